From an optimization exercise on the open Yosys and OpenROAD flow, aimed at small area; shortcuts taken in it are not production practice.
In this exercise RTL edits were held to simulation tests only and were not proved equivalent to the original.
Order is by start time. A run may have started before the one above it ended, and the first run may already hold edits.
Not every run is shown, and edits may drop behaviour that the tests do not exercise.
Power is estimated from default activity; no workload was simulated.

==> design.v <==
`default_nettype none
package dpram_pkg;
    typedef enum logic [0:0] {
        IDLE  = 1'b0,
        CLEAR = 1'b1
    } clr_state_t;
    localparam int RDW_OLD = 0;    
    localparam int RDW_NEW = 1;    
endpackage
`default_nettype wire
`default_nettype none
import dpram_pkg::*;
module dpram_clear_fsm
#(
    parameter int ADDR_WIDTH     = 9,
    parameter bit CLEAR_ON_RESET = 1'b1
) (
    input  logic                  clock,
    input  logic                  reset_n,
    input  logic                  clear_req,
    output logic                  busy,
    output logic                  sweep_we,
    output logic [ADDR_WIDTH-1:0] sweep_addr
);
    localparam logic [ADDR_WIDTH:0] c_last_addr = (ADDR_WIDTH+1)'((1 << ADDR_WIDTH) - 1);
    dpram_pkg::clr_state_t        r_state;
    dpram_pkg::clr_state_t        w_state_next;
    logic [ADDR_WIDTH:0] r_count;
    logic [ADDR_WIDTH:0] w_count_next;
    always_ff @(posedge clock or negedge reset_n) begin
        if (!reset_n) begin
            r_state <= CLEAR_ON_RESET ? CLEAR : IDLE;
            r_count <= '0;
        end else begin
            r_state <= w_state_next;
            r_count <= w_count_next;
        end
    end
    always_comb begin
        w_state_next = r_state;
        w_count_next = r_count;
        case (r_state)
            IDLE: begin
                if (clear_req) begin
                    w_state_next = CLEAR;
                    w_count_next = '0;
                end
            end
            CLEAR: begin
                if (r_count == c_last_addr) begin
                    w_state_next = IDLE;
                    w_count_next = '0;
                end else begin
                    w_count_next = r_count + 1'b1;
                end
            end
            default: begin
                w_state_next = IDLE;
                w_count_next = '0;
            end
        endcase
    end
    assign busy       = (r_state == CLEAR);
    assign sweep_we   = (r_state == CLEAR);
    assign sweep_addr = r_count[ADDR_WIDTH-1:0];
endmodule
`default_nettype wire
`default_nettype none
import dpram_pkg::*;
module dpram_clr
#(
    parameter int                    DATA_WIDTH     = 8,
    parameter int                    ADDR_WIDTH     = 9,
    parameter int                    RDW_MODE       = 0,
    parameter int                    OUT_REG        = 0,
    parameter logic [DATA_WIDTH-1:0] INIT_VALUE     = '0,
    parameter bit                    CLEAR_ON_RESET = 1'b1
) (
    input  logic                  clock,
    input  logic                  reset_n,
    input  logic                  clear_req,
    output logic                  busy,
    input  logic [ADDR_WIDTH-1:0] address_a,
    input  logic [DATA_WIDTH-1:0] data_a,
    input  logic                  wren_a,
    output logic [DATA_WIDTH-1:0] q_a,
    input  logic [ADDR_WIDTH-1:0] address_b,
    input  logic [DATA_WIDTH-1:0] data_b,
    input  logic                  wren_b,
    output logic [DATA_WIDTH-1:0] q_b,
    output logic                  collision
);
    localparam int c_depth = 1 << ADDR_WIDTH;
    logic                  w_sweep_we;
    logic [ADDR_WIDTH-1:0] w_sweep_addr;
    dpram_clear_fsm #(
        .ADDR_WIDTH     (ADDR_WIDTH),
        .CLEAR_ON_RESET (CLEAR_ON_RESET)
    ) u_clear_fsm (
        .clock      (clock),
        .reset_n    (reset_n),
        .clear_req  (clear_req),
        .busy       (busy),
        .sweep_we   (w_sweep_we),
        .sweep_addr (w_sweep_addr)
    );
    logic                  w_same_addr;
    logic                  w_wa_en;
    logic [ADDR_WIDTH-1:0] w_wa_addr;
    logic [DATA_WIDTH-1:0] w_wa_data;
    logic                  w_wb_en;
    assign w_same_addr = (address_a == address_b);
    assign w_wa_en     = busy ? w_sweep_we   : wren_a;
    assign w_wa_addr   = busy ? w_sweep_addr : address_a;
    assign w_wa_data   = busy ? INIT_VALUE   : data_a;
    assign w_wb_en     = !busy && wren_b && !(wren_a && w_same_addr);
    logic [DATA_WIDTH-1:0] r_mem [c_depth];
    always_ff @(posedge clock) begin
        if (w_wa_en) r_mem[w_wa_addr] <= w_wa_data;
        if (w_wb_en) r_mem[address_b] <= data_b;
    end
    logic [DATA_WIDTH-1:0] w_rd_a_next;
    logic [DATA_WIDTH-1:0] w_rd_b_next;
    always_comb begin
        w_rd_a_next = r_mem[address_a];
        w_rd_b_next = r_mem[address_b];
        if (RDW_MODE == RDW_NEW) begin
            if (w_wb_en && (address_b == address_a)) w_rd_a_next = data_b;
            if (w_wa_en && (w_wa_addr == address_a)) w_rd_a_next = w_wa_data;
            if (w_wb_en)                              w_rd_b_next = data_b;
            if (w_wa_en && (w_wa_addr == address_b)) w_rd_b_next = w_wa_data;
        end
        if (busy) begin
            w_rd_a_next = '0;
            w_rd_b_next = '0;
        end
    end
    logic [DATA_WIDTH-1:0] r_rd_a;
    logic [DATA_WIDTH-1:0] r_rd_b;
    logic                  r_collision;
    always_ff @(posedge clock or negedge reset_n) begin
        if (!reset_n) begin
            r_rd_a      <= '0;
            r_rd_b      <= '0;
            r_collision <= 1'b0;
        end else begin
            r_rd_a      <= w_rd_a_next;
            r_rd_b      <= w_rd_b_next;
            r_collision <= !busy && wren_a && wren_b && w_same_addr;
        end
    end
    logic [DATA_WIDTH-1:0] w_q_a_gated;
    logic [DATA_WIDTH-1:0] w_q_b_gated;
    assign w_q_a_gated = busy ? '0 : r_rd_a;
    assign w_q_b_gated = busy ? '0 : r_rd_b;
    assign collision   = r_collision;
    generate
        if (OUT_REG != 0) begin : g_out_reg
            logic [DATA_WIDTH-1:0] r_pipe_a;
            logic [DATA_WIDTH-1:0] r_pipe_b;
            always_ff @(posedge clock or negedge reset_n) begin
                if (!reset_n) begin
                    r_pipe_a <= '0;
                    r_pipe_b <= '0;
                end else begin
                    r_pipe_a <= w_q_a_gated;
                    r_pipe_b <= w_q_b_gated;
                end
            end
            assign q_a = r_pipe_a;
            assign q_b = r_pipe_b;
        end else begin : g_no_out_reg
            assign q_a = w_q_a_gated;
            assign q_b = w_q_b_gated;
        end
    endgenerate
endmodule
`default_nettype wire
==> run.sh <==
#!/bin/bash
# synth_recipe.tcl (not shown) runs the flow's synth.tcl, then flattens the netlist and writes it again
# the make line also repeats each setting of config.mk as NAME=value (left out here)
make -C /OpenROAD-flow-scripts/flow DESIGN_CONFIG=/design/flow/config.mk WORK_HOME=/design/flow/orfs CLKGATE_MAP_FILE= SYNTH_SCRIPT=/design/flow/synth_recipe.tcl finish
==> config.mk <==
export PLATFORM = sky130hd
export DESIGN_NAME = dpram_clr
export DESIGN_NICKNAME = dpram_clr
export VERILOG_FILES = /design/flow/design.v
export SDC_FILE = /design/flow/constraint.sdc
export NUM_CORES = 8
export LEC_CHECK = 0
export CAP_MARGIN = 20
export CORE_MARGIN = 2
export CORE_UTILIZATION = 30
export PLACE_DENSITY = 0.38
export SLEW_MARGIN = 20
export SYNTH_MEMORY_MAX_BITS = 8192
==> constraint.sdc <==
create_clock -name core_clock -period 10.0 [get_ports {clock}]
set_input_delay 2.0000 -clock core_clock [delete_from_list [all_inputs] [get_ports {clock}]]
set_output_delay 2.0000 -clock core_clock [all_outputs]
set_load 0.01 [all_outputs]
==> results of run 1 <==
critical path, delay by kind of cell:
family / cells / cell delay, ns
simple gates: 3 / 1.60
compound gates: 4 / 2.39
buf+inv: 3 / 1.35
sequential cells by signal, indices dropped and copies added, names as in the netlist:
register / cells
u_clear_fsm.r_state: 1
r_rd_b: 8
u_clear_fsm.r_count: 10
r_rd_a: 8
r_collision: 1
r_mem: 4096
metal layers:
layer / wire length (um) / vias up / share of wire, %
li1: - / 74600 / -
met1: 523000 / 97200 / 42
met2: 540000 / 11100 / 43
met3: 123000 / 1858 / 9.9
met4: 59300 / 50 / 4.8
met5: 345 / - / 0.028
placed cells by master, fill, tap and decap left out, types with 34 or more instances in the layout:
cell type and n:
nand2_1 4262, o21ai_0 4162, edfxtp_1 4096, mux4_2 2134, o22ai_1 617, mux2i_1 555, clkbuf_16 549, buf_4 527
nor2_1 484, a21oi_1 148, a22oi_1 132, nor2_2 125, clkbuf_1 125, diode_2 107, clkinv_1 104, buf_12 102
o221ai_1 85, a211oi_1 82, nand3_1 77, nor3_1 66, mux2_2 66, clkinv_2 66, nor2b_1 50, bufinv_16 45
nand2_4 37, a31oi_1 34
area by class of cell:
cell class | count | area [um2] | area share, %
timing repair buffer | 696 | 6790 | 2.54
clock inverter | 261 | 2680 | 1.00
multi-input combinational | 13500 | 106000 | 39.7
tap | 10600 | 13200 | 4.94
inverter | 17 | 92.6 | 0.0346
antenna | 107 | 268 | 0.100
sequential | 4124 | 124000 | 46.3
clock buffer | 678 | 14300 | 5.34
kinds of logic (layout without fill, tap and decap cells):
kind of cell	Yosys count	after routing	synth area share (%)
flip-flops	4124	4124	51.6
adder cells (fa/ha/maj)	1	1	0.00522
AO/OA/AOI/OAI	5473	5473	12.4
AND/OR/NAND/NOR	5264	5264	8.64
XOR/XNOR	13	13	0.0475
buffers and inverters	2447	1652	4.56
other	0	107	0
multiplexers	2759	2759	22.7
power by group through the flow:
stage          combinational, mW  sequential (mW)  clock, mW
2_1_floorplan               1.40             19.1          0
3_3_place_gp                2.78             19.1          0
3_5_place_dp                2.79             19.1          0
4_1_cts                     2.79             18.7       19.8
5_1_grt                     2.84             18.7       20.3
6_report                    2.86             18.7       19.6
through the flow:
stage	power (mW)	setup WS, ns	cells	utilization [%]
detailed placement	21.9	2.72	28900	31.4
finish	41.2	3.55	30000	33.5
global route	41.9	3.96	29900	33.5
floorplan	20.5	5.16	20100	-
CTS	41.3	3.98	29800	33.5
global placement	21.8	2.01	28900	31.3
worst paths after layout:
| path | start | to | slack, ns | depth (start not counted) |
|---|---|---|---|---|
| worst max register to register | u_clear_fsm.r_state$_DFF_PN1_ | r_mem[237][2]$_DFFE_PP_ | 4.10 | 7 |
| worst min register to register | u_clear_fsm.r_count[9]$_DFFE_PN0P_ | u_clear_fsm.r_count[9]$_DFFE_PN0P_ | 0.57 | 2 |
| max in group asynchronous | reset_n | r_rd_b[0]$_DFF_PN0_ | 8.46 | 2 |
| worst min-delay path | u_clear_fsm.r_count[9]$_DFFE_PN0P_ | u_clear_fsm.r_count[9]$_DFFE_PN0P_ | 0.57 | 2 |
| min in group asynchronous | reset_n | u_clear_fsm.r_count[4]$_DFFE_PN0P_ | 0.99 | 2 |
| worst max-delay path | address_b[5] | r_rd_b[1]$_DFF_PN0_ | 3.55 | 10 |
==> flow_metrics.tcl, run 1 <==
set metrics [dict create \
    syn_area_per_cell_um2 11.9 \
    synth_edf_count 4096 \
    swShare_pct 25.6 \
    critPathLaunchType "input port" \
    first_global_vias 169000 \
    yosys.area.top_type_share_pct 51.3 \
    initial_utilization_pct 30.1 \
    synth_common_cells "nand2_1 (4308), o21ai_0 (4175), edfxtp_1 (4096), mux4_2 (2134), clkbuf_1 (1566)" \
    nFillCells 77800 \
    die_area_mm2 0.806 \
    post_cts_resized 0 \
    drc 0 \
    async_reset_ff_share_pct 0.679 \
    p_per_area_mw_per_mm2 154 \
    fmaxAchievable_mhz 155 \
    hpwlAfterDp_um 805000 \
    drt_wl_total_um 1250000 \
    pwr-share-comb_pct 6.9 \
    htree_levels 6 \
    first_iter_violations 28100 \
    dieHeight_um 898 \
    finalSetupViolations 0 \
    cts_buffer_depth 4 \
    yosysMostFrequentCell "nand2_1" \
    critPathArrivalTime_ns 7.53 \
    final-hold-violation-count 0 \
    insertion_delay_ns 1.17 \
    min_period_over_period_pct 64.5 \
    die_width_um 898 \
    firstDrtPassIters 6 \
    nNetsFinal 18900 \
    core_area_mm2 0.797 \
    num_rows 328 \
    crit_top_cell "buf_4" \
    cts-hold-fix-buffers 0 \
    intPower_mw 30.7 \
    cpPeakStageDelay_ns 1.28 \
    grt_antenna_before_repair 127 \
    synth_warnings 2 \
    synth-seq-cells 4124 \
    clock_skew_ns 0.0684 \
    maxSlewHeadroom_pct 12.7 \
    cts_root_buf "clkbuf_16" \
    synth_area_mm2 0.240 \
    grt_util_met3_pct 6.74 \
    met1_usage_pct 42.2 \
    cts_buffers 528 \
    worst_ir_drop_vdd_uv 203 \
    syn_inst 20100 \
    status "finished clean" \
    critPathSlowestCell "o22ai_1" \
    yosys_most_used_dff "edfxtp_1" \
    path_clk_slew_ns 0.06 \
    rsz0062_at_grt "no" \
    cp_cell_sequence "buf_2 > buf_4 > and2_4 > buf_4 > nand2_2 > o22ai_1 > a22oi_1 > o2111ai_1 > nor3_1 > a31oi_1" \
    max_cap_violations 0 \
    hp-class "register to register" \
    synthTopCellsByArea "edfxtp_1 (51%), mux4_2 (20%), o21ai_0 (8.7%), nand2_1 (6.8%), clkbuf_1 (2.5%)" \
    gr-total-overflow 0 \
    area_growth_pct 11.6 \
    wl_per_cell_um 41.6 \
    synth_cell_type_count 75 \
    vias 185000 \
    seqPwrFrac_pct 45.4 \
    tns_ns 0 \
    gp_congestion 0.955 \
    path_max_fanout 26 \
    layout-drive-gt1-share_pct 20.2 \
    stdcell_area_mm2 0.267 \
    ys_seq_area_share_pct 51.6 \
    clkSinkCount 4124 \
    grtUsageMet2_pct 44.0 \
    syn_nets 20100 \
    synth_top_area_cell "edfxtp_1" \
    portBuffers 56 \
    fin_crit_ns 6.45 \
    track_usage_pct 29.8 \
    vias_per_cell 6.17 \
    crit_type "input port to register" \
    whs_ns 0.573 \
    worstMarginPinSlew_ns 1.31 \
    final_max_slew_viol_count 0 \
    cts_tree "built" \
    cts_setup_buffers 0 \
    clkPwrFrac_pct 47.7 \
    p_switching_mw 10.5 \
    grt_start_max_net_pins 108 \
    grt_pass1_wl_um 1650000 \
    ioPinCount 57 \
    leakage_nw 73.0 \
    busiest_layer "met2" \
    postPlaceCellArea_mm2 0.250 \
    crit_required_ns 11.08 \
    end_kind "register" \
    ant_nets 0 \
]
==> run 2: changes to the inputs <==
==> design.v (replaced) <==
`default_nettype none
package dpram_pkg;
    localparam int DATA_WIDTH = 8;
    localparam int ADDR_WIDTH = 9;
    localparam int DEPTH      = 1 << ADDR_WIDTH;
endpackage
`default_nettype wire
`default_nettype none
module dpram_wcell (
    input  logic h,
    input  logic q,
    input  logic sa_n,
    input  logic xa_n,
    input  logic sb_n,
    input  logic xb_n,
    output logic d
);
    logic t;
    assign t = ~((sa_n | xa_n) & (sb_n | xb_n));
    assign d = ~((h & q) | t);
endmodule
module dpram_inv (
    input  logic a,
    output logic y
);
    assign y = ~a;
endmodule
module dpram_dec (
    input  logic hi,
    input  logic lo,
    output logic s_n
);
    assign s_n = ~(hi & lo);
endmodule
module dpram_hold (
    input  logic sa_n,
    input  logic wloa_n,
    input  logic sb_n,
    input  logic wlob_n,
    output logic h
);
    assign h = (sa_n | wloa_n) & (sb_n | wlob_n);
endmodule
module dpram_rsel2 (
    input  logic [1:0] s_n,
    input  logic [1:0] q,
    output logic       y
);
    assign y = ~((s_n[0] | q[0]) & (s_n[1] | q[1]));
endmodule
module dpram_or16 (input logic [15:0] a, output logic y);
    logic [3:0] n;
    assign n[0] = ~|a[3:0];
    assign n[1] = ~|a[7:4];
    assign n[2] = ~|a[11:8];
    assign n[3] = ~|a[15:12];
    assign y = ~&n;
endmodule
module dpram_rdsel512 (
    input  logic [511:0] s_n,
    input  logic [511:0] q,
    output logic         y
);
    logic [255:0] l0;
    logic [15:0]  l1;
    genvar g;
    generate
        for (g = 0; g < 256; g++) begin : g_l0
            dpram_rsel2 u (.s_n(s_n[2*g +: 2]), .q(q[2*g +: 2]), .y(l0[g]));
        end
        for (g = 0; g < 16; g++) begin : g_l1
            dpram_or16 u (.a(l0[16*g +: 16]), .y(l1[g]));
        end
    endgenerate
    dpram_or16 u_l2 (.a(l1), .y(y));
endmodule
`default_nettype wire
`default_nettype none
import dpram_pkg::*;
module dpram_clr (
    input  logic       clock,
    input  logic       reset_n,
    input  logic       clear_req,
    output logic       busy,
    input  logic [8:0] address_a,
    input  logic [7:0] data_a,
    input  logic       wren_a,
    output logic [7:0] q_a,
    input  logic [8:0] address_b,
    input  logic [7:0] data_b,
    input  logic       wren_b,
    output logic [7:0] q_b,
    output logic       collision
);
    localparam int DW = dpram_pkg::DATA_WIDTH;
    localparam int AW = dpram_pkg::ADDR_WIDTH;
    localparam int N  = dpram_pkg::DEPTH;
    logic          r_busy;
    logic [AW-1:0] r_count;
    always_ff @(posedge clock or negedge reset_n) begin
        if (!reset_n) begin
            r_busy  <= 1'b1;
            r_count <= '0;
        end else if (r_busy) begin
            r_count <= r_count + 1'b1;
            if (&r_count) r_busy <= 1'b0;
        end else if (clear_req) begin
            r_busy <= 1'b1;
        end
    end
    assign busy = r_busy;
    logic r_phase;
    always_ff @(posedge clock or negedge reset_n) begin
        if (!reset_n) r_phase <= 1'b0;
        else          r_phase <= ~r_phase;
    end
    logic          w_same_addr;
    logic [AW-1:0] w_addr_a;
    logic          w_we_a;
    logic          w_we_b;
    logic [DW-1:0] w_xa_n;
    logic [DW-1:0] w_xb_n;
    assign w_same_addr = (address_a == address_b);
    assign w_addr_a    = r_busy ? r_count : address_a;
    assign w_we_a      = r_busy | wren_a;
    assign w_we_b      = !r_busy && wren_b && !(wren_a && w_same_addr);
    assign w_xa_n      = ~(r_busy ? {DW{r_phase}} :
                           wren_a ? (data_a ^ {DW{r_phase}}) : '0);
    assign w_xb_n      = ~(w_we_b ? (data_b ^ {DW{r_phase}}) : '0);
    logic [31:0] w_pa_hi, w_pb_hi;
    logic [15:0] w_pa_lo_n, w_pb_lo_n;
    logic [15:0] w_pwa_lo, w_pwb_lo;
    always_comb begin
        for (int k = 0; k < 32; k++) begin
            w_pa_hi[k] = (w_addr_a[8:4]  == 5'(k));
            w_pb_hi[k] = (address_b[8:4] == 5'(k));
        end
        for (int k = 0; k < 16; k++) begin
            w_pa_lo_n[k] = !(w_addr_a[3:0]  == 4'(k));
            w_pb_lo_n[k] = !(address_b[3:0] == 4'(k));
            w_pwa_lo[k]  = w_we_a && (w_addr_a[3:0]  == 4'(k));
            w_pwb_lo[k]  = w_we_b && (address_b[3:0] == 4'(k));
        end
    end
    localparam int NR = 4;
    localparam int RW = N / NR;     
    localparam int GW = 16;         
    localparam int NG = N / GW;
    logic [NR-1:0][15:0]   w_ra_lo, w_rb_lo;
    logic [NR-1:0][15:0]   w_rwa_lo_n, w_rwb_lo_n;
    logic [NR-1:0][DW-1:0] w_rxa, w_rxb;
    logic [NG-1:0][DW-1:0] w_gxa_n, w_gxb_n;
    genvar r, g, k;
    generate
        for (r = 0; r < NR; r++) begin : g_reg
            for (k = 0; k < 16; k++) begin : g_lo
                dpram_inv u_la  (.a(w_pa_lo_n[k]), .y(w_ra_lo[r][k]));
                dpram_inv u_lb  (.a(w_pb_lo_n[k]), .y(w_rb_lo[r][k]));
                dpram_inv u_lwa (.a(w_pwa_lo[k]),  .y(w_rwa_lo_n[r][k]));
                dpram_inv u_lwb (.a(w_pwb_lo[k]),  .y(w_rwb_lo_n[r][k]));
            end
            for (k = 0; k < DW; k++) begin : g_col
                dpram_inv u_xa (.a(w_xa_n[k]), .y(w_rxa[r][k]));
                dpram_inv u_xb (.a(w_xb_n[k]), .y(w_rxb[r][k]));
            end
        end
        for (g = 0; g < NG; g++) begin : g_grp
            for (k = 0; k < DW; k++) begin : g_col
                dpram_inv u_xa (.a(w_rxa[g*GW/RW][k]), .y(w_gxa_n[g][k]));
                dpram_inv u_xb (.a(w_rxb[g*GW/RW][k]), .y(w_gxb_n[g][k]));
            end
        end
    endgenerate
    logic [N-1:0]    w_sel_a_n;
    logic [N-1:0]    w_sel_b_n;
    logic [N-1:0]    w_hold;
    logic [DW*N-1:0] r_mem;
    logic [DW*N-1:0] w_mem_next;
    genvar w, b;
    generate
        for (w = 0; w < N; w++) begin : g_word
            dpram_dec u_dec_a (.hi(w_pa_hi[w/16]), .lo(w_ra_lo[w/RW][w%16]), .s_n(w_sel_a_n[w]));
            dpram_dec u_dec_b (.hi(w_pb_hi[w/16]), .lo(w_rb_lo[w/RW][w%16]), .s_n(w_sel_b_n[w]));
            dpram_hold u_hold (
                .sa_n   (w_sel_a_n[w]), .wloa_n (w_rwa_lo_n[w/RW][w%16]),
                .sb_n   (w_sel_b_n[w]), .wlob_n (w_rwb_lo_n[w/RW][w%16]),
                .h      (w_hold[w])
            );
            for (b = 0; b < DW; b++) begin : g_bit
                dpram_wcell u_wcell (
                    .h    (w_hold[w]),
                    .q    (r_mem[w*DW + b]),
                    .sa_n (w_sel_a_n[w]),
                    .xa_n (w_gxa_n[w/GW][b]),
                    .sb_n (w_sel_b_n[w]),
                    .xb_n (w_gxb_n[w/GW][b]),
                    .d    (w_mem_next[w*DW + b])
                );
            end
        end
    endgenerate
    always_ff @(posedge clock) begin
        r_mem <= w_mem_next;
    end
    logic [DW-1:0] w_rd_a_n;
    logic [DW-1:0] w_rd_b_n;
    generate
        for (b = 0; b < DW; b++) begin : g_rd
            logic [N-1:0] w_col;
            for (w = 0; w < N; w++) begin : g_col
                assign w_col[w] = r_mem[w*DW + b];
            end
            dpram_rdsel512 u_rd_a (.s_n(w_sel_a_n), .q(w_col), .y(w_rd_a_n[b]));
            dpram_rdsel512 u_rd_b (.s_n(w_sel_b_n), .q(w_col), .y(w_rd_b_n[b]));
        end
    endgenerate
    logic [DW-1:0] r_rd_a;
    logic [DW-1:0] r_rd_b;
    logic          r_collision;
    always_ff @(posedge clock or negedge reset_n) begin
        if (!reset_n) begin
            r_rd_a      <= '0;
            r_rd_b      <= '0;
            r_collision <= 1'b0;
        end else begin
            r_rd_a      <= r_busy ? '0 : ~(w_rd_a_n ^ {DW{r_phase}});
            r_rd_b      <= r_busy ? '0 : ~(w_rd_b_n ^ {DW{r_phase}});
            r_collision <= !r_busy && wren_a && wren_b && w_same_addr;
        end
    end
    assign q_a       = r_busy ? '0 : r_rd_a;
    assign q_b       = r_busy ? '0 : r_rd_b;
    assign collision = r_collision;
endmodule
`default_nettype wire
--- a/config.mk
+++ b/config.mk
@@ -10,4 +10,9 @@
 export CORE_UTILIZATION = 30
+export CTS_BUF_LIST = sky130_fd_sc_hd__clkbuf_8 sky130_fd_sc_hd__clkbuf_16
+export CTS_CLUSTER_DIAMETER = 100
+export CTS_CLUSTER_SIZE = 20
+export GPL_TIMING_DRIVEN = 0
 export PLACE_DENSITY = 0.38
 export SLEW_MARGIN = 20
+export SYNTH_HIERARCHICAL = 1
 export SYNTH_MEMORY_MAX_BITS = 8192
==> run 2 against run 1 <==
Die area shrank 26%. Cell count shrank 3.5%. Synthesized cell count grew 2.2%. Core utilization is essentially flat. Total power shrank 12%.
==> flow_metrics.tcl, run 2 <==
set metrics [dict create \
    die_width_um 771 \
    worst_ir_drop_vdd_uv 175 \
    ff2ff_path_depth 15 \
    p_per_area_mw_per_mm2 184 \
    synth_common_cells "o22ai_1 (8194), a21oi_1 (4106), dfxtp_1 (4096), nor4_1 (1088), nand2_1 (1072)" \
    dieHeight_um 771 \
    htree_levels 4 \
    ioPinCount 57 \
    area_growth_pct 11.5 \
    synth_top_area_cell "dfxtp_1" \
    yosys_most_used_dff "dfxtp_1" \
    post_cts_resized 0 \
    crit_type "input port to register" \
    wl_per_cell_um 40.4 \
    p_switching_mw 12.1 \
    async_reset_ff_share_pct 0.679 \
    max_cap_violations 0 \
    pwr-share-comb_pct 16.0 \
    synth_warnings 7 \
    grt_start_max_net_pins 22 \
    swShare_pct 33.4 \
    r2r_end "r_rd_a[6]$_DFF_PN0_" \
    clock_skew_ns 0.0757 \
    synth_edf_count 0 \
    crit_top_cell "nand4_1" \
    end_kind "register" \
    biggestRegsByFlops "r_mem: 4096 flops, r_count: 9 flops" \
    synth_area_mm2 0.177 \
    clkSinkCount 4124 \
    cts_tree "built" \
    status "finished clean" \
    largest_reg_flops 4096 \
    synth-seq-cells 4124 \
    firstDrtPassIters 9 \
    syn_area_per_cell_um2 8.61 \
    critPathArrivalTime_ns 10.44 \
    syn_inst 20500 \
    rsz0062_at_grt "no" \
    whs_ns 0.458 \
    maxSlewHeadroom_pct 7.99 \
    cts_buffers 235 \
    finalSetupViolations 0 \
    cts_setup_buffers 0 \
    layout_commonest_cell "o22ai_1" \
    insertion_delay_ns 1.09 \
    leakage_nw 67.7 \
    clkPwrFrac_pct 30.1 \
    stdcell_area_mm2 0.197 \
    max_flop_register "r_mem" \
    cp_cell_sequence "clkdlybuf4s50_1 > clkbuf_1 > nor2b_1 > nand3_1 > clkinv_1 > nand2_1 > o22ai_1 > nor4_1 > nand4_1 > nor4_2 > buf_6 > nand4_1 > xor2_1 > nor2_1" \
    final_max_slew_viol_count 0 \
    first_iter_violations 30600 \
    final_cell_mix "o22ai_1 (8194), a21oi_1 (4104), dfxtp_1 (4096)" \
    hp-class "register to register" \
    path_clk_slew_ns 0.10 \
    vias_per_cell 7.11 \
    first_global_vias 184000 \
    cpPeakStageDelay_ns 1.35 \
    critPathLaunchType "input port" \
    seqPwrFrac_pct 53.9 \
    fin_crit_ns 9.47 \
    vias 205000 \
    path_max_fanout 17 \
    gr-total-overflow 0 \
    initial_utilization_pct 30.1 \
    final-hold-violation-count 0 \
    syn_nets 20600 \
    ys_seq_area_share_pct 46.8 \
    track_usage_pct 37.0 \
    min_period_over_period_pct 94.7 \
    intPower_mw 24.1 \
    cts_buffer_depth 4 \
    synth_cell_type_count 49 \
    cts-hold-fix-buffers 0 \
    timing.rr.start "r_busy$_DFF_PN1_" \
    min_to "r_mem[2142]$_DFF_P_" \
    cts_root_buf "clkbuf_16" \
    layout-drive-gt1-share_pct 3.99 \
    reg2reg_setup_slack_ns 1.83 \
    grt_antenna_before_repair 137 \
    hold_path_depth 1 \
    die_area_mm2 0.595 \
    yosys.area.top_type_share_pct 46.4 \
    num_rows 281 \
    nNetsFinal 21000 \
    yosysMostFrequentCell "o22ai_1" \
    fmaxAchievable_mhz 106 \
    crit_required_ns 10.97 \
    postPlaceCellArea_mm2 0.190 \
    drt_wl_total_um 1170000 \
    grt_pass1_wl_um 1570000 \
    ant_nets 0 \
    min_from "r_mem[2142]$_DFF_P_" \
    drc 0 \
    worstMarginPinSlew_ns 1.37 \
    gp_congestion 0.966 \
    critPathSlowestCell "clkinv_1" \
    portBuffers 50 \
    tns_ns 0 \
    synthTopCellsByArea "dfxtp_1 (46%), o22ai_1 (29%), a21oi_1 (12%), nor4_1 (3.9%), o22a_1 (2.5%)" \
    hpwlAfterDp_um 782000 \
    core_area_mm2 0.586 \
]
run 2: cell count changes in the layout (fill, tap and decap cells not counted), moves of 309 or more:
cell	change
o22ai_1	+7577
o21ai_0	-4158
dfxtp_1	+4096
edfxtp_1	-4096
a21oi_1	+3956
nand2_1	-3191
mux4_2	-2134
nor4_1	+927
inv_1	+746
mux2i_1	-553
o22a_1	+511
buf_4	-482
nor2_1	-454
clkbuf_16	-309
run 2: power by group through the flow:
stage | combinational, mW | clock [mW] | sequential (mW)
floorplan | 2.05 | 0 | 19.5
global placement | 4.86 | 0 | 19.8
detailed placement | 5.38 | 0 | 19.8
CTS | 5.38 | 11.1 | 19.5
global route | 5.71 | 11.6 | 19.7
finish | 5.78 | 10.9 | 19.5
run 2: cells by family after synthesis:
family	after synthesis	share of synthesized area [%]
adders and majority gates	2	0.0142
DFF	4124	46.8
xor gates and xnor gates	40	0.207
buffers and inverters	880	1.91
AOI/OAI and AO/OA	12800	43.4
muxes	4	0.0241
and+or+nand+nor	2626	7.66
run 2: how the worst max path moves through the flow:
stage	from	endpoint	slack, ns	cells past startpoint
final	address_b[1]	r_rd_b[3]$_DFF_PN0_	0.53	14
after global routing	address_b[1]	r_rd_b[3]$_DFF_PN0_	1.06	14
after CTS	address_b[0]	r_rd_b[3]$_DFF_PN0_	1.98	14
after detailed placement	address_b[0]	r_rd_b[3]$_DFF_PN0_	0.85	14
after global placement	address_a[5]	r_rd_a[7]$_DFF_PN0_	-5.08	13
after floorplan	address_b[6]	r_rd_b[0]$_DFF_PN0_	5.55	11
run 2: worst max-delay path: cells and delay by family:
family / cells / cell delay, ns
AO/OA/AOI/OAI: 1 / 0.17
XOR/XNOR: 1 / 0.16
buffers and inverters: 4 / 2.94
AND/OR/NAND/NOR: 8 / 5.10
run 2: routing by layer:
layer / global-route usage (%) / part of all wire [%] / up-vias
met2: 52.4 / 41 / 13100
met1: 49.9 / 42 / 103000
li1: - / - / 87400
met5: 0.764 / 0.079 / -
met3: 12.3 / 12 / 2302
met4: 18.9 / 5.9 / 70
run 2: final cells by class:
class                      count  area, um2
antenna                      102        255
buffer                        31        194
clock buffer                 251       6160
clock inverter                40        309
fill                       61500     389000
inverter                     849       3190
multi-input combinational  15500      92000
sequential                  4124      82700
tap                         7782       9740
timing repair buffer         202       2420
run 2: Yosys stat by module (local to each module, per instance), a selection:
| module | flops+latches | cells inside | times used | cell area [um2] |
|---|---|---|---|---|
| dpram_clr | 4124 | 4501 | 1 | 84900 |
| dpram_or16 | 0 | 5 | 272 | 31.3 |
| dpram_wcell | 0 | 2 | 4096 | 11.3 |
| dpram_hold | 0 | 1 | 512 | 8.76 |
| dpram_rsel2 | 0 | 1 | 4096 | 6.26 |
| dpram_dec | 0 | 1 | 1024 | 3.75 |
| dpram_inv | 0 | 1 | 832 | 3.75 |
run 2: per-stage QoR:
| stage | utilization (%) | instances | setup slack, ns | power (mW) |
|---|---|---|---|---|
| finish | 33.6 | 28900 | 0.530 | 36.2 |
| global route | 33.6 | 28800 | 1.06 | 37.0 |
| CTS | 33.5 | 28800 | 1.98 | 35.9 |
| detailed placement | 32.4 | 28500 | 0.848 | 25.2 |
| global placement | 31.9 | 28300 | -5.08 | 24.7 |
| floorplan | - | 20500 | 5.55 | 21.6 |
==> run 3: changes to the inputs <==
--- a/design.v
+++ b/design.v
@@ -219,2 +219,4 @@
     logic          r_collision;
+    logic          w_rd_clr;
+    assign w_rd_clr = r_busy | clear_req;
     always_ff @(posedge clock or negedge reset_n) begin
@@ -225,4 +227,4 @@
         end else begin
-            r_rd_a      <= r_busy ? '0 : ~(w_rd_a_n ^ {DW{r_phase}});
-            r_rd_b      <= r_busy ? '0 : ~(w_rd_b_n ^ {DW{r_phase}});
+            r_rd_a      <= w_rd_clr ? '0 : ~(w_rd_a_n ^ {DW{r_phase}});
+            r_rd_b      <= w_rd_clr ? '0 : ~(w_rd_b_n ^ {DW{r_phase}});
             r_collision <= !r_busy && wren_a && wren_b && w_same_addr;
@@ -230,4 +232,4 @@
     end
-    assign q_a       = r_busy ? '0 : r_rd_a;
-    assign q_b       = r_busy ? '0 : r_rd_b;
+    assign q_a       = r_rd_a;
+    assign q_b       = r_rd_b;
     assign collision = r_collision;
==> flow/run.sh (new file) <==
#!/bin/bash
# Layout flow: the standard flow (standard.sh), with two changes after
# the standard synthesis:
#  - clock tree synthesis without dummy loads,
#  - the port buffers are buf_1 cells.
# Each step's full output goes to a log file of its own in this folder.
set -euo pipefail

# 1. the standard synthesis, unchanged
bash standard.sh synth > log_synth.txt 2>&1

# 2. the rest of the standard flow with the changes above
export CTS_ARGS="-sink_clustering_enable -repair_clock_nets -buf_list {sky130_fd_sc_hd__clkbuf_8 sky130_fd_sc_hd__clkbuf_16} -sink_clustering_size 20 -sink_clustering_max_diameter 100 -dont_use_dummy_load"
export BUFFER_PORTS_ARGS="-buffer_cell sky130_fd_sc_hd__buf_1"
bash standard.sh finish > log_finish.txt 2>&1

# 3. keep ORFS's own per-step logs and reports beside the flow logs
cp -r orfs/logs logs_orfs 2>/dev/null || true
cp -r orfs/reports reports_orfs 2>/dev/null || true
==> standard.sh (new file) <==
#!/bin/bash
# synth_recipe.tcl (not shown) runs the flow's synth.tcl, then flattens the netlist and writes it again
# the make line also repeats each setting of config.mk as NAME=value (left out here)
make -C /OpenROAD-flow-scripts/flow DESIGN_CONFIG=/design/flow/config.mk WORK_HOME=/design/flow/orfs CLKGATE_MAP_FILE= SYNTH_SCRIPT=/design/flow/synth_recipe.tcl "${@:-finish}"
removed: run.sh
==> run 3 against run 2 <==
Highest routed layer unchanged. Largest cell class unchanged. Synthesized area hardly changed. First-iteration DRC count is 1.7% lower. Core utilization is 0.14 points lower. Via count is 0.16% higher. Cell count is 0.26% lower. Setup slack better by 0.81 ns. The layout now fails its checks (max-capacitance violations, max-slew violations). Total power is 0.83% lower. Critical path depth is 1 lower. Die area hardly changed.
==> flow_metrics.tcl, run 3 <==
set metrics [dict create \
    end_kind "register" \
    worstMarginPinSlew_ns 1.51 \
    max_flop_register "r_mem" \
    yosys_most_used_dff "dfxtp_1" \
    nNetsFinal 21000 \
    hpwlAfterDp_um 781000 \
    dpl.cell_count 28500 \
    finalSetupViolations 0 \
    syn_nets 20500 \
    gp_congestion 0.947 \
    insertion_delay_ns 1.07 \
    drc 0 \
    rsz0062_at_grt "no" \
    layout_commonest_cell "o22ai_1" \
    cp_cell_sequence "buf_1 > nor2_1 > a22o_1 > nand2_1 > clkinv_1 > nand2_1 > o22ai_1 > nor4_2 > nand4_1 > nor4_1 > nand4_1 > xor2_1 > nor2_1" \
    crit_required_ns 10.92 \
    fin_crit_ns 8.66 \
    clkSinkCount 4124 \
    vias 206000 \
    first_global_vias 183000 \
    area_growth_pct 11.1 \
    path_clk_slew_ns 0.09 \
    postPlaceCellArea_mm2 0.190 \
    synth_compound_area_share_pct 43.4 \
    cts_setup_buffers 0 \
    clock_skew_ns 0.0769 \
    cts_buffers 235 \
    p_per_area_mw_per_mm2 183 \
    core_area_mm2 0.586 \
    die_area_mm2 0.594 \
    yosys.area_share.simple_pct 7.61 \
    critPathArrivalTime_ns 9.58 \
    dieHeight_um 771 \
    synth_common_cells "o22ai_1 (8195), a21oi_1 (4106), dfxtp_1 (4096), nor4_1 (1088), nand2_1 (1073)" \
    synth_area_mm2 0.176 \
    syn_area_per_cell_um2 8.61 \
    num_rows 281 \
    violations "max-capacitance violations, max-slew violations" \
    cts_tree "built" \
    finalPower_mw 35.9 \
    grt_antenna_before_repair 147 \
    cts_buffer_depth 4 \
    fmaxAchievable_mhz 116 \
    status "failed layout checks" \
    yosysMostFrequentCell "o22ai_1" \
    critPathLaunchType "input port" \
    largest_reg_flops 4096 \
    wl_per_cell_um 40.7 \
    synth_edf_count 0 \
    grt_start_max_net_pins 27 \
    r2r_end "r_rd_a[1]$_DFF_PN0_" \
    post_cts_resized 0 \
    maxSlewHeadroom_pct -1.63 \
    synthTopCellsByArea "dfxtp_1 (46%), o22ai_1 (29%), a21oi_1 (12%), nor4_1 (3.9%), o22a_1 (2.5%)" \
    timing.rr.start "r_busy$_DFF_PN1_" \
    tns_ns 0 \
    track_usage_pct 37.2 \
    biggestRegsByFlops "r_mem: 4096 flops, r_count: 9 flops" \
    first_iter_violations 30100 \
    ioPinCount 57 \
    stdcell_area_mm2 0.196 \
    gr-total-overflow 0 \
    ff2ff_path_depth 14 \
    cts_root_buf "clkbuf_16" \
    yosys.area.top_type_share_pct 46.5 \
    cp-startpoint "address_a[2]" \
    leakage_nw 67.2 \
    drt_wl_total_um 1170000 \
    synth-seq-cells 4124 \
    synthMuxAreaShare_pct 0.0241 \
    synth_fa_ha_area_share_pct 0.0142 \
    final_cell_mix "o22ai_1 (8195), a21oi_1 (4104), dfxtp_1 (4096)" \
    endpoint "r_rd_a[1]$_DFF_PN0_" \
    min_period_over_period_pct 86.6 \
    initial_utilization_pct 30.1 \
    final_max_slew_viol_count 2 \
    crit_type "input port to register" \
    whs_ns 0.458 \
    htree_levels 4 \
    worst_ir_drop_vdd_uv 149 \
    synth_xor_area_share_pct 0.211 \
    reg2reg_setup_slack_ns 1.43 \
    max_cap_violations 1 \
    layout-drive-gt1-share_pct 3.97 \
    die_width_um 771 \
    syn_inst 20500 \
    synth_cell_type_count 53 \
    hp-class "register to register" \
    ys_seq_area_share_pct 46.9 \
    grt_pass1_wl_um 1580000 \
    synth_top_area_cell "dfxtp_1" \
    layoutNonFillerInstCount 28800 \
    portBuffers 50 \
    synth_warnings 7 \
    cpPeakStageDelay_ns 1.40 \
    critPathSlowestCell "clkinv_1" \
    async_reset_ff_share_pct 0.679 \
    path_max_fanout 17 \
    final-hold-violation-count 0 \
    ant_nets 0 \
    vias_per_cell 7.14 \
    firstDrtPassIters 12 \
    cts-hold-fix-buffers 0 \
    synth_comb_area_leader "compound AO/OA/AOI/OAI gates" \
]
## run 3: changes by cell type after synthesis, moves of 2 or more
cell     before  now
buf_2        13   11
buf_4         1    3
buf_6         4    2
nand3_1      12    9
nand4_1     277  275
nor2b_1      23    7
nor3_1        9    7
o21ai_0       4    1
o21ai_1       2    4
## run 3: where the power goes
part           internal (mW)  leakage, nW  switching [mW]
registers               18.2         37.4            1.33
clock network           4.16         2.90            6.36
logic                   1.52         26.9            4.34
total                   23.9         67.2            12.0
## run 3: metrics by stage
step / util (%) / setup WS, ns
after detailed placement: 32.4 / 1.41
after global placement: 31.8 / -4.34
after floorplan: - / 5.61
after CTS: 33.4 / 2.56
final: 33.5 / 1.34
after global routing: 33.4 / 1.58
## run 3: cells by family after synthesis
| group | Yosys count |
|---|---|
| multiplexers | 4 |
| AO/OA/AOI/OAI | 12800 |
| flip-flops | 4124 |
| adder cells (fa/ha/maj) | 2 |
| XOR/XNOR | 40 |
| AND/OR/NAND/NOR | 2608 |
| buffers and inverters | 876 |
## run 3: per-module statistics from Yosys, one instance, submodules excluded, a selection
module | cells | times used | area (um2) | flip-flops and latches
dpram_hold | 1 | 512 | 8.76 | 0
dpram_clr | 4479 | 1 | 84800 | 4124
dpram_dec | 1 | 1024 | 3.75 | 0
dpram_or16 | 5 | 272 | 31.3 | 0
dpram_wcell | 2 | 4096 | 11.3 | 0
dpram_inv | 1 | 832 | 3.75 | 0
dpram_rsel2 | 1 | 4096 | 6.26 | 0
## run 3: how the worst min path moves through the flow
stage                              from                  end  cells past startpoint
floorplan              r_mem[0]$_DFF_P_     r_mem[0]$_DFF_P_                      1
global placement    r_mem[3637]$_DFF_P_  r_mem[3637]$_DFF_P_                      1
detailed placement  r_mem[2614]$_DFF_P_  r_mem[2614]$_DFF_P_                      1
CTS                 r_mem[3535]$_DFF_P_  r_mem[3535]$_DFF_P_                      1
global route        r_mem[2345]$_DFF_P_  r_mem[2345]$_DFF_P_                      1
finish              r_mem[1980]$_DFF_P_  r_mem[1980]$_DFF_P_                      1
## run 3: critical path: cells and delay by family
| family | cells | cell delay [ns] |
|---|---|---|
| buffers and inverters | 2 | 2.10 |
| AND/OR/NAND/NOR | 8 | 4.65 |
| AO/OA/AOI/OAI | 2 | 0.53 |
| XOR/XNOR | 1 | 0.23 |
## run 3: cell type report
type                       instances  area, um2
fill                           61600     390000
multi-input combinational      15500      92000
sequential                      4124      82700
tap                             7782       9740
clock buffer                     235       5880
inverter                         848       3180
timing repair buffer             189       2060
antenna                          119        298
buffer                            28        174
## run 3: routing by layer
metal  wire [um]  track usage (%)  part of all wire (%)
met4       70700             19.6                   6.0
met3      136000             12.9                    12
met5        1370            0.788                  0.12
met2      477000             52.3                    41
met1      488000             49.7                    42
==> run 4: changes to the inputs <==
--- a/design.v
+++ b/design.v
@@ -50,9 +50,4 @@
 endmodule
-module dpram_or16 (input logic [15:0] a, output logic y);
-    logic [3:0] n;
-    assign n[0] = ~|a[3:0];
-    assign n[1] = ~|a[7:4];
-    assign n[2] = ~|a[11:8];
-    assign n[3] = ~|a[15:12];
-    assign y = ~&n;
+module dpram_or4 (input logic [3:0] a, output logic y);
+    assign y = |a;
 endmodule
@@ -64,3 +59,5 @@
     logic [255:0] l0;
-    logic [15:0]  l1;
+    logic [63:0]  l1;
+    logic [15:0]  l2;
+    logic [3:0]   l3;
     genvar g;
@@ -70,7 +67,13 @@
         end
-        for (g = 0; g < 16; g++) begin : g_l1
-            dpram_or16 u (.a(l0[16*g +: 16]), .y(l1[g]));
-        end
-    endgenerate
-    dpram_or16 u_l2 (.a(l1), .y(y));
+        for (g = 0; g < 64; g++) begin : g_l1
+            dpram_or4 u (.a(l0[4*g +: 4]), .y(l1[g]));
+        end
+        for (g = 0; g < 16; g++) begin : g_l2
+            dpram_or4 u (.a(l1[4*g +: 4]), .y(l2[g]));
+        end
+        for (g = 0; g < 4; g++) begin : g_l3
+            dpram_or4 u (.a(l2[4*g +: 4]), .y(l3[g]));
+        end
+    endgenerate
+    dpram_or4 u_l4 (.a(l3), .y(y));
 endmodule
==> run 4 against run 3 <==
Critical path depth unchanged. Hold slack got worse by 0.0036 ns. The run now finishes clean. Total power decreased by 1.3%. Clock-buffer cell count decreased by 1. Cell area increased by 0.23%. Sequential share of layout area decreased by 0.097 points. Wire length decreased by 3.0%. Sequential power about the same.
==> flow_metrics.tcl, run 4 <==
set metrics [dict create \
    cp-startpoint "address_b[1]" \
    first_global_vias 182000 \
    synth_cell_type_count 53 \
    timing.rr.start "r_busy$_DFF_PN1_" \
    hold_path_depth 1 \
    track_usage_pct 35.6 \
    crit_type "input port to register" \
    worst_ir_drop_vdd_uv 158 \
    drt_wl_total_um 1140000 \
    cts_buffer_depth 4 \
    ioPinCount 57 \
    critPathLaunchType "input port" \
    nFillCells 62200 \
    status "finished clean" \
    cts_setup_buffers 0 \
    rsz0062_at_grt "no" \
    grt_start_max_net_pins 21 \
    finalSetupViolations 0 \
    first_iter_violations 28400 \
    cts_root_buf "clkbuf_16" \
    largest_reg_flops 4096 \
    postPlaceCellArea_mm2 0.190 \
    die_width_um 775 \
    synth_common_cells "o22ai_1 (8195), a21oi_1 (4106), dfxtp_1 (4096), or4_1 (1360), nand2_1 (1073)" \
    num_rows 283 \
    hp-class "register to register" \
    path_clk_slew_ns 0.08 \
    worstMarginPinSlew_ns 1.40 \
    synth_area_mm2 0.178 \
    cts_tree "built" \
    final-hold-violation-count 0 \
    post_cts_resized 0 \
    grt_antenna_before_repair 209 \
    firstDrtPassIters 8 \
    yosys.area.top_type_share_pct 46.0 \
    path_max_fanout 17 \
    final_cell_mix "o22ai_1 (8195), a21oi_1 (4104), dfxtp_1 (4096)" \
    ff2ff_path_depth 14 \
    portBuffers 50 \
    final_max_slew_viol_count 0 \
    grt_pass1_wl_um 1530000 \
    yosysMostFrequentCell "o22ai_1" \
    crit_top_cell "or4_1" \
    min_period_over_period_pct 85.7 \
    max_cap_violations 0 \
    dieHeight_um 775 \
    cpPeakStageDelay_ns 1.43 \
    cts-hold-fix-buffers 0 \
    maxSlewHeadroom_pct 5.85 \
    crit_required_ns 10.94 \
    cp_cell_sequence "buf_1 > clkbuf_1 > nor2b_1 > nand2_1 > clkinv_1 > nand2_1 > o22ai_1 > or4_1 > or4_1 > or4_1 > or4_1 > xor2_1 > nor2_1" \
    async_reset_ff_share_pct 0.679 \
    synth_edf_count 0 \
    gp_congestion 0.938 \
    synth-seq-cells 4124 \
    synth_top_area_cell "dfxtp_1" \
    htree_levels 4 \
    area_growth_pct 10.3 \
    max_flop_register "r_mem" \
    vias 203000 \
    synth_warnings 7 \
    syn_inst 20500 \
    end_kind "register" \
    insertion_delay_ns 1.08 \
    wl_per_cell_um 39.4 \
    synthTopCellsByArea "dfxtp_1 (46%), o22ai_1 (29%), a21oi_1 (12%), or4_1 (5.7%), o22a_1 (2.5%)" \
    min_from "r_mem[524]$_DFF_P_" \
    final_util_pct 33.1 \
    nNetsFinal 20900 \
    gr-total-overflow 0 \
    ant_nets 0 \
    critPathArrivalTime_ns 9.51 \
    fmaxAchievable_mhz 117 \
    initial_utilization_pct 30.1 \
    layout-drive-gt1-share_pct 2.72 \
    leakage_nw 73.0 \
    clock_skew_ns 0.107 \
    cts_buffers 234 \
    ys_seq_area_share_pct 46.4 \
    layout_commonest_cell "o22ai_1" \
    clkSinkCount 4124 \
    die_area_mm2 0.600 \
    p_per_area_mw_per_mm2 180 \
    hpwlAfterDp_um 768000 \
    syn_area_per_cell_um2 8.69 \
    whs_ns 0.455 \
    critPathSlowestCell "clkinv_1" \
    biggestRegsByFlops "r_mem: 4096 flops, r_count: 9 flops" \
    yosys_most_used_dff "dfxtp_1" \
    vias_per_cell 7.03 \
    syn_nets 20500 \
    fin_crit_ns 8.57 \
    core_area_mm2 0.593 \
    stdcell_area_mm2 0.196 \
    drc 0 \
]
run 4: critical path: cells and delay by family:
family          cells  cell delay (ns)
compound gates      1             0.20
buf+inv             3             1.95
simple gates        8             5.11
xor+xnor            1             0.18
run 4: per-module statistics from Yosys, one instance, submodules excluded, excerpt:
module / area [um2] / copies in the design
dpram_wcell: 11.3 / 4096
dpram_dec: 3.75 / 1024
dpram_clr: 84800 / 1
dpram_or4: 7.51 / 1360
dpram_inv: 3.75 / 832
dpram_rsel2: 6.26 / 4096
run 4: final timing paths:
check / to / slack [ns]
setup / recovery: r_rd_b[5]$_DFF_PN0_ / 1.43
hold / removal: r_mem[524]$_DFF_P_ / 0.45
setup reg to reg: r_rd_a[3]$_DFF_PN0_ / 1.73
hold reg to reg: r_mem[524]$_DFF_P_ / 0.45
max in group asynchronous: r_busy$_DFF_PN1_ / 8.65
min in group asynchronous: r_rd_a[3]$_DFF_PN0_ / 0.84
run 4: metal layers:
metal	GRT usage [%]	share of wire, %
met1	47.5	42
met2	50.3	41
met3	11.8	11
met4	19.2	6.1
met5	0.529	0.11
run 4: cell type report:
cell class / instances / area (um2) / share of cell area [%]
Antenna cell: 147 / 368 / 0.187
Buffer: 28 / 170 / 0.0866
Clock buffer: 234 / 5860 / 2.98
Inverter: 848 / 3180 / 1.62
Multi-Input combinational cell: 15500 / 92600 / 47.1
Sequential cell: 4124 / 82700 / 42.1
Tap cell: 7837 / 9810 / 4.99
Timing Repair Buffer: 139 / 1780 / 0.906
run 4: through the flow:
step | power (mW) | std cells | setup WS, ns | TNS [ns]
2_1_floorplan | 21.6 | 20500 | 4.42 | 0
3_3_place_gp | 24.7 | 28400 | -2.22 | -16.79
3_5_place_dp | 25.0 | 28500 | 1.31 | 0
4_1_cts | 35.3 | 28700 | 2.44 | 0
5_1_grt | 36.3 | 28700 | 1.65 | 0
6_report | 35.5 | 28900 | 1.43 | 0
run 4: cell families after synthesis:
| kind of cell | synth area share [%] |
|---|---|
| AO/OA/AOI/OAI | 43.0 |
| flip-flops | 46.4 |
| AND/OR/NAND/NOR | 8.49 |
| buffers and inverters | 1.88 |
| XOR/XNOR | 0.209 |
| multiplexers | 0.0239 |
| adder cells (fa/ha/maj) | 0.0140 |
run 4: power by group:
part,leakage (nW),total (mW),switching [mW],internal (mW)
logic,32.7,5.48,4.06,1.42
clock network,2.88,10.4,6.30,4.14
registers,37.4,19.5,1.34,18.2
total,73.0,35.5,11.7,23.8
==> run 5: changes to the inputs <==
==> flow/run.sh (replaced) <==
#!/bin/bash
# Layout flow: the standard flow (standard.sh), with these changes after
# the standard synthesis:
#  - after global placement, the RAM array is placed as a regular grid of
#    word tiles (flow/place_array.tcl); the other cells start at the centroid
#    of the cells they connect to, and the standard steps continue from there
#    (repair, detailed placement, clock tree, routing);
#  - clock tree synthesis without dummy loads, clkbuf_16 sink clusters;
#  - the port buffers are buf_1 cells;
#  - the repair after global routing uses a 30% slew and capacitance margin.
# Each step's full output goes to a log file of its own in this folder.
set -euo pipefail
here=$(pwd)

# 1. the standard synthesis, unchanged
bash standard.sh synth > log_synth.txt 2>&1

# 2. the rest of the standard flow with the changes above
export PRE_RESIZE_TCL="$here/flow/place_array.tcl"
export PRE_GLOBAL_ROUTE_TCL="$here/flow/grt_margins.tcl"
export CTS_ARGS="-sink_clustering_enable -repair_clock_nets -buf_list {sky130_fd_sc_hd__clkbuf_16} -sink_clustering_size 24 -sink_clustering_max_diameter 100 -dont_use_dummy_load"
export BUFFER_PORTS_ARGS="-buffer_cell sky130_fd_sc_hd__buf_1"
bash standard.sh finish > log_finish.txt 2>&1

# 3. keep ORFS's own per-step logs and reports beside the flow logs
cp -r orfs/logs logs_orfs 2>/dev/null || true
cp -r orfs/reports reports_orfs 2>/dev/null || true
==> flow/grt_margins.tcl (new file) <==
set ::env(CAP_MARGIN) 30
set ::env(SLEW_MARGIN) 30
==> flow/place_array.tcl (new file) <==
# Structured placement of the RAM array: one tile of two rows per word.
# Row A: the word's 8 flip-flops, then its hold gate and two decoders.
# Row B: above each flip-flop, its write gates and one read select gate.
# Tiles sit in a grid, words in Z order so that neighbouring words (which
# share read trees and column drivers) sit close. All other cells go to the
# centroid of the cells they connect to; detailed placement legalizes them.
set block [ord::get_db_block]
set NC   8
set TW   160
set SPR  1

set rows [$block getRows]
set NROWS [llength $rows]
set row0 [lindex $rows 0]
set SW [[$row0 getSite] getWidth]
set X0 [lindex [$row0 getOrigin] 0]
set NS [$row0 getSiteCount]
set RH [[$row0 getSite] getHeight]
set Y0 [lindex [$row0 getOrigin] 1]
array set rowor {}
set ri 0
foreach r $rows { set rowor($ri) [$r getOrient]; incr ri }

# occupancy: taps and other fixed cells
array set occ {}
proc mark {row s0 n} { global occ; for {set k 0} {$k < $n} {incr k} { set occ($row,[expr {$s0+$k}]) 1 } }
proc isfree {row s0 n} { global occ NS; if {$s0 < 0 || $s0+$n > $NS} {return 0}; for {set k 0} {$k < $n} {incr k} { if {[info exists occ($row,[expr {$s0+$k}])]} {return 0} }; return 1 }
foreach inst [$block getInsts] {
  set st [$inst getPlacementStatus]
  if {$st eq "LOCKED" || $st eq "FIRM" || [[$inst getMaster] getType] ne "CORE"} {
    set loc [$inst getLocation]
    set row [expr {([lindex $loc 1] - $Y0) / $RH}]
    set s0 [expr {([lindex $loc 0] - $X0) / $SW}]
    set n [expr {[[$inst getMaster] getWidth] / $SW}]
    if {$row >= 0 && $row < $NROWS} { mark $row $s0 $n }
  }
}
set PLACED {}
proc put {inst row s} {
  global occ SW X0 Y0 RH rowor PLACED
  set n [expr {[[$inst getMaster] getWidth] / $SW}]
  while {![isfree $row $s $n]} { incr s }
  mark $row $s $n
  $inst setOrient $rowor($row)
  $inst setLocation [expr {$X0 + $s*$SW}] [expr {$Y0 + $row*$RH}]
  $inst setPlacementStatus FIRM
  lappend PLACED $inst
  return [expr {$s + $n}]
}
proc driver {net} {
  if {$net eq "NULL"} {return ""}
  foreach it [$net getITerms] { if {[$it isOutputSignal]} { return [$it getInst] } }
  return ""
}
proc mname {inst} { return [[$inst getMaster] getName] }
proc inpins {inst} { set l {}; foreach it [$inst getITerms] { if {[$it isInputSignal]} { lappend l $it } }; return $l }
proc outnet {inst} { foreach it [$inst getITerms] { if {[$it isOutputSignal]} { return [$it getNet] } }; return "NULL" }

# flip-flops of the array
array set FF {}
foreach inst [$block getInsts] {
  if {[regexp {^r_mem\\\[(\d+)\\\]\$_DFF_P_$} [$inst getName] -> i]} { set FF($i) $inst }
}
puts "place_array: [array size FF] array flip-flops"

# word-level and bit-level cells by connectivity
array set RD {}
array set USED {}
for {set w 0} {$w < 512} {incr w} {
  for {set b 0} {$b < 8} {incr b} {
    set f $FF([expr {$w*8+$b}])
    set aoi [driver [[$f findITerm D] getNet]]
    set WO($w,$b) ""; set AO($w,$b) $aoi
    foreach it [inpins $aoi] {
      set d [driver [$it getNet]]
      if {$d eq ""} continue
      if {[string match "*o22ai*" [mname $d]]} { set WO($w,$b) $d }
      if {[string match "*o22a_*" [mname $d]]} { set HOLD($w) $d }
    }
    # read selects on Q
    foreach it [[[$f findITerm Q] getNet] getITerms] {
      if {![$it isInputSignal]} continue
      set l [$it getInst]
      if {$l eq $aoi} continue
      if {[string match "*o22ai*" [mname $l]]} { lappend RD($w,$b) $l }
    }
  }
  # decoders: nand2 drivers of the write gates' inputs
  set DEC($w) {}
  foreach it [inpins $WO($w,0)] {
    set d [driver [$it getNet]]
    if {$d ne "" && [string match "*nand2*" [mname $d]]} { lappend DEC($w) $d }
  }
}
# read select gates: each serves words 2k and 2k+1; give one to each tile
for {set k 0} {$k < 256} {incr k} {
  for {set b 0} {$b < 8} {incr b} {
    set l [lsort -unique $RD([expr {2*$k}],$b)]
    set R($k,$b,0) [lindex $l 0]
    set R($k,$b,1) [lindex $l 1]
  }
}

# tile position of word w (Z order): col bits from w0,w2,w4; row bits from w1,w3,w5..
proc tilepos {w} {
  global NC
  set c [expr {($w & 1) | (($w >> 1) & 2) | (($w >> 2) & 4)}]
  set r [expr {(($w >> 1) & 1) | (($w >> 2) & 2) | (($w >> 3) & ~3)}]
  return [list $c $r]
}
set ntr [expr {512 / $NC}]
set tile_h [expr {2 + $SPR}]
set used_rows [expr {$ntr * $tile_h}]
set RB [expr {($NROWS - $used_rows) / 2}]
set SB [expr {($NS - $NC * $TW) / 2}]
puts "place_array: tile grid $NC x $ntr, rows $RB..[expr {$RB+$used_rows}], sites $SB..[expr {$SB+$NC*$TW}]"

for {set w 0} {$w < 512} {incr w} {
  lassign [tilepos $w] c r
  set ra [expr {$RB + $r*$tile_h}]
  set rb [expr {$ra + 1}]
  set s [expr {$SB + $c*$TW}]
  set cur $s
  for {set b 0} {$b < 8} {incr b} {
    set bx($b) $cur
    set cur [put $FF([expr {$w*8+$b}]) $ra $cur]
  }
  set cur [put $HOLD($w) $ra $cur]
  foreach d $DEC($w) { set cur [put $d $ra $cur] }
  for {set b 0} {$b < 8} {incr b} {
    set cb $bx($b)
    set cb [put $WO($w,$b) $rb $cb]
    set cb [put $AO($w,$b) $rb $cb]
    set rs $R([expr {$w/2}],$b,[expr {$w%2}])
    if {$rs ne ""} { set cb [put $rs $rb $cb] }
  }
}
puts "place_array: placed [llength $PLACED] array cells"

# everything else: centroid of connected cells, a few rounds
set others {}
foreach inst [$block getInsts] {
  if {[[$inst getMaster] getType] ne "CORE"} continue
  set st [$inst getPlacementStatus]
  if {$st eq "FIRM" || $st eq "LOCKED"} continue
  lappend others $inst
}
for {set it 0} {$it < 6} {incr it} {
  foreach inst $others {
    set sx 0; set sy 0; set n 0
    foreach itm [$inst getITerms] {
      set net [$itm getNet]
      if {$net eq "NULL"} continue
      if {[$net getSigType] ne "SIGNAL"} continue
      set pins [$net getITerms]
      if {[llength $pins] > 40} continue
      foreach p $pins {
        set o [$p getInst]
        if {$o eq $inst} continue
        set loc [$o getLocation]
        set sx [expr {$sx + [lindex $loc 0]}]; set sy [expr {$sy + [lindex $loc 1]}]; incr n
      }
      foreach bt [$net getBTerms] {
        set bb [$bt getBBox]
        set sx [expr {$sx + [$bb xMin]}]; set sy [expr {$sy + [$bb yMin]}]; incr n
      }
    }
    if {$n > 0} { $inst setLocation [expr {int($sx/$n)}] [expr {int($sy/$n)}] }
  }
}
foreach inst $PLACED { $inst setPlacementStatus PLACED }
puts "place_array: moved [llength $others] other cells to their centroids"
==> run 5 against run 4 <==
The flow now stops in 3_4_place_resized. Synthesized cell count did not move. Synthesized area did not move.
==> flow_metrics.tcl, run 5 <==
set metrics [dict create \
    status "stopped before the end" \
    lastStage "3_4_place_resized" \
    error "Error: resize.tcl, 5 can't read \"SW\": no such variable" \
    ioPinCount 57 \
    syn_inst 20500 \
    syn_area_per_cell_um2 8.69 \
    synth_cell_type_count 53 \
    synth_warnings 7 \
    yosys_most_used_dff "dfxtp_1" \
    dieHeight_um 775 \
    synth_top_area_cell "dfxtp_1" \
    synth_common_cells "o22ai_1 (8195), a21oi_1 (4106), dfxtp_1 (4096), or4_1 (1360), nand2_1 (1073)" \
    async_reset_ff_share_pct 0.679 \
    initial_utilization_pct 30.1 \
    syn_nets 20500 \
    num_rows 283 \
    ys_seq_area_share_pct 46.4 \
    portBuffers 50 \
    die_width_um 775 \
    gp_congestion 0.938 \
    synth-seq-cells 4124 \
    synth_edf_count 0 \
    yosys.area.top_type_share_pct 46.0 \
    yosysMostFrequentCell "o22ai_1" \
    synth_area_mm2 0.178 \
    synthTopCellsByArea "dfxtp_1 (46%), o22ai_1 (29%), a21oi_1 (12%), or4_1 (5.7%), o22a_1 (2.5%)" \
]
==> run 5: through the flow <==
stage             setup TNS, ns  total power [mW]  instance area [um2]  setup slack, ns  cells
floorplan                     0              21.6               178000             4.42  20500
global placement         -16.79              24.7               188000            -2.22  28400
==> run 5: cell families after synthesis <==
| kind of cell | synth area share (%) |
|---|---|
| adder cells (fa/ha/maj) | 0.0140 |
| XOR/XNOR | 0.209 |
| multiplexers | 0.0239 |
| AND/OR/NAND/NOR | 8.49 |
| flip-flops | 46.4 |
| AO/OA/AOI/OAI | 43.0 |
| buffers and inverters | 1.88 |
==> run 5: modules after synthesis (local to each module, per instance), a selection <==
module	flops+latches	cell area [um2]
dpram_wcell	0	11.3
dpram_or4	0	7.51
dpram_clr	4124	84800
dpram_inv	0	3.75
dpram_hold	0	8.76
dpram_rsel2	0	6.26
dpram_dec	0	3.75
==> run 5: how the worst max path moves through the flow <==
| stage | endpoint | start | slack, ns | depth (start not counted) |
|---|---|---|---|---|
| after floorplan | r_rd_a[4]$_DFF_PN0_ | address_a[4] | 4.42 | 11 |
| after global placement | r_rd_a[0]$_DFF_PN0_ | address_a[5] | -2.22 | 12 |
==> run 5: power groups by stage <==
stage | logic, mW | clock network [mW] | registers [mW]
after global placement | 4.83 | 0 | 19.8
after floorplan | 2.08 | 0 | 19.5
==> run 6: changes to the inputs <==
==> flow/place_array.tcl (replaced) <==
# Hook run before the repair step after global placement: runs the array
# placement (place_array_impl.tcl) at global scope.
uplevel #0 [list source [file join [file dirname [info script]] place_array_impl.tcl]]
==> flow/place_array_impl.tcl (new file) <==
# Structured placement of the RAM array: one tile of two rows per word.
# Row A: the word's 8 flip-flops, then its hold gate and two decoders.
# Row B: above each flip-flop, its write gates and one read select gate.
# Tiles sit in a grid, words in Z order so that neighbouring words (which
# share read trees and column drivers) sit close. All other cells go to the
# centroid of the cells they connect to; detailed placement legalizes them.
set block [ord::get_db_block]
set NC   8
set TW   160
set SPR  1

set rows [$block getRows]
set NROWS [llength $rows]
set row0 [lindex $rows 0]
set SW [[$row0 getSite] getWidth]
set X0 [lindex [$row0 getOrigin] 0]
set NS [$row0 getSiteCount]
set RH [[$row0 getSite] getHeight]
set Y0 [lindex [$row0 getOrigin] 1]
array set rowor {}
set ri 0
foreach r $rows { set rowor($ri) [$r getOrient]; incr ri }

# occupancy: taps and other fixed cells
array set occ {}
proc mark {row s0 n} { global occ; for {set k 0} {$k < $n} {incr k} { set occ($row,[expr {$s0+$k}]) 1 } }
proc isfree {row s0 n} { global occ NS; if {$s0 < 0 || $s0+$n > $NS} {return 0}; for {set k 0} {$k < $n} {incr k} { if {[info exists occ($row,[expr {$s0+$k}])]} {return 0} }; return 1 }
foreach inst [$block getInsts] {
  set st [$inst getPlacementStatus]
  if {$st eq "LOCKED" || $st eq "FIRM" || [[$inst getMaster] getType] ne "CORE"} {
    set loc [$inst getLocation]
    set row [expr {([lindex $loc 1] - $Y0) / $RH}]
    set s0 [expr {([lindex $loc 0] - $X0) / $SW}]
    set n [expr {[[$inst getMaster] getWidth] / $SW}]
    if {$row >= 0 && $row < $NROWS} { mark $row $s0 $n }
  }
}
set PLACED {}
proc put {inst row s} {
  global occ SW X0 Y0 RH rowor PLACED
  set n [expr {[[$inst getMaster] getWidth] / $SW}]
  while {![isfree $row $s $n]} { incr s }
  mark $row $s $n
  $inst setOrient $rowor($row)
  $inst setLocation [expr {$X0 + $s*$SW}] [expr {$Y0 + $row*$RH}]
  $inst setPlacementStatus FIRM
  lappend PLACED $inst
  return [expr {$s + $n}]
}
proc driver {net} {
  if {$net eq "NULL"} {return ""}
  foreach it [$net getITerms] { if {[$it isOutputSignal]} { return [$it getInst] } }
  return ""
}
proc mname {inst} { return [[$inst getMaster] getName] }
proc inpins {inst} { set l {}; foreach it [$inst getITerms] { if {[$it isInputSignal]} { lappend l $it } }; return $l }
proc outnet {inst} { foreach it [$inst getITerms] { if {[$it isOutputSignal]} { return [$it getNet] } }; return "NULL" }

# flip-flops of the array
array set FF {}
foreach inst [$block getInsts] {
  if {[regexp {^r_mem\\\[(\d+)\\\]\$_DFF_P_$} [$inst getName] -> i]} { set FF($i) $inst }
}
puts "place_array: [array size FF] array flip-flops"

# word-level and bit-level cells by connectivity
array set RD {}
array set USED {}
for {set w 0} {$w < 512} {incr w} {
  for {set b 0} {$b < 8} {incr b} {
    set f $FF([expr {$w*8+$b}])
    set aoi [driver [[$f findITerm D] getNet]]
    set WO($w,$b) ""; set AO($w,$b) $aoi
    foreach it [inpins $aoi] {
      set d [driver [$it getNet]]
      if {$d eq ""} continue
      if {[string match "*o22ai*" [mname $d]]} { set WO($w,$b) $d }
      if {[string match "*o22a_*" [mname $d]]} { set HOLD($w) $d }
    }
    # read selects on Q
    foreach it [[[$f findITerm Q] getNet] getITerms] {
      if {![$it isInputSignal]} continue
      set l [$it getInst]
      if {$l eq $aoi} continue
      if {[string match "*o22ai*" [mname $l]]} { lappend RD($w,$b) $l }
    }
  }
  # decoders: nand2 drivers of the write gates' inputs
  set DEC($w) {}
  foreach it [inpins $WO($w,0)] {
    set d [driver [$it getNet]]
    if {$d ne "" && [string match "*nand2*" [mname $d]]} { lappend DEC($w) $d }
  }
}
# read select gates: each serves words 2k and 2k+1; give one to each tile
for {set k 0} {$k < 256} {incr k} {
  for {set b 0} {$b < 8} {incr b} {
    set l [lsort -unique $RD([expr {2*$k}],$b)]
    set R($k,$b,0) [lindex $l 0]
    set R($k,$b,1) [lindex $l 1]
  }
}

# tile position of word w (Z order): col bits from w0,w2,w4; row bits from w1,w3,w5..
proc tilepos {w} {
  global NC
  set c [expr {($w & 1) | (($w >> 1) & 2) | (($w >> 2) & 4)}]
  set r [expr {(($w >> 1) & 1) | (($w >> 2) & 2) | (($w >> 3) & ~3)}]
  return [list $c $r]
}
set ntr [expr {512 / $NC}]
set tile_h [expr {2 + $SPR}]
set used_rows [expr {$ntr * $tile_h}]
set RB [expr {($NROWS - $used_rows) / 2}]
set SB [expr {($NS - $NC * $TW) / 2}]
puts "place_array: tile grid $NC x $ntr, rows $RB..[expr {$RB+$used_rows}], sites $SB..[expr {$SB+$NC*$TW}]"

for {set w 0} {$w < 512} {incr w} {
  lassign [tilepos $w] c r
  set ra [expr {$RB + $r*$tile_h}]
  set rb [expr {$ra + 1}]
  set s [expr {$SB + $c*$TW}]
  set cur $s
  for {set b 0} {$b < 8} {incr b} {
    set bx($b) $cur
    set cur [put $FF([expr {$w*8+$b}]) $ra $cur]
  }
  set cur [put $HOLD($w) $ra $cur]
  foreach d $DEC($w) { set cur [put $d $ra $cur] }
  for {set b 0} {$b < 8} {incr b} {
    set cb $bx($b)
    set cb [put $WO($w,$b) $rb $cb]
    set cb [put $AO($w,$b) $rb $cb]
    set rs $R([expr {$w/2}],$b,[expr {$w%2}])
    if {$rs ne ""} { set cb [put $rs $rb $cb] }
  }
}
puts "place_array: placed [llength $PLACED] array cells"

# everything else: centroid of connected cells, a few rounds
set others {}
foreach inst [$block getInsts] {
  if {[[$inst getMaster] getType] ne "CORE"} continue
  set st [$inst getPlacementStatus]
  if {$st eq "FIRM" || $st eq "LOCKED"} continue
  lappend others $inst
}
for {set it 0} {$it < 6} {incr it} {
  foreach inst $others {
    set sx 0; set sy 0; set n 0
    foreach itm [$inst getITerms] {
      set net [$itm getNet]
      if {$net eq "NULL"} continue
      if {[$net getSigType] ne "SIGNAL"} continue
      set pins [$net getITerms]
      if {[llength $pins] > 40} continue
      foreach p $pins {
        set o [$p getInst]
        if {$o eq $inst} continue
        set loc [$o getLocation]
        set sx [expr {$sx + [lindex $loc 0]}]; set sy [expr {$sy + [lindex $loc 1]}]; incr n
      }
      foreach bt [$net getBTerms] {
        set bb [$bt getBBox]
        set sx [expr {$sx + [$bb xMin]}]; set sy [expr {$sy + [$bb yMin]}]; incr n
      }
    }
    if {$n > 0} { $inst setLocation [expr {int($sx/$n)}] [expr {int($sy/$n)}] }
  }
}
foreach inst $PLACED { $inst setPlacementStatus PLACED }
puts "place_array: moved [llength $others] other cells to their centroids"
==> run 6 against run 5 <==
The flow stops in 5_1_grt. Synthesized area stayed put. Synthesized cell count is the same.
==> flow_metrics.tcl, run 6 <==
set metrics [dict create \
    yosys.area.top_type_share_pct 46.0 \
    grt_start_max_net_pins 29 \
    hpwlAfterDp_um 1380000 \
    syn_inst 20500 \
    post-place-ws_ns 1.77 \
    synth_warnings 7 \
    syn_area_per_cell_um2 8.69 \
    num_rows 283 \
    portBuffers 50 \
    ioPinCount 57 \
    cts_setup_buffers 0 \
    cts_buffer_depth 4 \
    cts_root_buf "clkbuf_16" \
    dieHeight_um 775 \
    ys_seq_area_share_pct 46.4 \
    cts_buffers 193 \
    synth_top_area_cell "dfxtp_1" \
    async_reset_ff_share_pct 0.679 \
    synth_area_mm2 0.178 \
    die_width_um 775 \
    status "stopped before the end" \
    synth_cell_type_count 53 \
    gr-total-overflow 30400 \
    yosysMostFrequentCell "o22ai_1" \
    synthTopCellsByArea "dfxtp_1 (46%), o22ai_1 (29%), a21oi_1 (12%), or4_1 (5.7%), o22a_1 (2.5%)" \
    lastStage "5_1_grt" \
    synth_edf_count 0 \
    post_cts_resized 0 \
    yosys_most_used_dff "dfxtp_1" \
    gp_congestion 0.938 \
    syn_nets 20500 \
    grt_pass1_wl_um 3240000 \
    initial_utilization_pct 30.1 \
    first_global_vias 256000 \
    error "[ERROR GRT-0116] Global routing finished with congestion. Check the congestion regions in the DRC Viewer." \
    htree_levels 4 \
    clkSinkCount 4124 \
    cts-hold-fix-buffers 0 \
    synth_common_cells "o22ai_1 (8195), a21oi_1 (4106), dfxtp_1 (4096), or4_1 (1360), nand2_1 (1073)" \
    synth-seq-cells 4124 \
    track_usage_pct 80.2 \
]
run 6: cell counts after synthesis:
Identical to the previous run, type by type.
run 6: per-stage QoR:
step / std cells / cell area [um2]
after CTS: 28600 / 194000
after detailed placement: 28400 / 189000
after global placement: 28400 / 188000
after floorplan: 20500 / 178000
run 6: layer usage:
layer,overflow,global-route usage [%]
met5,1274,66.4
met4,2431,58.2
met3,10100,78.2
met2,6584,84.4
met1,9951,87.5
run 6: worst min-delay path by stage:
| stage | startpoint | end | cells after the start |
|---|---|---|---|
| after CTS | r_mem[672]$_DFF_P_ | r_mem[672]$_DFF_P_ | 1 |
| after detailed placement | r_mem[672]$_DFF_P_ | r_mem[672]$_DFF_P_ | 1 |
| after global placement | r_mem[3456]$_DFF_P_ | r_mem[3456]$_DFF_P_ | 1 |
| after floorplan | r_mem[0]$_DFF_P_ | r_mem[0]$_DFF_P_ | 1 |
run 6: power groups by stage:
stage,logic [mW],clock network (mW),registers [mW]
4_1_cts,4.69,9.13,20.9
2_1_floorplan,2.08,0,19.5
3_3_place_gp,4.83,0,19.8
3_5_place_dp,4.70,0,21.3
run 6: cells by family after synthesis:
family          after synthesis  synth area share [%]
buf+inv                     876                  1.88
mux                           4                0.0239
flops                      4124                  46.4
compound gates            12800                  43.0
simple gates               2608                  8.49
xor+xnor                     40                 0.209
fa+ha+maj                     2                0.0140
run 6: per-module statistics from Yosys, one instance, submodules excluded, a selection:
| module | cell area [um2] | flip-flops and latches |
|---|---|---|
| dpram_clr | 84800 | 4124 |
| dpram_wcell | 11.3 | 0 |
| dpram_hold | 8.76 | 0 |
| dpram_or4 | 7.51 | 0 |
| dpram_rsel2 | 6.26 | 0 |
| dpram_dec | 3.75 | 0 |
| dpram_inv | 3.75 | 0 |
==> run 7: changes to the inputs <==
--- a/design.v
+++ b/design.v
@@ -50,2 +50,10 @@
 endmodule
+module dpram_or16 (input logic [15:0] a, output logic y);
+    logic [3:0] n;
+    assign n[0] = ~|a[3:0];
+    assign n[1] = ~|a[7:4];
+    assign n[2] = ~|a[11:8];
+    assign n[3] = ~|a[15:12];
+    assign y = ~&n;
+endmodule
 module dpram_or4 (input logic [3:0] a, output logic y);
@@ -59,5 +67,4 @@
     logic [255:0] l0;
-    logic [63:0]  l1;
-    logic [15:0]  l2;
-    logic [3:0]   l3;
+    logic [15:0]  l1;
+    logic [3:0]   l2;
     genvar g;
@@ -67,13 +74,10 @@
         end
-        for (g = 0; g < 64; g++) begin : g_l1
-            dpram_or4 u (.a(l0[4*g +: 4]), .y(l1[g]));
-        end
-        for (g = 0; g < 16; g++) begin : g_l2
+        for (g = 0; g < 16; g++) begin : g_l1
+            dpram_or16 u (.a(l0[16*g +: 16]), .y(l1[g]));
+        end
+        for (g = 0; g < 4; g++) begin : g_l2
             dpram_or4 u (.a(l1[4*g +: 4]), .y(l2[g]));
         end
-        for (g = 0; g < 4; g++) begin : g_l3
-            dpram_or4 u (.a(l2[4*g +: 4]), .y(l3[g]));
-        end
-    endgenerate
-    dpram_or4 u_l4 (.a(l3), .y(y));
+    endgenerate
+    dpram_or4 u_l3 (.a(l2), .y(y));
 endmodule
--- a/flow/place_array_impl.tcl
+++ b/flow/place_array_impl.tcl
@@ -3,4 +3,4 @@
 # Row B: above each flip-flop, its write gates and one read select gate.
-# Tiles sit in a grid, words in Z order so that neighbouring words (which
-# share read trees and column drivers) sit close. All other cells go to the
+# Tiles sit in a grid (see tilepos) so that words which share read trees,
+# decoders and column drivers sit close. All other cells go to the
 # centroid of the cells they connect to; detailed placement legalizes them.
@@ -103,7 +103,8 @@
 
-# tile position of word w (Z order): col bits from w0,w2,w4; row bits from w1,w3,w5..
+# tile position of word w: 16 consecutive words stack in one column (they
+# share a high predecode, a column driver group and half a read OR-16), 8
+# columns side by side make a region of 128 words, regions stack upwards.
 proc tilepos {w} {
-  global NC
-  set c [expr {($w & 1) | (($w >> 1) & 2) | (($w >> 2) & 4)}]
-  set r [expr {(($w >> 1) & 1) | (($w >> 2) & 2) | (($w >> 3) & ~3)}]
+  set c [expr {($w >> 4) & 7}]
+  set r [expr {($w & 15) | (($w >> 7) << 4)}]
   return [list $c $r]
==> run 7 against run 6 <==
The run again fails in 5_1_grt. Synthesized area down 0.90%. Synthesized cell count unchanged.
==> flow_metrics.tcl, run 7 <==
set metrics [dict create \
    htree_levels 4 \
    yosys.area.top_type_share_pct 46.4 \
    async_reset_ff_share_pct 0.679 \
    hpwlAfterDp_um 856000 \
    synthMuxAreaShare_pct 0.0241 \
    synth_warnings 7 \
    cts_setup_buffers 0 \
    synth_edf_count 0 \
    initial_utilization_pct 30.1 \
    portBuffers 50 \
    postPlaceCellArea_mm2 0.187 \
    error "[ERROR GRT-0232] Routing congestion too high. Check the congestion heatmap in the GUI." \
    synth_fa_ha_area_share_pct 0.0142 \
    syn_area_per_cell_um2 8.61 \
    num_rows 281 \
    synth_common_cells "o22ai_1 (8195), a21oi_1 (4106), dfxtp_1 (4096), nand2_1 (1073), nor4_1 (1024)" \
    synth_top_area_cell "dfxtp_1" \
    cts_root_buf "clkbuf_16" \
    synth_compound_area_share_pct 43.4 \
    gr-total-overflow 7 \
    cts-hold-fix-buffers 0 \
    yosys_most_used_dff "dfxtp_1" \
    synthTopCellsByArea "dfxtp_1 (46%), o22ai_1 (29%), a21oi_1 (12%), nor4_1 (3.6%), o22a_1 (2.5%)" \
    cts_buffers 193 \
    synth_comb_area_leader "compound AO/OA/AOI/OAI gates" \
    yosysMostFrequentCell "o22ai_1" \
    gp_congestion 1.01 \
    cts_buffer_depth 4 \
    grt_start_max_net_pins 29 \
    lastStage "5_1_grt" \
    ioPinCount 57 \
    synth_area_mm2 0.177 \
    syn_inst 20500 \
    synth_cell_type_count 54 \
    track_usage_pct 38.7 \
    yosys.area_share.simple_pct 7.66 \
    synth-seq-cells 4124 \
    post-place-ws_ns 1.68 \
    dieHeight_um 771 \
    clkSinkCount 4124 \
    ys_seq_area_share_pct 46.8 \
    synth_xor_area_share_pct 0.211 \
    status "stopped before the end" \
    dpl.cell_count 28300 \
    post_cts_resized 0 \
    die_width_um 771 \
    syn_nets 20500 \
]
-- run 7: cell types whose count changed after synthesis --
| cell | change |
|---|---|
| or4_1 | -1280 |
| nor4_1 | +1024 |
| nand4_1 | +256 |
-- run 7: how the worst max path moves through the flow --
stage               slack [ns]          from  cells after the start                   to
floorplan                 5.00  address_a[4]                     11  r_rd_a[4]$_DFF_PN0_
global placement         -3.57  address_a[5]                     12  r_rd_a[0]$_DFF_PN0_
CTS                       2.73  address_b[0]                     13  r_rd_b[3]$_DFF_PN0_
detailed placement        1.68  address_b[0]                     13  r_rd_b[6]$_DFF_PN0_
-- run 7: logic make-up after synthesis --
group | Yosys count
adder cells (fa/ha/maj) | 2
AND/OR/NAND/NOR | 2608
buffers and inverters | 876
flip-flops | 4124
XOR/XNOR | 40
multiplexers | 4
AO/OA/AOI/OAI | 12800
-- run 7: layer usage --
| layer | GRT usage (%) | overflow |
|---|---|---|
| met5 | 21.7 | 1 |
| met4 | 24.1 | 3 |
| met3 | 37.1 | 1 |
| met2 | 40.9 | 1 |
| met1 | 44.9 | 1 |
-- run 7: Yosys stat by module, one instance, submodules excluded, excerpt --
module	cells inside	cell area (um2)	times used
dpram_or4	1	7.51	80
dpram_clr	4479	84800	1
dpram_inv	1	3.75	832
dpram_wcell	2	11.3	4096
dpram_or16	5	31.3	256
dpram_rsel2	1	6.26	4096
dpram_dec	1	3.75	1024
dpram_hold	1	8.76	512
-- run 7: power groups by stage --
| stage | sequential, mW | combinational (mW) | clock (mW) |
|---|---|---|---|
| floorplan | 19.5 | 2.06 | 0 |
| global placement | 19.8 | 4.83 | 0 |
| detailed placement | 19.9 | 4.60 | 0 |
| CTS | 19.5 | 4.59 | 9.06 |
==> run 8: changes to the inputs <==
==> flow/run.sh (replaced) <==
#!/bin/bash
# Layout flow: the standard flow (standard.sh), with these changes after
# the standard synthesis:
#  - clock tree synthesis without dummy loads;
#  - the port buffers are buf_1 cells;
#  - the repair after global routing uses a 30% slew and capacitance margin.
# Each step's full output goes to a log file of its own in this folder.
set -euo pipefail
here=$(pwd)

# 1. the standard synthesis, unchanged
bash standard.sh synth > log_synth.txt 2>&1

# 2. the rest of the standard flow with the changes above
export PRE_GLOBAL_ROUTE_TCL="$here/flow/grt_margins.tcl"
export CTS_ARGS="-sink_clustering_enable -repair_clock_nets -buf_list {sky130_fd_sc_hd__clkbuf_8 sky130_fd_sc_hd__clkbuf_16} -sink_clustering_size 20 -sink_clustering_max_diameter 100 -dont_use_dummy_load"
export BUFFER_PORTS_ARGS="-buffer_cell sky130_fd_sc_hd__buf_1"
bash standard.sh finish > log_finish.txt 2>&1

# 3. keep ORFS's own per-step logs and reports beside the flow logs
cp -r orfs/logs logs_orfs 2>/dev/null || true
cp -r orfs/reports reports_orfs 2>/dev/null || true
removed: flow/place_array.tcl
removed: flow/place_array_impl.tcl
==> run 8 against run 7 <==
Now clean on timing, DRC and antenna. Synthesized cell count stayed put. Synthesized area stayed put.
==> flow_metrics.tcl, run 8 <==
set metrics [dict create \
    status "finished clean" \
    final-hold-violation-count 0 \
    multiInputGateArea_mm2 0.0918 \
    max_flop_register "r_mem" \
    syn_inst 20500 \
    synth_cell_type_count 54 \
    cts_setup_buffers 0 \
    track_usage_pct 36.3 \
    cts_buffer_depth 4 \
    ant_nets 0 \
    post-place-ws_ns 0.227 \
    insertion_delay_ns 1.06 \
    syn_area_per_cell_um2 8.61 \
    crit_required_ns 10.87 \
    synth_common_cells "o22ai_1 (8195), a21oi_1 (4106), dfxtp_1 (4096), nand2_1 (1073), nor4_1 (1024)" \
    clock_skew_ns 0.0751 \
    finalSetupViolations 0 \
    critPathSlowestCell "clkinv_1" \
    num_rows 281 \
    biggestRegsByFlops "r_mem: 4096 flops, r_count: 9 flops" \
    die_area_mm2 0.595 \
    critPathLaunchType "input port" \
    grt_pass1_wl_um 1540000 \
    fmaxAchievable_mhz 101 \
    cts_buffers 236 \
    yosysMostFrequentCell "o22ai_1" \
    dieHeight_um 771 \
    ys_seq_area_share_pct 46.8 \
    leakage_nw 67.3 \
    crit_type "input port to register" \
    path_max_fanout 17 \
    nNetsFinal 20900 \
    gr-total-overflow 0 \
    grt_antenna_before_repair 149 \
    gp_congestion 1.01 \
    initial_utilization_pct 30.1 \
    post_cts_resized 0 \
    drc 0 \
    hpwlAfterDp_um 769000 \
    synth_edf_count 0 \
    worst_ir_drop_vdd_uv 162 \
    first_iter_violations 29300 \
    final_max_slew_viol_count 0 \
    hp-class "register to register" \
    yosys.area.top_type_share_pct 46.4 \
    largest_reg_flops 4096 \
    ioPinCount 57 \
    fin_crit_ns 9.91 \
    rsz0062_at_grt "no" \
    syn_nets 20500 \
    finalPower_mw 35.5 \
    synthTopCellsByArea "dfxtp_1 (46%), o22ai_1 (29%), a21oi_1 (12%), nor4_1 (3.6%), o22a_1 (2.5%)" \
    synth-seq-cells 4124 \
    synth_area_mm2 0.177 \
    synth_top_area_cell "dfxtp_1" \
    final_util_pct 33.4 \
    htree_levels 4 \
    layout-drive-gt1-share_pct 3.72 \
    async_reset_ff_share_pct 0.679 \
    postPlaceCellArea_mm2 0.189 \
    p_switching_mw 11.8 \
    maxSlewHeadroom_pct 13.9 \
    vias_per_cell 7.10 \
    dpl.cell_count 28400 \
    end_kind "register" \
    intPower_mw 23.7 \
    layout_commonest_cell "o22ai_1" \
    timing.final.ws_setup_ns 0.0925 \
    stdcell_area_mm2 0.196 \
    seqPwrFrac_pct 55.0 \
    max_cap_violations 0 \
    final_cell_mix "o22ai_1 (8195), a21oi_1 (4104), dfxtp_1 (4096)" \
    grt_start_max_net_pins 21 \
    path_clk_slew_ns 0.08 \
    yosys_most_used_dff "dfxtp_1" \
    vias 205000 \
    cts_tree "built" \
    path_buf_inv 3 \
    critPathArrivalTime_ns 10.78 \
    core_area_mm2 0.586 \
    worstMarginPinSlew_ns 1.28 \
    portBuffers 50 \
    first_global_vias 183000 \
    tns_ns 0 \
    wl_per_cell_um 39.8 \
    cp_cell_sequence "buf_1 > clkbuf_1 > nor2b_1 > nand2_1 > clkinv_1 > nand2_1 > o22ai_1 > nor4_1 > nand4_1 > or4_1 > or4_1 > xor2_1 > nor2_1" \
    path_delay_family "simple AND/OR/NAND/NOR gates" \
    firstDrtPassIters 7 \
    drt_wl_total_um 1150000 \
    layoutNonFillerInstCount 28800 \
    swShare_pct 33.2 \
    whs_ns 0.459 \
    seqCellArea_mm2 0.0827 \
    min_period_over_period_pct 99.1 \
    die_width_um 771 \
    area_growth_pct 10.9 \
    synth_warnings 7 \
    clkSinkCount 4124 \
    cpPeakStageDelay_ns 1.27 \
    cts_root_buf "clkbuf_16" \
    cts-hold-fix-buffers 0 \
    clkPwrFrac_pct 29.6 \
    p_per_area_mw_per_mm2 181 \
    pwr-share-comb_pct 15.4 \
    nFillCells 61300 \
]
run 8: cell counts after synthesis:
Identical to the previous run, type by type.
run 8: worst paths after layout:
kind / slack (ns) / cells past startpoint / endpoint / from
setup / recovery: 0.09 / 13 / r_rd_b[5]$_DFF_PN0_ / address_b[1]
hold / removal: 0.46 / 1 / r_mem[764]$_DFF_P_ / r_mem[764]$_DFF_P_
setup reg to reg: 0.92 / 13 / r_rd_a[0]$_DFF_PN0_ / r_busy$_DFF_PN1_
hold reg to reg: 0.46 / 1 / r_mem[764]$_DFF_P_ / r_mem[764]$_DFF_P_
max in group asynchronous: 8.63 / 2 / r_busy$_DFF_PN1_ / reset_n
min in group asynchronous: 0.81 / 1 / r_rd_b[3]$_DFF_PN0_ / reset_n
run 8: cell type report:
type | instances | area share [%]
Timing Repair Buffer | 159 | 0.987
Antenna cell | 125 | 0.160
Clock buffer | 236 | 3.02
Tap cell | 7782 | 4.97
Sequential cell | 4124 | 42.2
Inverter | 848 | 1.63
Buffer | 28 | 0.0882
Multi-Input combinational cell | 15500 | 46.9
run 8: power by group through the flow:
stage                     registers [mW]  logic, mW  clock network, mW
after floorplan                     19.5       2.06                  0
after global placement              19.8       4.83                  0
after detailed placement            19.9       5.09                  0
after CTS                           19.5       5.09               10.7
after global routing                19.8       5.41               11.2
final                               19.5       5.47               10.5
run 8: per-layer routing:
layer  vias up  wire length, um  global-route usage (%)  share of wire, %
met4        84            74700                    20.9               6.5
met2     13000           468000                    51.1                41
met1    102000           475000                    48.5                41
li1      87300                -                       -                 -
met5         -              580                   0.185             0.051
met3      2500           128000                    11.5                11
run 8: cell families after synthesis:
logic type,after synthesis,share of synthesized area (%)
muxes,4,0.0241
and+or+nand+nor,2608,7.66
xor gates and xnor gates,40,0.211
AOI/OAI and AO/OA,12800,43.4
adders and majority gates,2,0.0142
DFF,4124,46.8
buffers and inverters,876,1.89
run 8: modules after synthesis (local to each module, per instance), a selection:
module	cells	flip-flops and latches	cell area [um2]
dpram_hold	1	0	8.76
dpram_dec	1	0	3.75
dpram_or4	1	0	7.51
dpram_inv	1	0	3.75
dpram_wcell	2	0	11.3
dpram_clr	4479	4124	84800
==> run 9: changes to the inputs <==
--- a/design.v
+++ b/design.v
@@ -50,10 +50,2 @@
 endmodule
-module dpram_or16 (input logic [15:0] a, output logic y);
-    logic [3:0] n;
-    assign n[0] = ~|a[3:0];
-    assign n[1] = ~|a[7:4];
-    assign n[2] = ~|a[11:8];
-    assign n[3] = ~|a[15:12];
-    assign y = ~&n;
-endmodule
 module dpram_or4 (input logic [3:0] a, output logic y);
@@ -67,4 +59,5 @@
     logic [255:0] l0;
-    logic [15:0]  l1;
-    logic [3:0]   l2;
+    logic [63:0]  l1;
+    logic [15:0]  l2;
+    logic [3:0]   l3;
     genvar g;
@@ -74,10 +67,13 @@
         end
-        for (g = 0; g < 16; g++) begin : g_l1
-            dpram_or16 u (.a(l0[16*g +: 16]), .y(l1[g]));
-        end
-        for (g = 0; g < 4; g++) begin : g_l2
+        for (g = 0; g < 64; g++) begin : g_l1
+            dpram_or4 u (.a(l0[4*g +: 4]), .y(l1[g]));
+        end
+        for (g = 0; g < 16; g++) begin : g_l2
             dpram_or4 u (.a(l1[4*g +: 4]), .y(l2[g]));
         end
-    endgenerate
-    dpram_or4 u_l3 (.a(l2), .y(y));
+        for (g = 0; g < 4; g++) begin : g_l3
+            dpram_or4 u (.a(l2[4*g +: 4]), .y(l3[g]));
+        end
+    endgenerate
+    dpram_or4 u_l4 (.a(l3), .y(y));
 endmodule
--- a/flow/run.sh
+++ b/flow/run.sh
@@ -3,3 +3,3 @@
 # the standard synthesis:
-#  - clock tree synthesis without dummy loads;
+#  - clock tree synthesis without dummy loads, clkbuf_16 sink clusters;
 #  - the port buffers are buf_1 cells;
@@ -15,3 +15,3 @@
 export PRE_GLOBAL_ROUTE_TCL="$here/flow/grt_margins.tcl"
-export CTS_ARGS="-sink_clustering_enable -repair_clock_nets -buf_list {sky130_fd_sc_hd__clkbuf_8 sky130_fd_sc_hd__clkbuf_16} -sink_clustering_size 20 -sink_clustering_max_diameter 100 -dont_use_dummy_load"
+export CTS_ARGS="-sink_clustering_enable -repair_clock_nets -buf_list {sky130_fd_sc_hd__clkbuf_16} -sink_clustering_size 22 -sink_clustering_max_diameter 100 -dont_use_dummy_load"
 export BUFFER_PORTS_ARGS="-buffer_cell sky130_fd_sc_hd__buf_1"
==> run 9 against run 8 <==
Critical path type unchanged. Synthesized cell count stayed put. Global-route usage down 0.71 points. Clock-buffer cell count is 15 lower. Hold slack hardly changed. Core utilization fell by 0.34 points. Critical endpoint is now r_rd_a[1]$_DFF_PN0_.
==> flow_metrics.tcl, run 9 <==
set metrics [dict create \
    min_from "r_mem[474]$_DFF_P_" \
    core_area_mm2 0.593 \
    clkSinkCount 4124 \
    clkPwrFrac_pct 28.9 \
    synth_area_mm2 0.178 \
    nFillCells 62200 \
    synth_top_area_cell "dfxtp_1" \
    maxSlewHeadroom_pct 9.47 \
    ioPinCount 57 \
    synth-seq-cells 4124 \
    whs_ns 0.459 \
    area_growth_pct 10.0 \
    yosys_most_used_dff "dfxtp_1" \
    final_util_pct 33.1 \
    die_area_mm2 0.600 \
    biggestRegsByFlops "r_mem: 4096 flops, r_count: 9 flops" \
    multiInputGateArea_mm2 0.0926 \
    syn_area_per_cell_um2 8.69 \
    critPathArrivalTime_ns 9.43 \
    finalSetupViolations 0 \
    final_cell_mix "o22ai_1 (8195), a21oi_1 (4104), dfxtp_1 (4096)" \
    critPathSlowestCell "clkinv_1" \
    status "finished clean" \
    post_cts_resized 0 \
    vias_per_cell 7.05 \
    layout_commonest_cell "o22ai_1" \
    track_usage_pct 35.6 \
    hpwlAfterDp_um 768000 \
    leakage_nw 72.6 \
    synthTopCellsByArea "dfxtp_1 (46%), o22ai_1 (29%), a21oi_1 (12%), or4_1 (5.7%), o22a_1 (2.5%)" \
    drt_wl_total_um 1140000 \
    gp_congestion 0.938 \
    vias 204000 \
    finalPower_mw 35.1 \
    initial_utilization_pct 30.1 \
    cts_setup_buffers 0 \
    nNetsFinal 20900 \
    rsz0062_at_grt "no" \
    yosys.area.top_type_share_pct 46.0 \
    crit_type "input port to register" \
    cts-hold-fix-buffers 0 \
    dieHeight_um 775 \
    first_global_vias 182000 \
    crit_top_cell "or4_1" \
    worstMarginPinSlew_ns 1.35 \
    fmaxAchievable_mhz 117 \
    grt_antenna_before_repair 212 \
    seqCellArea_mm2 0.0827 \
    synth_cell_type_count 53 \
    insertion_delay_ns 1.06 \
    critPathLaunchType "input port" \
    synth_warnings 7 \
    hold_path_depth 1 \
    htree_levels 4 \
    async_reset_ff_share_pct 0.679 \
    r2r_end "r_rd_a[1]$_DFF_PN0_" \
    syn_inst 20500 \
    fin_crit_ns 8.54 \
    min_period_over_period_pct 85.4 \
    dpl.cell_count 28500 \
    post-place-ws_ns 1.31 \
    stdcell_area_mm2 0.196 \
    yosysMostFrequentCell "o22ai_1" \
    reg2reg_setup_slack_ns 1.63 \
    firstDrtPassIters 9 \
    max_flop_register "r_mem" \
    gr-total-overflow 0 \
    cts_tree "built" \
    wl_per_cell_um 39.4 \
    largest_reg_flops 4096 \
    layoutNonFillerInstCount 28900 \
    tns_ns 0 \
    portBuffers 50 \
    grt_pass1_wl_um 1530000 \
    seqPwrFrac_pct 55.5 \
    cpPeakStageDelay_ns 1.21 \
    postPlaceCellArea_mm2 0.190 \
    synth_common_cells "o22ai_1 (8195), a21oi_1 (4106), dfxtp_1 (4096), or4_1 (1360), nand2_1 (1073)" \
    crit_required_ns 10.90 \
    worst_ir_drop_vdd_uv 149 \
    path_buf_inv 2 \
    grt_start_max_net_pins 23 \
    ant_nets 0 \
    max_cap_violations 0 \
    layout-drive-gt1-share_pct 3.14 \
    path_clk_slew_ns 0.09 \
    cts_buffer_depth 4 \
    first_iter_violations 28700 \
    timing.final.ws_setup_ns 1.46 \
    cts_root_buf "clkbuf_16" \
    clock_skew_ns 0.0980 \
    min_to "r_mem[474]$_DFF_P_" \
    drc 0 \
    syn_nets 20500 \
    swShare_pct 33.1 \
    pwr-share-comb_pct 15.5 \
    final_max_slew_viol_count 0 \
    cp_cell_sequence "buf_1 > nor2_1 > a22o_1 > nand2_1 > clkinv_1 > nand2_1 > o22ai_1 > or4_1 > or4_1 > or4_1 > or4_1 > xor2_1 > nor2_1" \
    p_switching_mw 11.6 \
    path_delay_family "simple AND/OR/NAND/NOR gates" \
    num_rows 283 \
    intPower_mw 23.5 \
    timing.rr.start "r_busy$_DFF_PN1_" \
    die_width_um 775 \
    end_kind "register" \
    ys_seq_area_share_pct 46.4 \
    final-hold-violation-count 0 \
    hp-class "register to register" \
    p_per_area_mw_per_mm2 179 \
    cts_buffers 221 \
    ff2ff_path_depth 14 \
    synth_edf_count 0 \
    path_max_fanout 17 \
]
[run 9: cell types whose count changed after synthesis]
cell / change
or4_1: +1280
nor4_1: -1024
nand4_1: -256
[run 9: routing by layer]
| metal | share of wire (%) | up-vias | wire [um] | track usage, % |
|---|---|---|---|---|
| met5 | 0.085 | - | 964 | 0.284 |
| met4 | 6.1 | 116 | 69800 | 19.2 |
| met3 | 11 | 2332 | 126000 | 12.0 |
| met2 | 41 | 12100 | 466000 | 50.2 |
| met1 | 42 | 102000 | 474000 | 47.4 |
| li1 | - | 87300 | - | - |
[run 9: worst max path at each step]
stage          slack [ns]                   to         start  depth (start not counted)
3_5_place_dp         1.31  r_rd_b[4]$_DFF_PN0_  address_b[1]                         13
2_1_floorplan        4.42  r_rd_a[4]$_DFF_PN0_  address_a[4]                         11
6_report             1.46  r_rd_a[1]$_DFF_PN0_  address_a[2]                         13
4_1_cts              2.44  r_rd_b[4]$_DFF_PN0_  address_b[1]                         13
3_3_place_gp        -2.22  r_rd_a[0]$_DFF_PN0_  address_a[5]                         12
5_1_grt              1.81  r_rd_a[1]$_DFF_PN0_  address_a[2]                         13
[run 9: layout make-up]
cell class / instances / share of cell area, %
flip-flops and latches: 4124 / 42.2
repair buffers: 134 / 0.802
well taps: 7837 / 5.00
inverters: 848 / 1.62
plain buffers: 28 / 0.0868
multi-input cells: 15500 / 47.3
clock buffers: 221 / 2.82
diodes: 169 / 0.216
[run 9: per-module statistics from Yosys (local to each module, per instance), a selection]
module	times used	flip-flops and latches	cells inside
dpram_rsel2	4096	0	1
dpram_hold	512	0	1
dpram_or4	1360	0	1
dpram_clr	1	4124	4479
dpram_wcell	4096	0	2
dpram_dec	1024	0	1
dpram_inv	832	0	1
[run 9: cell families (layout without fill, tap and decap cells)]
| logic type | after synthesis | count (layout) | share of synthesized area [%] |
|---|---|---|---|
| muxes | 4 | 4 | 0.0239 |
| buffers and inverters | 876 | 1231 | 1.88 |
| xor gates and xnor gates | 40 | 40 | 0.209 |
| other | 0 | 169 | 0 |
| AOI/OAI and AO/OA | 12800 | 12800 | 43.0 |
| adders and majority gates | 2 | 2 | 0.0140 |
| and+or+nand+nor | 2608 | 2608 | 8.49 |
| DFF | 4124 | 4124 | 46.4 |
[run 9: power groups by stage]
stage	sequential (mW)	combinational [mW]	clock [mW]
after CTS	19.5	5.10	10.4
final	19.5	5.46	10.2
after global placement	19.8	4.83	0
after detailed placement	19.9	5.10	0
after global routing	19.8	5.41	10.8
after floorplan	19.5	2.08	0
==> run 10: changes to the inputs <==
--- a/design.v
+++ b/design.v
@@ -50,2 +50,10 @@
 endmodule
+module dpram_or16 (input logic [15:0] a, output logic y);
+    logic [3:0] n;
+    assign n[0] = ~|a[3:0];
+    assign n[1] = ~|a[7:4];
+    assign n[2] = ~|a[11:8];
+    assign n[3] = ~|a[15:12];
+    assign y = ~&n;
+endmodule
 module dpram_or4 (input logic [3:0] a, output logic y);
@@ -59,5 +67,4 @@
     logic [255:0] l0;
-    logic [63:0]  l1;
-    logic [15:0]  l2;
-    logic [3:0]   l3;
+    logic [15:0]  l1;
+    logic [3:0]   l2;
     genvar g;
@@ -67,13 +74,10 @@
         end
-        for (g = 0; g < 64; g++) begin : g_l1
-            dpram_or4 u (.a(l0[4*g +: 4]), .y(l1[g]));
-        end
-        for (g = 0; g < 16; g++) begin : g_l2
+        for (g = 0; g < 16; g++) begin : g_l1
+            dpram_or16 u (.a(l0[16*g +: 16]), .y(l1[g]));
+        end
+        for (g = 0; g < 4; g++) begin : g_l2
             dpram_or4 u (.a(l1[4*g +: 4]), .y(l2[g]));
         end
-        for (g = 0; g < 4; g++) begin : g_l3
-            dpram_or4 u (.a(l2[4*g +: 4]), .y(l3[g]));
-        end
-    endgenerate
-    dpram_or4 u_l4 (.a(l3), .y(y));
+    endgenerate
+    dpram_or4 u_l3 (.a(l2), .y(y));
 endmodule
==> run 10 against run 9 <==
Still clean on timing, DRC and antenna. Synthesized area shrank 0.90%. Register-to-register slack lost 0.73 ns. Die area shrank 0.89%. Setup slack lost 1.2 ns. Clock-buffer cell count shrank 1. Clock skew shrank 0.0039 ns. Clock power is essentially flat. Non-clock buffer count grew 26. Critical path depth is the same. Critical path type unchanged. Largest cell class unchanged.
==> flow_metrics.tcl, run 10 <==
set metrics [dict create \
    status "finished clean" \
    grt_start_max_net_pins 23 \
    clkSinkCount 4124 \
    critPathLaunchType "input port" \
    worstMarginPinSlew_ns 1.29 \
    reg2reg_setup_slack_ns 0.90 \
    synth_common_cells "o22ai_1 (8195), a21oi_1 (4106), dfxtp_1 (4096), nand2_1 (1073), nor4_1 (1024)" \
    cts_tree "built" \
    seqCellArea_mm2 0.0827 \
    synth-seq-cells 4124 \
    ys_seq_area_share_pct 46.8 \
    yosysMostFrequentCell "o22ai_1" \
    max_cap_violations 0 \
    synthTopCellsByArea "dfxtp_1 (46%), o22ai_1 (29%), a21oi_1 (12%), nor4_1 (3.6%), o22a_1 (2.5%)" \
    htree_levels 4 \
    insertion_delay_ns 1.08 \
    final-hold-violation-count 0 \
    whs_ns 0.459 \
    cts_buffer_depth 4 \
    core_area_mm2 0.586 \
    final_cell_mix "o22ai_1 (8195), a21oi_1 (4104), dfxtp_1 (4096)" \
    synth_edf_count 0 \
    path_buf_inv 3 \
    min_period_over_period_pct 97.3 \
    cts_buffers 220 \
    largest_reg_flops 4096 \
    wl_per_cell_um 39.8 \
    ant_nets 0 \
    tns_ns 0 \
    fin_crit_ns 9.73 \
    cts_setup_buffers 0 \
    drt_wl_total_um 1150000 \
    num_rows 281 \
    path_max_fanout 17 \
    die_area_mm2 0.595 \
    cp_cell_sequence "buf_1 > clkbuf_1 > nor2b_1 > nand2_1 > clkinv_1 > nand2_1 > o22ai_1 > nor4_1 > nand4_1 > or4_1 > or4_1 > xor2_1 > nor2_1" \
    grt_pass1_wl_um 1540000 \
    grtUsageMet2_pct 51.3 \
    layout-drive-gt1-share_pct 3.65 \
    async_reset_ff_share_pct 0.679 \
    cpPeakStageDelay_ns 1.28 \
    track_usage_pct 36.3 \
    synth_top_area_cell "dfxtp_1" \
    crit_type "input port to register" \
    biggestRegsByFlops "r_mem: 4096 flops, r_count: 9 flops" \
    ioPinCount 57 \
    met1_usage_pct 48.6 \
    layout_commonest_cell "o22ai_1" \
    drc 0 \
    rsz0062_at_grt "no" \
    cp-startpoint "address_b[1]" \
    busiest_layer "met2" \
    yosys.area.top_type_share_pct 46.4 \
    synth_cell_type_count 54 \
    cts_root_buf "clkbuf_16" \
    critPathArrivalTime_ns 10.59 \
    r2r_end "r_rd_a[2]$_DFF_PN0_" \
    path_delay_family "simple AND/OR/NAND/NOR gates" \
    end_kind "register" \
    nNetsFinal 20900 \
    worst_ir_drop_vdd_uv 147 \
    final_util_pct 33.3 \
    fmaxAchievable_mhz 103 \
    initial_utilization_pct 30.1 \
    maxSlewHeadroom_pct 13.0 \
    yosys_most_used_dff "dfxtp_1" \
    first_iter_violations 29400 \
    area_growth_pct 10.6 \
    synth_area_mm2 0.177 \
    hp-class "register to register" \
    syn_area_per_cell_um2 8.61 \
    post_cts_resized 0 \
    grt_util_met3_pct 11.1 \
    postPlaceCellArea_mm2 0.189 \
    gr-total-overflow 0 \
    vias_per_cell 7.09 \
    hpwlAfterDp_um 769000 \
    portBuffers 50 \
    synth_warnings 7 \
    cp_num_cells 13 \
    p_per_area_mw_per_mm2 180 \
    endpoint "r_rd_b[5]$_DFF_PN0_" \
    multiInputGateArea_mm2 0.0918 \
    syn_inst 20500 \
    gp_congestion 1.01 \
    nFillCells 61400 \
    die_width_um 771 \
    syn_nets 20500 \
    clock_skew_ns 0.0941 \
    stdcell_area_mm2 0.195 \
    path_clk_slew_ns 0.09 \
    cts-hold-fix-buffers 0 \
    firstDrtPassIters 7 \
    final_max_slew_viol_count 0 \
    leakage_nw 67.1 \
    hold_path_depth 1 \
    critPathSlowestCell "clkinv_1" \
    timing.rr.start "r_busy$_DFF_PN1_" \
    crit_required_ns 10.87 \
    max_flop_register "r_mem" \
    ff2ff_path_depth 13 \
    vias 204000 \
    grt_antenna_before_repair 153 \
    finalSetupViolations 0 \
    first_global_vias 182000 \
    dieHeight_um 771 \
]
[run 10: cell count changes after synthesis, sizes merged]
cell	previous run	this run
nand4	4	260
nor4	1	1025
or4	1360	80
[run 10: modules after synthesis, one instance, submodules excluded, a selection]
module | cells | times used | area, um2 | flops+latches
dpram_dec | 1 | 1024 | 3.75 | 0
dpram_inv | 1 | 832 | 3.75 | 0
dpram_rsel2 | 1 | 4096 | 6.26 | 0
dpram_hold | 1 | 512 | 8.76 | 0
dpram_or16 | 5 | 256 | 31.3 | 0
dpram_clr | 4479 | 1 | 84800 | 4124
dpram_or4 | 1 | 80 | 7.51 | 0
[run 10: report_power, final]
group	total [mW]	leakage, nW	internal (mW)	switching, mW
Combinational	5.48	27.0	1.35	4.13
Clock	10.2	2.71	3.92	6.26
Sequential	19.5	37.4	18.2	1.34
[run 10: through the flow]
stage	total power [mW]	std cells	setup WS [ns]
CTS	34.9	28600	1.35
detailed placement	25.0	28400	0.227
global placement	24.7	28300	-3.57
global route	36.0	28700	0.688
finish	35.2	28800	0.274
floorplan	21.6	20500	5.00
[run 10: worst min-delay path by stage]
stage                                   start                   to  slack, ns
final                     r_mem[3151]$_DFF_P_  r_mem[3151]$_DFF_P_       0.46
after global routing       r_mem[627]$_DFF_P_   r_mem[627]$_DFF_P_       0.47
after CTS                 r_mem[2580]$_DFF_P_  r_mem[2580]$_DFF_P_       0.46
after detailed placement   r_mem[114]$_DFF_P_   r_mem[114]$_DFF_P_       0.45
after global placement    r_mem[2311]$_DFF_P_  r_mem[2311]$_DFF_P_       0.44
after floorplan              r_mem[0]$_DFF_P_     r_mem[0]$_DFF_P_       0.43
[run 10: metal layers]
metal	vias to the layer above	wire length, um
li1	87300	-
met1	102000	473000
met2	12800	470000
met3	2390	129000
met4	74	72500
met5	-	623
[run 10: logic make-up after synthesis]
family | after synthesis | synth area share, %
AO/OA/AOI/OAI | 12800 | 43.4
XOR/XNOR | 40 | 0.211
adder cells (fa/ha/maj) | 2 | 0.0142
buffers and inverters | 876 | 1.89
flip-flops | 4124 | 46.8
multiplexers | 4 | 0.0241
AND/OR/NAND/NOR | 2608 | 7.66
[run 10: area by class of cell]
cell class,instances,share of cell area [%]
multi-input combinational,15500,47.0
buffer,28,0.0884
timing repair buffer,160,0.988
sequential,4124,42.3
inverter,848,1.63
tap,7782,4.98
clock buffer,220,2.82
antenna,123,0.158

==> port drivers added, routing unchanged <==
The flow's constraints put no driver on any port. The routed layouts listed below were extracted and timed again, unchanged, in two steps. Step 1 (the two cells are an assumption about what drives the block):
set clk [get_ports {clock}]
set_driving_cell -lib_cell sky130_fd_sc_hd__clkbuf_16 $clk
set_driving_cell -lib_cell sky130_fd_sc_hd__buf_2 [delete_from_list [all_inputs] $clk]
Step 2 adds t to the input delays and takes it off the output delays; t is the mean of the earliest and latest rising clock arrival at the registers after step 1. Input paths then give back, and output paths get back, about the clock's delay inside the block. a / b / c = ideal ports / drivers / drivers and shift; a / b = the first two.
run | shift t [ns] | setup WS [ns] | worst hold slack (ns) | worst setup path at the end | worst slew at a driven data input, ns
run 1 | 1.275 | 3.553 / 3.674 / 2.399 | 0.573 / 0.573 / 0.573 | input to register | 0.38
run 2 | 1.186 | 0.530 / 0.613 / -0.573 | 0.458 / 0.458 / 0.458 | input to register | 0.33
run 3 | 1.185 | 1.343 / 1.428 / 0.270 | 0.458 / 0.458 / 0.458 | input to register | 0.28
run 4 | 1.149 | 1.428 / 1.293 / 0.144 | 0.455 / 0.455 / 0.455 | input to register | 0.36
run 8 | 1.161 | 0.093 / 0.183 / -0.978 | 0.459 / 0.459 / 0.459 | input to register | 0.31
run 9 | 1.149 | 1.465 / 1.289 / 0.140 | 0.459 / 0.459 / 0.459 | input to register | 0.34
run 10 | 1.156 | 0.274 / 0.361 / -0.795 | 0.459 / 0.459 / 0.459 | input to register | 0.33
With both steps, setup timing fails in run 2, run 8 and run 10, where it was met with ideal ports. The setup slack of run 9, which loses most, moves by -0.176 ns with the drivers and by -1.325 ns with both steps.
